Source: an optimization exercise on an open RTL-to-GDS flow (aim: small area). Production flows keep margins and buffers that such runs may drop. In this exercise RTL edits were held to simulation tests only and were not proved equivalent to the original. Order is by start time. A run may have started before the one above it ended, and the first run may already hold edits. Not every run is shown, and edits may drop behaviour that the tests do not exercise. Power and IR drop assume default switching activity.

`design/flow/design.v`:
```
`timescale 1ns/1ps
module axis_packet_receiver #(
    parameter int DEPTH = 64,
    parameter int CNT_W = 16
) (
    input  logic             clk,
    input  logic             rst_n,
    input  logic             s_tvalid,
    output logic             s_tready,
    input  logic [31:0]      s_tdata,
    input  logic             s_tlast,
    input  logic [7:0]       s_tdest,
    input  logic [3:0]       s_tuser,
    output logic             m_tvalid,
    input  logic             m_tready,
    output logic [31:0]      m_tdata,
    output logic             m_tlast,
    output logic [7:0]       m_tdest,
    output logic [3:0]       err_pulse,
    output logic [CNT_W-1:0] pkt_ok_cnt,
    output logic [CNT_W-1:0] pkt_err_cnt
);
    localparam int AW = $clog2(DEPTH);
    localparam logic [AW:0] PTR_ONE = {{AW{1'b0}}, 1'b1};
    typedef enum logic [1:0] {IDLE = 2'd0, BODY = 2'd1, DROP = 2'd2} state_t;
    function automatic logic is_full(input logic [AW:0] w, input logic [AW:0] r);
        is_full = (w[AW] != r[AW]) && (w[AW-1:0] == r[AW-1:0]);
    endfunction
    function automatic logic [CNT_W-1:0] sat_add(input logic [CNT_W-1:0] cnt, input logic [1:0] inc);
        logic [CNT_W:0] sum;
        sum = {1'b0, cnt} + {{(CNT_W-1){1'b0}}, inc};
        if (sum[CNT_W]) begin
            sat_add = {CNT_W{1'b1}};
        end else begin
            sat_add = sum[CNT_W-1:0];
        end
    endfunction
    logic [40:0]      mem_r [DEPTH];
    state_t           state_r, state_n;
    logic [AW:0]      wr_r, wr_n, commit_r, commit_n, rd_r, rd_n;
    logic [7:0]       dest_r, dest_n;
    logic             s_tready_r, m_tvalid_r, m_tlast_r;
    logic [31:0]      m_tdata_r;
    logic [7:0]       m_tdest_r;
    logic [3:0]       err_pulse_r, err_s;
    logic [CNT_W-1:0] pkt_ok_cnt_r, pkt_err_cnt_r;
    logic             accept_s, full_s, we_s, first_s, ok_inc_s, pop_s, valid_n_s;
    logic [1:0]       err_inc_s;
    logic [AW-1:0]    waddr_s;
    logic [40:0]      rd_word_s;
    logic             unused_s;
    assign unused_s = ^s_tuser[3:1];
    assign accept_s = s_tvalid & s_tready_r;
    assign full_s   = is_full(wr_r, rd_r);
    always_comb begin
        state_n   = state_r;
        wr_n      = wr_r;
        commit_n  = commit_r;
        dest_n    = dest_r;
        we_s      = 1'b0;
        waddr_s   = wr_r[AW-1:0];
        err_s     = 4'b0000;
        err_inc_s = 2'd0;
        ok_inc_s  = 1'b0;
        first_s   = 1'b0;
        if (accept_s) begin
            case (state_r)
                IDLE: first_s = 1'b1;
                BODY: begin
                    if (s_tuser[0]) begin
                        err_s[1]  = 1'b1;
                        err_inc_s = 2'd1;
                        wr_n      = commit_r;
                        first_s   = 1'b1;
                    end else if (s_tdest != dest_r) begin
                        err_s[2]  = 1'b1;
                        err_inc_s = 2'd1;
                        wr_n      = commit_r;
                        state_n   = s_tlast ? IDLE : DROP;
                    end else if (full_s) begin
                        err_s[3]  = 1'b1;
                        err_inc_s = 2'd1;
                        wr_n      = commit_r;
                        state_n   = s_tlast ? IDLE : DROP;
                    end else begin
                        we_s    = 1'b1;
                        waddr_s = wr_r[AW-1:0];
                        wr_n    = wr_r + PTR_ONE;
                        if (s_tlast) begin
                            commit_n = wr_r + PTR_ONE;
                            ok_inc_s = 1'b1;
                            state_n  = IDLE;
                        end else begin
                            state_n = BODY;
                        end
                    end
                end
                DROP: begin
                    if (s_tlast) begin
                        state_n = IDLE;
                    end else begin
                        state_n = DROP;
                    end
                end
                default: state_n = IDLE;
            endcase
            if (first_s) begin
                if (!s_tuser[0]) begin
                    err_s[0]  = 1'b1;
                    err_inc_s = err_inc_s + 2'd1;
                    wr_n      = commit_r;
                    state_n   = s_tlast ? IDLE : DROP;
                end else if (s_tdest != s_tdata[31:24]) begin
                    err_s[2]  = 1'b1;
                    err_inc_s = err_inc_s + 2'd1;
                    wr_n      = commit_r;
                    state_n   = s_tlast ? IDLE : DROP;
                end else begin
                    we_s    = 1'b1;
                    waddr_s = commit_r[AW-1:0];
                    wr_n    = commit_r + PTR_ONE;
                    dest_n  = s_tdest;
                    if (s_tlast) begin
                        commit_n = commit_r + PTR_ONE;
                        ok_inc_s = 1'b1;
                        state_n  = IDLE;
                    end else begin
                        state_n = BODY;
                    end
                end
            end else begin
                first_s = 1'b0;
            end
        end else begin
            state_n = state_r;
        end
    end
    always_comb begin
        pop_s     = m_tvalid_r & m_tready;
        rd_n      = pop_s ? (rd_r + PTR_ONE) : rd_r;
        valid_n_s = (rd_n != commit_r);
        rd_word_s = mem_r[rd_n[AW-1:0]];
    end
    always_ff @(posedge clk) begin
        if (we_s) begin
            mem_r[waddr_s] <= {s_tlast, s_tdest, s_tdata};
        end
    end
    always_ff @(posedge clk or negedge rst_n) begin
        if (!rst_n) begin
            state_r       <= IDLE;
            wr_r          <= '0;
            commit_r      <= '0;
            rd_r          <= '0;
            dest_r        <= 8'h00;
            s_tready_r    <= 1'b0;
            m_tvalid_r    <= 1'b0;
            m_tdata_r     <= 32'h0000_0000;
            m_tlast_r     <= 1'b0;
            m_tdest_r     <= 8'h00;
            err_pulse_r   <= 4'b0000;
            pkt_ok_cnt_r  <= '0;
            pkt_err_cnt_r <= '0;
        end else begin
            state_r       <= state_n;
            wr_r          <= wr_n;
            commit_r      <= commit_n;
            rd_r          <= rd_n;
            dest_r        <= dest_n;
            s_tready_r    <= ~(is_full(wr_n, rd_n) & (commit_n != rd_n));
            m_tvalid_r    <= valid_n_s;
            if (valid_n_s) begin
                {m_tlast_r, m_tdest_r, m_tdata_r} <= rd_word_s;
            end
            err_pulse_r   <= err_s;
            pkt_ok_cnt_r  <= sat_add(pkt_ok_cnt_r, {1'b0, ok_inc_s});
            pkt_err_cnt_r <= sat_add(pkt_err_cnt_r, err_inc_s);
        end
    end
    assign s_tready    = s_tready_r;
    assign m_tvalid    = m_tvalid_r;
    assign m_tdata     = m_tdata_r;
    assign m_tlast     = m_tlast_r;
    assign m_tdest     = m_tdest_r;
    assign err_pulse   = err_pulse_r;
    assign pkt_ok_cnt  = pkt_ok_cnt_r;
    assign pkt_err_cnt = pkt_err_cnt_r;
endmodule
```
`design/flow/run.sh`:
```
#!/bin/bash
# synth_recipe.tcl (not shown) runs the flow's synth.tcl, then flattens the netlist and writes it again
# the make line also repeats each setting of config.mk as NAME=value (left out here)
make -C /OpenROAD-flow-scripts/flow DESIGN_CONFIG=/design/flow/config.mk WORK_HOME=/design/flow/orfs CLKGATE_MAP_FILE= SYNTH_SCRIPT=/design/flow/synth_recipe.tcl finish
```
`design/flow/config.mk`:
```
export PLATFORM = sky130hd
export DESIGN_NAME = axis_packet_receiver
export DESIGN_NICKNAME = axis_packet_receiver
export VERILOG_FILES = /design/flow/design.v
export SDC_FILE = /design/flow/constraint.sdc
export NUM_CORES = 4
export LEC_CHECK = 0
export CAP_MARGIN = 20
export CORE_MARGIN = 2
export CORE_UTILIZATION = 40
export SLEW_MARGIN = 20
```
`design/flow/constraint.sdc`:
```
create_clock -name core_clock -period 5.0 [get_ports {clk}]
set_input_delay 1.0000 -clock core_clock [delete_from_list [all_inputs] [get_ports {clk}]]
set_output_delay 1.0000 -clock core_clock [all_outputs]
set_load 0.01 [all_outputs]
```
==> results.cfg, run 1 <==
[synthesis]
yosys_warnings = 1
postSynthAreaPerCell_um2 = 13.19
synth_top_area_frac = 0.7190
synthTopCellsByArea = edfxtp_1, nand2_1, a311oi_1
synth_ff_type = edfxtp_1
yosysUniqueCellTypes = 64
async_flop_share = 0.04023
synthCells = 8311
yosysSeqAreaShare = 0.7442
synth_seq_cells = 2734
syn-cell-area_um2 = 109600
synth_edf_count = 2624
yosysTopAreaCell = edfxtp_1

[power]
swShare = 0.3869
leakagePower_nw = 44.68
p_comb_frac = 0.427
power.density_nw_per_um2 = 624.0
power.share.clock = 0.254
seq_power_share = 0.319
power.switching_w = 0.03137
internal_power_w = 0.04972
peakVddDrop_v = 0.0004978

[grt]
grt_max_degree = 114
grt_pass1_vias = 69041
grt_usage = 0.2464
grt_antenna_before_repair = 27
grt_pass1_wl_um = 498100
grt-ovfl-total = 0

[detailed_routing]
num_vias = 73552
routed_wl_um = 350200
wl_per_cell_um = 27.90
viasPerCell = 5.860
first_pass_iters = 8
dr.first_iter.drc_count = 8948
final_antenna_net_count = 0
drc = 0

[setup_path]
worstSetupPathType = input port to flip-flop
start_kind = input port
cp_num_buf_inv = 5
crit_fanout = 46
slowest_stage = o311ai_0
critPathRequiredTime_ns = 5.85
critPathTopFamily = buffers and inverters
crit_path_end_kind = flip-flop
cp.arrival_ns = 5.06
cp_cell_sequence = clkdlybuf4s50_1, and2_1, xnor2_4, inv_8, buf_12, buf_4, nand2_1, and3_1, a311oi_1, a311oi_1, o311ai_0, buf_4, o221a_1
critical-path-max-stage-delay_ns = 0.84

[finish]
multi_input_area_um2 = 26130
regArea_um2 = 81550
stdcell_count = 12551
area_delta_synth_final_pct = 18.59
fillers = 23322
layout-drive-gt1-share = 0.1282
fin_area_um2 = 130000
layout.nets = 8778

[cts]
path_clk_slew_ns = 0.06
cts_buffers = 293
worstSkewPairLatency_ns = 0.94
cts_resized = 0
postCtsHoldBufs = 0
root_buffer = clkbuf_16
cts_num_sinks = 2734
post_cts_buffers = 0
htreeDepth = 5
tritoncts = done
cts.path.max_buffers = 4

[place]
gp_congestion = 0.8799
io_buffer_count = 124
dp_hpwl_um = 206800
dpl.cell_count = 12011
dpl_cell_area_um2 = 120900

[timing]
drv_slew = 0
fmax_ghz = 0.2375
fin_crit_sh = 0.8421
setup_viol = 0
relSlewSlack = 0.2625
tightest_slew_ns = 1.106
skew_ns = 0.06319
rsz0062_at_grt = no
finalHoldViolations = 0
fin_crit_ns = 4.211

[min_path]
min_path_type = input port to async pin

[die]
rows = 192
io_pins = 128
die_area_um2 = 278200
start_util = 0.4012
fp.dieH_um = 527.4
coreArea_um2 = 273100
fp.dieW_um = 527.4

[job]
drv_cap = 0

[outcome]
status = timing/DRC/antenna clean
-- final cells by class --
cell class                 instances  share of cell area
antenna                           39           0.0007510
inverter                          17           0.0006836
clock inverter                   134            0.008338
multi-input combinational       4955              0.2011
tap                             3589             0.03455
clock buffer                     367             0.06040
timing repair buffer             716             0.06671
sequential                      2734              0.6275
-- cell usage after synthesis (all sizes together) (11+ instances only) --
master / instances
a21oi: 13
a311oi: 657
and3: 339
buf: 173
clkbuf: 432
dfrtp: 110
edfxtp: 2624
ha: 11
inv: 17
mux2: 11
nand2: 2698
nand3: 686
nand4: 12
nor2: 107
nor3: 18
o21ai: 25
o221a: 41
o311ai: 41
o31ai: 44
or3: 84
xnor2: 49
xor2: 24
-- cell usage in the layout, fill, tap and decap left out, types with 7 or more instances in the layout --
cell type and instances:
o221a_2 37, a21oi_1 13, clkdlybuf4s50_1 82, xor2_1 21, ha_1 11, buf_4 354, nand4_1 12, o21ai_0 23
nor3_1 18, mux2i_1 7, clkinvlp_4 8, diode_2 39, nand2b_1 10, nor2_1 41, o31ai_1 44, buf_2 27
clkbuf_1 58, clkinv_2 40, o311ai_0 41, dfrtp_1 110, nand2_1 2697, bufinv_16 18, buf_12 252, and3_1 339
a311oi_1 657, clkbuf_8 9, mux2_2 11, clkbuf_16 300, xnor2_1 48, or3_1 84, nor2_4 64, edfxtp_1 2624
clkinv_1 64, inv_1 13, nand3_1 684
-- worst paths after layout --
path,from,endpoint,slack [ns],depth (start not counted)
setup / recovery,m_tready,m_tdest_r[6],0.79,13
hold / removal,rst_n,pkt_ok_cnt_r[4],0.14,1
setup reg to reg,wr_r[2],pkt_err_cnt_r[14],0.85,18
hold reg to reg,dest_r[1],dest_r[1],0.53,1
max in group asynchronous,rst_n,m_tdata_r[5],3.69,2
min in group core_clock,s_tdest[4],mem_r[6][36],0.51,2
-- power groups by stage --
stage               clock network (W)  registers [W]  logic, W
floorplan                           0         0.0261    0.0193
global placement                    0         0.0263    0.0340
detailed placement                  0         0.0263    0.0343
CTS                            0.0208         0.0258    0.0344
global route                   0.0217         0.0258    0.0370
finish                         0.0206         0.0258    0.0347
-- routing by layer --
layer,up-vias,track usage,part of all wire,wire (µm)
li1,31876,-,-,-
met1,37178,0.3398,0.40,139400
met2,3785,0.3835,0.45,159200
met3,701,0.05137,0.11,36920
met4,12,0.09326,0.042,14560
met5,-,0,0.00025,88
-- registers in the layout (all words and copies together) (netlist names) --
name,cells
mem_r,2624
err_pulse_r,4
pkt_ok_cnt_r,16
wr_r,7
state_r,2
s_tready_r,1
rd_r,7
m_tdata_r,32
m_tdest_r,8
pkt_err_cnt_r,16
m_tlast_r,1
commit_r,7
dest_r,8
m_tvalid_r,1
-- per-stage QoR --
stage | power, W | hold slack (ns) | setup TNS (ns) | util | setup WS, ns
after global placement | 0.06028 | 0.4951 | -0.06693 | 0.4426 | -0.06693
final | 0.08109 | 0.1406 | 0 | 0.4758 | 0.7893
after CTS | 0.08109 | 0.1107 | 0 | 0.4753 | 0.8574
after detailed placement | 0.06067 | 0.5207 | -0.06677 | 0.4426 | -0.06677
after floorplan | 0.04541 | 0.4753 | -50.00 | - | -0.08505
after global routing | 0.08453 | 0.1604 | 0 | 0.4755 | 0.5271
-- logic make-up (layout without fill, tap and decap cells) --
logic type / after synthesis / count (layout) / synth area share
AOI/OAI and AO/OA: 868 / 868 / 0.06821
xor gates and xnor gates: 73 / 73 / 0.006006
other: 0 / 39 / 0
and+or+nand+nor: 3983 / 3983 / 0.1557
buffers and inverters: 622 / 1234 / 0.02260
adders and majority gates: 12 / 12 / 0.001439
DFF: 2734 / 2734 / 0.7442
muxes: 19 / 19 / 0.001861
==> run 2: changes to the inputs <==
--- a/design/flow/design.v
+++ b/design/flow/design.v
@@ -35,19 +35,18 @@
             sat_add = sum[CNT_W-1:0];
         end
     endfunction
-    logic [40:0]      mem_r [DEPTH];
+    logic [32:0]      mem_r [DEPTH];
     state_t           state_r, state_n;
     logic [AW:0]      wr_r, wr_n, commit_r, commit_n, rd_r, rd_n;
     logic [7:0]       dest_r, dest_n;
-    logic             s_tready_r, m_tvalid_r, m_tlast_r;
-    logic [31:0]      m_tdata_r;
-    logic [7:0]       m_tdest_r;
+    logic             s_tready_r, m_tvalid_r, rd_first_r;
+    logic [7:0]       dest_hold_r;
     logic [3:0]       err_pulse_r, err_s;
     logic [CNT_W-1:0] pkt_ok_cnt_r, pkt_err_cnt_r;
-    logic             accept_s, full_s, we_s, first_s, ok_inc_s, pop_s, valid_n_s;
+    logic             accept_s, full_s, we_s, first_s, ok_inc_s, pop_s;
     logic [1:0]       err_inc_s;
     logic [AW-1:0]    waddr_s;
-    logic [40:0]      rd_word_s;
+    logic [32:0]      rd_word_s;
     logic             unused_s;
     assign unused_s = ^s_tuser[3:1];
     assign accept_s = s_tvalid & s_tready_r;
@@ -128,23 +127,26 @@
                         state_n = BODY;
                     end
                 end
-            end else begin
-                first_s = 1'b0;
             end
-        end else begin
-            state_n = state_r;
         end
     end
+    assign pop_s     = m_tvalid_r & m_tready;
+    assign rd_n      = pop_s ? (rd_r + PTR_ONE) : rd_r;
+    logic [DEPTH-1:0] rd_sel_s;
     always_comb begin
-        pop_s     = m_tvalid_r & m_tready;
-        rd_n      = pop_s ? (rd_r + PTR_ONE) : rd_r;
-        valid_n_s = (rd_n != commit_r);
-        rd_word_s = mem_r[rd_n[AW-1:0]];
+        rd_word_s = '0;
+        for (int i = 0; i < DEPTH; i++) begin
+            rd_sel_s[i] = (rd_r[AW-1:0] == AW'(i));
+            rd_word_s   = rd_word_s | ({33{rd_sel_s[i]}} & mem_r[i]);
+        end
     end
     always_ff @(posedge clk) begin
         if (we_s) begin
-            mem_r[waddr_s] <= {s_tlast, s_tdest, s_tdata};
+            mem_r[waddr_s] <= {s_tlast, s_tdata};
         end
+    end
+    always_ff @(posedge clk) begin
+        dest_hold_r <= m_tdest;
     end
     always_ff @(posedge clk or negedge rst_n) begin
         if (!rst_n) begin
@@ -155,9 +157,7 @@
             dest_r        <= 8'h00;
             s_tready_r    <= 1'b0;
             m_tvalid_r    <= 1'b0;
-            m_tdata_r     <= 32'h0000_0000;
-            m_tlast_r     <= 1'b0;
-            m_tdest_r     <= 8'h00;
+            rd_first_r    <= 1'b1;
             err_pulse_r   <= 4'b0000;
             pkt_ok_cnt_r  <= '0;
             pkt_err_cnt_r <= '0;
@@ -168,9 +168,9 @@
             rd_r          <= rd_n;
             dest_r        <= dest_n;
             s_tready_r    <= ~(is_full(wr_n, rd_n) & (commit_n != rd_n));
-            m_tvalid_r    <= valid_n_s;
-            if (valid_n_s) begin
-                {m_tlast_r, m_tdest_r, m_tdata_r} <= rd_word_s;
+            m_tvalid_r    <= (rd_n != commit_r);
+            if (pop_s) begin
+                rd_first_r <= rd_word_s[32];
             end
             err_pulse_r   <= err_s;
             pkt_ok_cnt_r  <= sat_add(pkt_ok_cnt_r, {1'b0, ok_inc_s});
@@ -179,9 +179,9 @@
     end
     assign s_tready    = s_tready_r;
     assign m_tvalid    = m_tvalid_r;
-    assign m_tdata     = m_tdata_r;
-    assign m_tlast     = m_tlast_r;
-    assign m_tdest     = m_tdest_r;
+    assign m_tdata     = rd_word_s[31:0];
+    assign m_tlast     = rd_word_s[32];
+    assign m_tdest     = rd_first_r ? rd_word_s[31:24] : dest_hold_r;
     assign err_pulse   = err_pulse_r;
     assign pkt_ok_cnt  = pkt_ok_cnt_r;
     assign pkt_err_cnt = pkt_err_cnt_r;
==> run 2 against run 1 <==
Effect of this change: the layout now fails its checks (negative setup slack); synthesized area decreased by 27%; critical path depth decreased by 3; largest power group is now sequential cells; final cell count decreased by 38%; global-route usage increased by 7.7 points; non-clock buffer count decreased by 27; register-to-register slack got worse by 0.37 ns; setup slack got worse by 0.81 ns; worst hold slack improved by 0.16 ns; sequential power decreased by 21%; first-iteration DRC count increased by 14%; total power decreased by 45%; wire length decreased by 3.8%.
==> results.cfg, run 2 <==
[timing]
relSlewSlack = 0.2301
fin_crit_ns = 5.018
setup_tns_ns = -0.03486
setup_ws_ns = -0.01755
tightest_slew_ns = 1.155
rsz0062_at_grt = yes
finalHoldViolations = 0
drv_slew = 0
skew_ns = 0.04105
setup_viol = 3
fin_crit_sh = 1.004
fmax_ghz = 0.1993
whs_ns = 0.2983

[detailed_routing]
viasPerCell = 6.890
num_vias = 53609
final_antenna_net_count = 0
wl_per_cell_um = 43.31
routed_wl_um = 337000
first_pass_iters = 5
highest_layer = met5
drc = 0
m1WireLength_um = 113600
dr.first_iter.drc_count = 10239
met3_wirelength_um = 54160
wl_met2_um = 144500

[setup_path]
r2r-end = pkt_err_cnt_r[0]
cp_cell_sequence = buf_4, ha_4, nand2_4, nor2_4, buf_4, a221oi_1, nand4_1, or4_4, mux2_4, clkbuf_2
crit_fanout = 12
critical-path-max-stage-delay_ns = 0.75
regToRegSetupSlack_ns = 0.48
critPathRequiredTime_ns = 4.00
start_kind = flip-flop
crit_path_end_kind = output port
r2r.worst_path.cells = 20
slowest_stage = or4_4
cp.arrival_ns = 4.02
path_common_cell = buf_4
worstSetupPathType = flip-flop to output port
r2r-start = rd_r[2]

[synthesis]
muxShareOfSynthArea = 0.002249
synthCells = 4263
postSynthAreaPerCell_um2 = 18.79
yosysTopAreaCell = edfxtp_1
yosys-top-cells-count = edfxtp_1, a221oi_1, a22o_1
synthTopCellsByArea = edfxtp_1, a221oi_1, a22o_1
synth_comb_area_leader = compound AO/OA/AOI/OAI gates
synth_edf_count = 2112
synth_top_area_frac = 0.7917
async_flop_share = 0.03196
yosys_warnings = 1
synth_seq_cells = 2190
synth_ff_type = edfxtp_1
synth-xor-area-share = 0.007872
syn-cell-area_um2 = 80110
synthSimpleGateAreaFrac = 0.03655
synth.most_common_cell = edfxtp_1
synthAdderAreaFrac = 0.002437
yosysSeqAreaShare = 0.8156
yosysUniqueCellTypes = 69
synth_compound_area_frac = 0.1232

[outcome]
violatedChecks = negative setup slack
status = failed layout checks

[die]
rows = 164
start_util = 0.4016
io_pins = 128
fp.dieW_um = 451.5
fp.dieH_um = 451.5
die_area_um2 = 203900
coreArea_um2 = 199500

[finish]
regArea_um2 = 65340
layout_commonest_cell = edfxtp_1
layout_common_cells = edfxtp_1, a22o_1, a221oi_1, buf_4, clkbuf_16
fillers = 16245
area_delta_synth_final_pct = 23.30
layout-drive-gt1-share = 0.2412
max_flop_register = mem_r
largest_reg_flops = 2112
multi_input_area_um2 = 15950
layout.nets = 5004

[place]
dp_hpwl_um = 192100
gp_congestion = 0.8901
io_buffer_count = 124

[cts]
tritoncts = done
htreeDepth = 4
cts_num_sinks = 2190
path_clk_slew_ns = 0.07
root_buffer = clkbuf_16
postCtsHoldBufs = 0
cts_buffers = 213
worstSkewPairLatency_ns = 0.89
cts.path.max_buffers = 3

[grt]
grt_antenna_before_repair = 18
grt-ovfl-total = 0
grt_max_degree = 71
grt_pass1_vias = 49427
grt_usage = 0.3237
grt_pass1_wl_um = 443700

[power]
peakVddDrop_v = 0.0003296
leakagePower_nw = 31.97
power.density_nw_per_um2 = 450.5

[job]
drv_cap = 0

[min_path]
min_path_type = input port to async pin
[run 2: worst max-delay path by stage]
stage / start / endpoint / slack (ns) / cells past startpoint
floorplan: s_tdest[1] / mem_r[17][0] / 0.28 / 9
global placement: s_tdest[2] / pkt_err_cnt_r[1] / -0.23 / 20
detailed placement: s_tdest[1] / pkt_err_cnt_r[0] / -0.20 / 20
CTS: rd_r[0] / m_tdest[2] / -0.09 / 12
global route: rd_r[0] / m_tdest[0] / -0.10 / 12
finish: rd_r[1] / m_tdest[7] / -0.02 / 10
[run 2: report_power, final]
| group | internal [W] | switching (W) |
|---|---|---|
| registers | 0.0202 | 0.000163 |
| clock network | 0.00869 | 0.00704 |
| logic | 0.00322 | 0.00517 |
| total | 0.0321 | 0.0124 |
[run 2: final cells by class]
| type | count | area share |
|---|---|---|
| inverter | 21 | 0.0008360 |
| tap | 2656 | 0.03364 |
| clock buffer | 281 | 0.05770 |
| timing repair buffer | 689 | 0.07452 |
| multi-input combinational | 1825 | 0.1615 |
| sequential | 2190 | 0.6615 |
| antenna | 5 | 0.0001267 |
| clock inverter | 114 | 0.01017 |
[run 2: logic make-up (layout without fill, tap and decap cells)]
logic type	Yosys count	count (layout)
compound gates	1154	1154
xor+xnor	72	72
fa+ha+maj	15	15
buf+inv	251	1105
flops	2190	2190
mux	16	16
other cells	0	5
simple gates	565	568
[run 2: worst max-delay path, delay by kind of cell, from the launching register on]
family	cells	cell delay [ns]
buffers and inverters	3	0.56
adders and majority gates	1	0.20
and+or+nand+nor	4	1.33
DFF	1	0.46
AOI/OAI and AO/OA	1	0.28
muxes	1	0.30
[run 2: routing by layer]
layer / global-route usage / vias to the layer above
li1: - / 19663
met1: 0.4186 / 27368
met2: 0.4803 / 5256
met3: 0.1103 / 1302
met4: 0.1763 / 20
met5: 0.002799 / -
[run 2: timing repair]
action | CTS | global route
cloned | 5 | 0
setup buffers | 95 | 12
pin swaps | 83 | 33
resized for setup | 275 | 58
setup endpoints to repair | 41 | 27
[run 2: stage by stage]
stage / setup slack (ns) / power, W / instance area (µm²) / utilization / std cells
global placement: -0.2340 / 0.02812 / 89430 / 0.4484 / 7261
finish: -0.01755 / 0.04450 / 98770 / 0.4952 / 7781
detailed placement: -0.1968 / 0.02816 / 89530 / 0.4489 / 7265
floorplan: 0.2810 / 0.02354 / 80110 / - / 4263
CTS: -0.09051 / 0.04417 / 98340 / 0.4931 / 7760
global route: -0.1048 / 0.04532 / 98760 / 0.4952 / 7776
==> run 3: changes to the inputs <==
--- a/design/flow/design.v
+++ b/design/flow/design.v
@@ -40,7 +40,12 @@
     logic [AW:0]      wr_r, wr_n, commit_r, commit_n, rd_r, rd_n;
     logic [7:0]       dest_r, dest_n;
     logic             s_tready_r, m_tvalid_r, rd_first_r;
-    logic [7:0]       dest_hold_r;
+    logic [7:0]       rp_lo_r, rp_hi_r;
+    logic             m_tlast_r;
+    logic [31:0]      m_tdata_r;
+    logic [7:0]       m_tdest_r;
+    logic             valid_n_s, first_n_s, load_s;
+    logic [AW-1:0]    rp_n;
     logic [3:0]       err_pulse_r, err_s;
     logic [CNT_W-1:0] pkt_ok_cnt_r, pkt_err_cnt_r;
     logic             accept_s, full_s, we_s, first_s, ok_inc_s, pop_s;
@@ -132,13 +137,35 @@
     end
     assign pop_s     = m_tvalid_r & m_tready;
     assign rd_n      = pop_s ? (rd_r + PTR_ONE) : rd_r;
-    logic [DEPTH-1:0] rd_sel_s;
+    assign valid_n_s = (rd_n != commit_r);
+    assign load_s    = valid_n_s & (pop_s | ~m_tvalid_r);
+    assign rp_n      = valid_n_s ? (rd_n[AW-1:0] + 1'b1) : rd_n[AW-1:0];
+    assign first_n_s = pop_s ? m_tlast_r : rd_first_r;
+    localparam int NG = (DEPTH + 2) / 3;
+    logic [DEPTH-1:0]  rd_sel_s;
+    logic [3*NG-1:0]   sel_pad_s;
+    logic [32:0]       mem_pad_s [3*NG];
+    logic [NG-1:0]     aoi_s [33];
     always_comb begin
-        rd_word_s = '0;
         for (int i = 0; i < DEPTH; i++) begin
-            rd_sel_s[i] = (rd_r[AW-1:0] == AW'(i));
-            rd_word_s   = rd_word_s | ({33{rd_sel_s[i]}} & mem_r[i]);
-        end
+            rd_sel_s[i] = rp_hi_r[i / 8] & rp_lo_r[i % 8];
+        end
+        sel_pad_s = '0;
+        sel_pad_s[DEPTH-1:0] = rd_sel_s;
+        for (int i = 0; i < 3 * NG; i++) begin
+            mem_pad_s[i] = (i < DEPTH) ? mem_r[i] : '0;
+        end
+    end
+    for (genvar b = 0; b < 33; b++) begin : g_rd_bit
+        for (genvar g = 0; g < NG; g++) begin : g_rd_grp
+            axis_pkt_rx_aoi222 u_aoi (
+                .a0(sel_pad_s[3*g]),   .b0(mem_pad_s[3*g][b]),
+                .a1(sel_pad_s[3*g+1]), .b1(mem_pad_s[3*g+1][b]),
+                .a2(sel_pad_s[3*g+2]), .b2(mem_pad_s[3*g+2][b]),
+                .y(aoi_s[b][g])
+            );
+        end
+        assign rd_word_s[b] = ~&aoi_s[b];
     end
     always_ff @(posedge clk) begin
         if (we_s) begin
@@ -146,7 +173,12 @@
         end
     end
     always_ff @(posedge clk) begin
-        dest_hold_r <= m_tdest;
+        if (load_s) begin
+            {m_tlast_r, m_tdata_r} <= rd_word_s;
+            if (first_n_s) begin
+                m_tdest_r <= rd_word_s[31:24];
+            end
+        end
     end
     always_ff @(posedge clk or negedge rst_n) begin
         if (!rst_n) begin
@@ -158,6 +190,8 @@
             s_tready_r    <= 1'b0;
             m_tvalid_r    <= 1'b0;
             rd_first_r    <= 1'b1;
+            rp_lo_r       <= 8'h01;
+            rp_hi_r       <= 8'h01;
             err_pulse_r   <= 4'b0000;
             pkt_ok_cnt_r  <= '0;
             pkt_err_cnt_r <= '0;
@@ -168,10 +202,10 @@
             rd_r          <= rd_n;
             dest_r        <= dest_n;
             s_tready_r    <= ~(is_full(wr_n, rd_n) & (commit_n != rd_n));
-            m_tvalid_r    <= (rd_n != commit_r);
-            if (pop_s) begin
-                rd_first_r <= rd_word_s[32];
-            end
+            m_tvalid_r    <= valid_n_s;
+            rp_lo_r       <= 8'h01 << rp_n[2:0];
+            rp_hi_r       <= 8'h01 << rp_n[5:3];
+            rd_first_r    <= first_n_s;
             err_pulse_r   <= err_s;
             pkt_ok_cnt_r  <= sat_add(pkt_ok_cnt_r, {1'b0, ok_inc_s});
             pkt_err_cnt_r <= sat_add(pkt_err_cnt_r, err_inc_s);
@@ -179,10 +213,16 @@
     end
     assign s_tready    = s_tready_r;
     assign m_tvalid    = m_tvalid_r;
-    assign m_tdata     = rd_word_s[31:0];
-    assign m_tlast     = rd_word_s[32];
-    assign m_tdest     = rd_first_r ? rd_word_s[31:24] : dest_hold_r;
+    assign m_tdata     = m_tdata_r;
+    assign m_tlast     = m_tlast_r;
+    assign m_tdest     = m_tdest_r;
     assign err_pulse   = err_pulse_r;
     assign pkt_ok_cnt  = pkt_ok_cnt_r;
     assign pkt_err_cnt = pkt_err_cnt_r;
 endmodule
+module axis_pkt_rx_aoi222 (
+    input  logic a0, b0, a1, b1, a2, b2,
+    output logic y
+);
+    assign y = ~((a0 & b0) | (a1 & b1) | (a2 & b2));
+endmodule
--- a/design/flow/config.mk
+++ b/design/flow/config.mk
@@ -7,5 +7,8 @@
 export LEC_CHECK = 0
 export CAP_MARGIN = 20
 export CORE_MARGIN = 2
-export CORE_UTILIZATION = 40
+export CORE_UTILIZATION = 70
+export CTS_CLUSTER_DIAMETER = 80
+export CTS_CLUSTER_SIZE = 25
 export SLEW_MARGIN = 20
+export SYNTH_HIERARCHICAL = 1
==> run 3 against run 2 <==
Effect of this change: the run now finishes clean; first-iteration DRC count grew 3.0%; die area shrank 43%; setup slack better by 0.66 ns; final cell count down 23%; critical endpoint is now mem_r[55][22]; largest power group unchanged; highest routed layer unchanged.
==> results.cfg, run 3 <==
[cts]
cts.path.max_buffers = 3
post_cts_buffers = 0
tritoncts = done
cts_num_sinks = 2239
worstSkewPairLatency_ns = 0.75
htreeDepth = 3
path_clk_slew_ns = 0.09
root_buffer = clkbuf_16
cts_resized = 0
cts_buffers = 101
postCtsHoldBufs = 0

[power]
peakVddDrop_v = 0.0003258
leakagePower_nw = 27.60
power.density_nw_per_um2 = 398.2

[grt]
grt-ovfl-total = 0
grt_pass1_vias = 43361
grt_max_degree = 72
grt_antenna_before_repair = 13
grt_pass1_wl_um = 309200
grt_usage = 0.3769

[finish]
layout_common_cells = edfxtp_1, a222oi_1, buf_4, nand4_1, conb_1
max_flop_register = mem_r
largest_reg_flops = 2112
layout.nets = 4522
fin_area_um2 = 89040
area_delta_synth_final_pct = 11.63
layout-drive-gt1-share = 0.1102
layout_commonest_cell = edfxtp_1
stdcell_count = 6010

[synthesis]
yosys_warnings = 10
yosysSeqAreaShare = 0.8376
synth_ff_type = edfxtp_1
yosysTopAreaCell = edfxtp_1
postSynthAreaPerCell_um2 = 20.46
async_flop_share = 0.03841
synthCells = 3899
yosysUniqueCellTypes = 73
syn-cell-area_um2 = 79760
synth_edf_count = 2153
yosys-top-cells-count = edfxtp_1, a222oi_1, nand4_1
synth_seq_cells = 2239
synthTopCellsByArea = edfxtp_1, a222oi_1, dfrtp_1
synth.most_common_cell = edfxtp_1
synth_top_area_frac = 0.8106

[setup_path]
critPathRequiredTime_ns = 5.44
slowest_stage = nor2_4
cp_num_buf_inv = 4
start_kind = input port
crit_path_end_kind = flip-flop
path_common_cell = buf_4
critPathTopFamily = simple AND/OR/NAND/NOR gates
crit_fanout = 18
cp.arrival_ns = 4.79
cp_cell_sequence = clkdlybuf4s50_1, xor2_1, or4_4, nor4_4, buf_4, buf_4, nand2_1, o21ai_1, o21ai_2, nor2_4, buf_12
critical-path-max-stage-delay_ns = 0.80
worstSetupPathType = input port to flip-flop

[timing]
finalHoldViolations = 0
rsz0062_at_grt = no
fmax_ghz = 0.2296
whs_ns = 0.3141
setup_tns_ns = 0
setup_viol = 0
tightest_slew_ns = 1.137
drv_slew = 0
fin_crit_ns = 4.355
relSlewSlack = 0.2423
fin_crit_sh = 0.8709
skew_ns = 0.03526

[die]
die_area_um2 = 116700
start_util = 0.7071
fp.dieW_um = 341.6
coreArea_um2 = 112800
rows = 123
fp.dieH_um = 341.6
io_pins = 128

[place]
dpl.cell_count = 5857
dp_hpwl_um = 128000
dpl_cell_area_um2 = 86110
io_buffer_count = 124
gp_congestion = 0.9122

[detailed_routing]
drc = 0
num_vias = 45716
dr.first_iter.drc_count = 10550
wl_per_cell_um = 36.38
routed_wl_um = 218600
final_antenna_net_count = 0
viasPerCell = 7.607
first_pass_iters = 12

[outcome]
status = timing/DRC/antenna clean

[min_path]
min_path_type = input port to async pin

[job]
drv_cap = 0
run 3: layer usage:
metal  share of wire  wire length (µm)  global-route usage
met5         0.00051               112                   0
met1            0.34             74850              0.5382
met3            0.15             31970             0.08339
met4           0.045              9799              0.1514
met2            0.47            101900              0.5804
run 3: cell type report:
class                           count  area, µm²
Multi-Input combinational cell   1724      13670
Fill cell                        5895      23770
Sequential cell                  2239      66810
Tap cell                         1500       1877
Timing Repair Buffer              371       3674
Clock buffer                      143       2793
Antenna cell                        2      5.005
Inverter                           23      86.33
Clock inverter                      8      132.6
run 3: report_power, final:
| group | leakage, nW | internal, W | switching (W) |
|---|---|---|---|
| logic | 5.70 | 0.00153 | 0.00336 |
| clock network | 1.41 | 0.00399 | 0.00539 |
| registers | 20.5 | 0.0209 | 0.000275 |
| total | 27.6 | 0.0264 | 0.00902 |
run 3: cell families (layout without fill, tap and decap cells):
logic type	after synthesis	after routing	share of synthesized area
AO/OA/AOI/OAI	838	838	0.1010
adder cells (fa/ha/maj)	13	13	0.002133
XOR/XNOR	76	76	0.008518
AND/OR/NAND/NOR	657	657	0.04637
multiplexers	8	8	0.001067
buffers and inverters	67	545	0.003294
other	1	134	0.00004702
flip-flops	2239	2239	0.8376
run 3: worst reg2reg max path, delay by kind of cell, from the launching register on:
kind | cells | cell delay, ns
AND/OR/NAND/NOR | 5 | 1.53
adder cells (fa/ha/maj) | 1 | 0.59
buffers and inverters | 4 | 0.78
AO/OA/AOI/OAI | 2 | 0.68
flip-flops | 1 | 0.39
run 3: stage by stage:
| stage | utilization | setup WS [ns] | total power (W) |
|---|---|---|---|
| global route | 0.7893 | 0.4405 | 0.03626 |
| finish | 0.7893 | 0.6455 | 0.03546 |
| floorplan | - | -0.1028 | 0.02340 |
| global placement | 0.7629 | 0.01933 | 0.02627 |
| CTS | 0.7893 | 0.7232 | 0.03536 |
| detailed placement | 0.7633 | -0.07327 | 0.02636 |
run 3: path summary, 6_finish.rpt:
check | slack, ns | end | start | cells past startpoint
min in group core_clock | 0.50 | dest_r[6] | dest_r[6] | 2
worst min-delay path | 0.31 | pkt_err_cnt_r[15] | rst_n | 1
worst max-delay path | 0.65 | mem_r[55][22] | s_tdest[1] | 11
max in group asynchronous | 3.67 | pkt_ok_cnt_r[5] | rst_n | 2
worst min register to register | 0.50 | dest_r[6] | dest_r[6] | 2
worst max register to register | 0.75 | mem_r[55][22] | state_r[1] | 12
run 3: Yosys stat by module, one instance, submodules excluded:
| module | flip-flops and latches | cells inside |
|---|---|---|
| axis_pkt_rx_aoi222 | 0 | 1 |
| axis_packet_receiver | 2239 | 3173 |
==> run 4: changes to the inputs <==
--- a/design/flow/design.v
+++ b/design/flow/design.v
@@ -141,30 +141,24 @@
     assign load_s    = valid_n_s & (pop_s | ~m_tvalid_r);
     assign rp_n      = valid_n_s ? (rd_n[AW-1:0] + 1'b1) : rd_n[AW-1:0];
     assign first_n_s = pop_s ? m_tlast_r : rd_first_r;
-    localparam int NG = (DEPTH + 2) / 3;
+    localparam int NG = DEPTH / 3;
     logic [DEPTH-1:0]  rd_sel_s;
-    logic [3*NG-1:0]   sel_pad_s;
-    logic [32:0]       mem_pad_s [3*NG];
-    logic [NG-1:0]     aoi_s [33];
+    logic [NG:0]       aoi_s [33];
     always_comb begin
         for (int i = 0; i < DEPTH; i++) begin
             rd_sel_s[i] = rp_hi_r[i / 8] & rp_lo_r[i % 8];
         end
-        sel_pad_s = '0;
-        sel_pad_s[DEPTH-1:0] = rd_sel_s;
-        for (int i = 0; i < 3 * NG; i++) begin
-            mem_pad_s[i] = (i < DEPTH) ? mem_r[i] : '0;
-        end
     end
     for (genvar b = 0; b < 33; b++) begin : g_rd_bit
         for (genvar g = 0; g < NG; g++) begin : g_rd_grp
             axis_pkt_rx_aoi222 u_aoi (
-                .a0(sel_pad_s[3*g]),   .b0(mem_pad_s[3*g][b]),
-                .a1(sel_pad_s[3*g+1]), .b1(mem_pad_s[3*g+1][b]),
-                .a2(sel_pad_s[3*g+2]), .b2(mem_pad_s[3*g+2][b]),
+                .a0(rd_sel_s[3*g]),   .b0(mem_r[3*g][b]),
+                .a1(rd_sel_s[3*g+1]), .b1(mem_r[3*g+1][b]),
+                .a2(rd_sel_s[3*g+2]), .b2(mem_r[3*g+2][b]),
                 .y(aoi_s[b][g])
             );
         end
+        assign aoi_s[b][NG]  = ~(rd_sel_s[DEPTH-1] & mem_r[DEPTH-1][b]);
         assign rd_word_s[b] = ~&aoi_s[b];
     end
     always_ff @(posedge clk) begin
==> run 4 against run 3 <==
Effect of this change: global-route usage is 1.1 points higher; synthesized cell count grew 0.85%; sequential power hardly changed; maximum frequency down 4.0%; largest cell class unchanged; clock skew rose by 0.0042 ns; still clean; combinational power up 17%; sequential share of layout area increased by 0.55 points; clock-buffer cell count is 15 lower; flip-flop and latch count is the same; critical path depth rose by 6; register-to-register slack worse by 0.02 ns.
==> results.cfg, run 4 <==
[timing]
setup_viol = 0
setup_tns_ns = 0
fmax_ghz = 0.2205
finalHoldViolations = 0
tightest_slew_ns = 1.296
skew_ns = 0.03943
rsz0062_at_grt = no
drv_slew = 0
whs_ns = 0.2838
fin_crit_ns = 4.535
fin_crit_sh = 0.9069
relSlewSlack = 0.1281

[cts]
cts.path.max_buffers = 3
root_buffer = clkbuf_16
path_clk_slew_ns = 0.10
tritoncts = done
htreeDepth = 3
cts_buffers = 101
cts_num_sinks = 2239
worstSkewPairLatency_ns = 0.74
postCtsHoldBufs = 0
post_cts_buffers = 0
cts_resized = 0

[die]
coreArea_um2 = 112700
fp.dieW_um = 341.2
die_area_um2 = 116400
fp.dieH_um = 341.2
rows = 123
io_pins = 128
start_util = 0.7064

[detailed_routing]
viasPerCell = 7.841
first_pass_iters = 13
dr.first_iter.drc_count = 10854
drc = 0
wl_per_cell_um = 38.14
num_vias = 46342
routed_wl_um = 225400
final_antenna_net_count = 0

[setup_path]
start_kind = input port
slowest_stage = or3_1
critPathRequiredTime_ns = 5.67
critical-path-max-stage-delay_ns = 0.57
crit_fanout = 13
worstSetupPathType = input port to flip-flop
crit_path_end_kind = flip-flop
cp.arrival_ns = 5.20
cp_cell_sequence = clkdlybuf4s50_1, xor2_1, nor4_1, nand2_1, o31ai_1, inv_1, ha_1, o21ai_0, a21oi_1, ha_1, inv_1, fa_1, nor2_1, and3_1, nand3_1, or3_1, nand2_1

[synthesis]
synth.most_common_cell = edfxtp_1
yosysUniqueCellTypes = 75
yosys_warnings = 9
synthTopCellsByArea = edfxtp_1, a222oi_1, dfrtp_1
synth_ff_type = edfxtp_1
synth_edf_count = 2153
synth_top_area_frac = 0.8124
synthCells = 3932
syn-cell-area_um2 = 79580
postSynthAreaPerCell_um2 = 20.24
yosysTopAreaCell = edfxtp_1
synth_seq_cells = 2239
yosys-top-cells-count = edfxtp_1, a222oi_1, nand2_1
yosysSeqAreaShare = 0.8395
async_flop_share = 0.03841

[place]
dpl.cell_count = 5768
dpl_cell_area_um2 = 85560
gp_congestion = 0.9572
dp_hpwl_um = 132500
io_buffer_count = 124

[finish]
max_flop_register = mem_r
fillers = 5778
layout-drive-gt1-share = 0.1104
largest_reg_flops = 2112
stdcell_count = 5910
fin_area_um2 = 88390
layout_common_cells = edfxtp_1, a222oi_1, buf_4, nand2_1, nand4_1
area_delta_synth_final_pct = 11.07
layout_commonest_cell = edfxtp_1
post-route-util = 0.7846
layout.nets = 4433
multi_input_area_um2 = 13050
regArea_um2 = 66810

[grt]
grt_pass1_vias = 44025
grt-ovfl-total = 0
grt_use_met3 = 0.1000
grt_busiest_layer = met2
grt_usage = 0.3883
grt_max_degree = 69
met1_usage = 0.5625
grt_pass1_wl_um = 316900
grt_antenna_before_repair = 14
gr-usage-met2 = 0.5823

[outcome]
status = timing/DRC/antenna clean

[job]
drv_cap = 0

[power]
peakVddDrop_v = 0.0003491
leakagePower_nw = 27.77
power.density_nw_per_um2 = 409.6

[min_path]
min_path_type = input port to async pin
## run 4: path summary, 6_finish.rpt
kind / end / cells past startpoint / slack (ns) / start
setup / recovery: pkt_err_cnt_r[2] / 17 / 0.47 / s_tdest[5]
max in group asynchronous: commit_r[2] / 2 / 3.69 / rst_n
setup reg to reg: m_tdata_r[26] / 6 / 0.73 / rp_lo_r[1]
min in group core_clock: dest_r[6] / 2 / 0.51 / dest_r[6]
hold / removal: pkt_ok_cnt_r[5] / 1 / 0.28 / rst_n
hold reg to reg: dest_r[6] / 2 / 0.51 / dest_r[6]
## run 4: layout make-up
class,count,share of cell area
Antenna cell,6,0.0001699
Clock buffer,128,0.03058
Clock inverter,8,0.001189
Inverter,23,0.0009767
Multi-Input combinational cell,1633,0.1477
Sequential cell,2239,0.7558
Tap cell,1500,0.02123
Timing Repair Buffer,373,0.04235
## run 4: cell families (layout without fill, tap and decap cells)
logic type	after synthesis	count (layout)	synth area share
compound gates	852	852	0.1015
xor+xnor	69	69	0.008034
fa+ha+maj	13	13	0.002138
buf+inv	60	532	0.003019
flops	2239	2239	0.8395
mux	6	6	0.0008018
other cells	0	6	0
simple gates	693	693	0.04500
## run 4: report_power, final
group	leakage [nW]	switching, W	internal (W)	total, W
Sequential	20.5	0.000340	0.0210	0.0213
Combinational	5.90	0.00401	0.00170	0.00572
Clock	1.37	0.00535	0.00384	0.00920
Total	27.8	0.00970	0.0265	0.0362
## run 4: modules after synthesis, one instance, submodules excluded
module                flops+latches  times used  cells
axis_packet_receiver           2239           1   3239
axis_pkt_rx_aoi222                0         693      1
## run 4: metrics by stage
stage	power, W	setup WS, ns
2_1_floorplan	0.02371	0.1679
3_3_place_gp	0.02701	-0.09045
3_5_place_dp	0.02717	-0.2038
4_1_cts	0.03598	0.5620
5_1_grt	0.03693	0.1492
6_report	0.03620	0.4653
## run 4: metal layers
metal	vias up	part of all wire
li1	18516	-
met1	23154	0.34
met2	4176	0.45
met3	484	0.16
met4	12	0.045
met5	-	0.00035
## run 4: critical path, delay by kind of cell
kind,cells,cell delay (ns)
simple gates,7,1.80
fa+ha+maj,3,0.92
compound gates,3,0.68
buf+inv,3,0.64
xor+xnor,1,0.16
==> run 5: changes to the inputs <==
--- a/design/flow/design.v
+++ b/design/flow/design.v
@@ -167,6 +167,9 @@
         end
     end
     always_ff @(posedge clk) begin
+        dest_r <= dest_n;
+    end
+    always_ff @(posedge clk) begin
         if (load_s) begin
             {m_tlast_r, m_tdata_r} <= rd_word_s;
             if (first_n_s) begin
@@ -180,7 +183,6 @@
             wr_r          <= '0;
             commit_r      <= '0;
             rd_r          <= '0;
-            dest_r        <= 8'h00;
             s_tready_r    <= 1'b0;
             m_tvalid_r    <= 1'b0;
             rd_first_r    <= 1'b1;
@@ -194,7 +196,6 @@
             wr_r          <= wr_n;
             commit_r      <= commit_n;
             rd_r          <= rd_n;
-            dest_r        <= dest_n;
             s_tready_r    <= ~(is_full(wr_n, rd_n) & (commit_n != rd_n));
             m_tvalid_r    <= valid_n_s;
             rp_lo_r       <= 8'h01 << rp_n[2:0];
--- a/design/flow/config.mk
+++ b/design/flow/config.mk
@@ -8,7 +8,7 @@
 export CAP_MARGIN = 20
 export CORE_MARGIN = 2
 export CORE_UTILIZATION = 70
-export CTS_CLUSTER_DIAMETER = 80
-export CTS_CLUSTER_SIZE = 25
+export CTS_CLUSTER_DIAMETER = 70
+export CTS_CLUSTER_SIZE = 28
 export SLEW_MARGIN = 20
 export SYNTH_HIERARCHICAL = 1
==> run 5 against run 4 <==
Effect of this change: flip-flop and latch count unchanged; largest cell class unchanged; critical path depth fell by 1; non-clock buffer count shrank 40; synthesized cell count decreased by 1.5%; wire length down 2.5%; synthesized area decreased by 0.36%; die area decreased by 0.36%; total power rose by 2.5%; worst hold slack got worse by 0.054 ns; utilization about the same; clock power up 6.1%; register-to-register slack is essentially flat.
==> results.cfg, run 5 <==
[cts]
tritoncts = done
htreeDepth = 3
cts_resized = 0
post_cts_buffers = 0
worstSkewPairLatency_ns = 0.76
cts.path.max_buffers = 3
cts_num_sinks = 2239
path_clk_slew_ns = 0.10
cts_buffers = 101
postCtsHoldBufs = 0
root_buffer = clkbuf_16

[synthesis]
syn-cell-area_um2 = 79290
synthCells = 3872
yosys-top-cells-count = edfxtp_1, a222oi_1, nand2_1
synth_top_area_frac = 0.8184
postSynthAreaPerCell_um2 = 20.48
synthTopCellsByArea = edfxtp_1, a222oi_1, dfrtp_1
synth_ff_type = edfxtp_1
yosysTopAreaCell = edfxtp_1
synth_seq_cells = 2239
synth_edf_count = 2161
yosysUniqueCellTypes = 69
yosys_warnings = 9
async_flop_share = 0.03484
synth.most_common_cell = edfxtp_1
yosysSeqAreaShare = 0.8431

[setup_path]
critPathTopFamily = simple AND/OR/NAND/NOR gates
cp_num_buf_inv = 1
critPathRequiredTime_ns = 5.65
cp.arrival_ns = 5.19
path_common_cell = nand2_1
slowest_stage = clkdlybuf4s50_1
crit_path_end_kind = flip-flop
critical-path-max-stage-delay_ns = 0.49
start_kind = input port
worstSetupPathType = input port to flip-flop
crit_fanout = 13
cp_cell_sequence = clkdlybuf4s50_1, xor2_1, nor4_4, nand2_1, nor2_1, nand2_1, nand2_1, nand2_1, nor2_1, ha_1, and3_1, and2_1, nand2_1, nor3_1, nand4_1, o21ai_0

[place]
gp_congestion = 0.9134
io_buffer_count = 124
dpl_cell_area_um2 = 85110
pre_cts_ws_ns = -0.1978
dp_hpwl_um = 125600

[grt]
grt_pass1_wl_um = 310500
grt_pass1_vias = 44059
grt_max_degree = 65
grt_antenna_before_repair = 19
grt_usage = 0.3816
grt-ovfl-total = 0

[power]
power.switching_w = 0.01033
leakagePower_nw = 27.54
power.share.clock = 0.263
seq_power_share = 0.573
swShare = 0.2782
p_comb_frac = 0.164
internal_power_w = 0.02679
peakVddDrop_v = 0.0004568
power.density_nw_per_um2 = 420.3

[finish]
layout.nets = 4341
area_delta_synth_final_pct = 11.39
antenna_cells = 0
fin_area_um2 = 88320
largest_reg_flops = 2112
post-route-util = 0.7851
multi_input_area_um2 = 12860
regArea_um2 = 66850
layout_common_cells = edfxtp_1, a222oi_1, nand2_1, buf_4, nand4_1
layout-drive-gt1-share = 0.1156
max_flop_register = mem_r
fillers = 5771
layout_commonest_cell = edfxtp_1

[timing]
skew_ns = 0.04874
setup_tns_ns = 0
setup_ws_ns = 0.4617
drv_slew = 0
tightest_slew_ns = 1.183
setup_viol = 0
fin_crit_sh = 0.9077
fmax_ghz = 0.2203
fin_crit_ns = 4.538
rsz0062_at_grt = no
relSlewSlack = 0.2048
finalHoldViolations = 0

[die]
die_area_um2 = 116000
fp.dieW_um = 340.6
rows = 123
fp.dieH_um = 340.6
coreArea_um2 = 112500
start_util = 0.7048
io_pins = 128

[min_path]
min_path_type = input port to async pin

[detailed_routing]
routed_wl_um = 219700
viasPerCell = 7.734
drc = 0
dr.first_iter.drc_count = 9770
wl_per_cell_um = 37.66
num_vias = 45120
first_pass_iters = 10
final_antenna_net_count = 0

[outcome]
status = timing/DRC/antenna clean

[job]
drv_cap = 0
run 5: changes by cell type in the layout (fill, tap and decap cells not counted), sizes merged, moves of 10 or more:
cell    change
buf        -40
nand2      -32
clkinv     +24
clkbuf     -18
inv        +13
xor2       +10
run 5: Yosys stat by module, one instance, submodules excluded:
module | cell area [µm²] | copies in the design | cells | flops+latches
axis_pkt_rx_aoi222 | 10.01 | 693 | 1 | 0
axis_packet_receiver | 72350 | 1 | 3179 | 2239
run 5: layer usage:
metal / GRT usage / part of all wire / wire (µm) / vias to the layer above
li1: - / - / - / 18237
met2: 0.6004 / 0.47 / 103100 / 3851
met4: 0.1598 / 0.048 / 10550 / 18
met3: 0.1018 / 0.15 / 33590 / 535
met1: 0.5169 / 0.33 / 72370 / 22479
met5: 0 / 0.00044 / 97 / -
run 5: final timing paths:
path,startpoint,to,slack [ns],depth (start not counted)
max in group asynchronous,rst_n,rd_first_r,3.81,2
min in group core_clock,pkt_ok_cnt_r[12],pkt_ok_cnt_r[12],0.55,1
worst max-delay path,s_tdest[2],pkt_ok_cnt_r[11],0.46,16
worst max register to register,state_r[1],pkt_ok_cnt_r[11],0.74,15
worst min-delay path,rst_n,pkt_ok_cnt_r[11],0.23,1
worst min register to register,pkt_ok_cnt_r[12],pkt_ok_cnt_r[12],0.55,1
run 5: stage by stage:
stage | instances | hold WS (ns) | power, W
2_1_floorplan | 3872 | 0.4984 | 0.02382
3_3_place_gp | 5676 | 0.4963 | 0.02737
3_5_place_dp | 5676 | 0.5227 | 0.02749
4_1_cts | 5834 | 0.2390 | 0.03687
5_1_grt | 5834 | 0.2822 | 0.03789
6_report | 5834 | 0.2293 | 0.03712
run 5: layout make-up:
cell class                      count  area share
Clock inverter                     48    0.006686
Inverter                           27    0.001147
Sequential cell                  2239      0.7568
Clock buffer                      110     0.02948
Timing Repair Buffer              333     0.03904
Tap cell                         1500     0.02125
Multi-Input combinational cell   1577      0.1456
run 5: kinds of logic (layout without fill, tap and decap cells):
group	Yosys count	count (layout)	synth area share
adders and majority gates	13	13	0.002146
muxes	13	13	0.001894
and+or+nand+nor	639	639	0.04191
DFF	2239	2239	0.8431
buffers and inverters	56	518	0.002730
AOI/OAI and AO/OA	840	840	0.1000
xor gates and xnor gates	72	72	0.008221
run 5: power groups by stage:
stage	clock network [W]	logic [W]	registers [W]
floorplan	0	0.00214	0.0217
global placement	0	0.00570	0.0217
detailed placement	0	0.00579	0.0217
CTS	0.00976	0.00584	0.0213
global route	0.0104	0.00622	0.0213
finish	0.00976	0.00608	0.0213
==> run 6: changes to the inputs <==
--- a/design/flow/design.v
+++ b/design/flow/design.v
@@ -40,12 +40,12 @@
     logic [AW:0]      wr_r, wr_n, commit_r, commit_n, rd_r, rd_n;
     logic [7:0]       dest_r, dest_n;
     logic             s_tready_r, m_tvalid_r, rd_first_r;
-    logic [7:0]       rp_lo_r, rp_hi_r;
+    logic [7:0]       rp_lo_s, rp_hi_s;
     logic             m_tlast_r;
     logic [31:0]      m_tdata_r;
     logic [7:0]       m_tdest_r;
     logic             valid_n_s, first_n_s, load_s;
-    logic [AW-1:0]    rp_n;
+    logic [AW-1:0]    rp_s;
     logic [3:0]       err_pulse_r, err_s;
     logic [CNT_W-1:0] pkt_ok_cnt_r, pkt_err_cnt_r;
     logic             accept_s, full_s, we_s, first_s, ok_inc_s, pop_s;
@@ -139,14 +139,16 @@
     assign rd_n      = pop_s ? (rd_r + PTR_ONE) : rd_r;
     assign valid_n_s = (rd_n != commit_r);
     assign load_s    = valid_n_s & (pop_s | ~m_tvalid_r);
-    assign rp_n      = valid_n_s ? (rd_n[AW-1:0] + 1'b1) : rd_n[AW-1:0];
+    assign rp_s      = rd_r[AW-1:0] + {{(AW-1){1'b0}}, m_tvalid_r};
+    assign rp_lo_s   = 8'h01 << rp_s[2:0];
+    assign rp_hi_s   = 8'h01 << rp_s[5:3];
     assign first_n_s = pop_s ? m_tlast_r : rd_first_r;
     localparam int NG = DEPTH / 3;
     logic [DEPTH-1:0]  rd_sel_s;
     logic [NG:0]       aoi_s [33];
     always_comb begin
         for (int i = 0; i < DEPTH; i++) begin
-            rd_sel_s[i] = rp_hi_r[i / 8] & rp_lo_r[i % 8];
+            rd_sel_s[i] = rp_hi_s[i / 8] & rp_lo_s[i % 8];
         end
     end
     for (genvar b = 0; b < 33; b++) begin : g_rd_bit
@@ -186,8 +188,6 @@
             s_tready_r    <= 1'b0;
             m_tvalid_r    <= 1'b0;
             rd_first_r    <= 1'b1;
-            rp_lo_r       <= 8'h01;
-            rp_hi_r       <= 8'h01;
             err_pulse_r   <= 4'b0000;
             pkt_ok_cnt_r  <= '0;
             pkt_err_cnt_r <= '0;
@@ -198,8 +198,6 @@
             rd_r          <= rd_n;
             s_tready_r    <= ~(is_full(wr_n, rd_n) & (commit_n != rd_n));
             m_tvalid_r    <= valid_n_s;
-            rp_lo_r       <= 8'h01 << rp_n[2:0];
-            rp_hi_r       <= 8'h01 << rp_n[5:3];
             rd_first_r    <= first_n_s;
             err_pulse_r   <= err_s;
             pkt_ok_cnt_r  <= sat_add(pkt_ok_cnt_r, {1'b0, ok_inc_s});
--- a/design/flow/config.mk
+++ b/design/flow/config.mk
@@ -7,8 +7,8 @@
 export LEC_CHECK = 0
 export CAP_MARGIN = 20
 export CORE_MARGIN = 2
-export CORE_UTILIZATION = 70
-export CTS_CLUSTER_DIAMETER = 70
-export CTS_CLUSTER_SIZE = 28
+export CORE_UTILIZATION = 75
+export CTS_CLUSTER_DIAMETER = 80
+export CTS_CLUSTER_SIZE = 25
 export SLEW_MARGIN = 20
 export SYNTH_HIERARCHICAL = 1
==> run 6 against run 5 <==
Effect of this change: the layout now fails its checks (negative setup slack); maximum frequency down 10%; highest routed layer unchanged; non-clock buffer count grew 78; wire length up 2.7%; sequential share of layout area about the same; global-route usage grew 4.1 points; critical path depth down 5; largest power group unchanged.
==> results.cfg, run 6 <==
[outcome]
status = failed layout checks
violatedChecks = negative setup slack

[synthesis]
synth_edf_count = 2161
synthCells = 3891
syn-cell-area_um2 = 78780
yosysUniqueCellTypes = 60
yosysSeqAreaShare = 0.8434
postSynthAreaPerCell_um2 = 20.25
synthTopCellsByArea = edfxtp_1, a222oi_1, dfrtp_1
synth_seq_cells = 2223
yosys_warnings = 9
synth_top_area_frac = 0.8237
synth_ff_type = edfxtp_1
synth.most_common_cell = edfxtp_1
yosys-top-cells-count = edfxtp_1, a222oi_1, nor2_1
yosysTopAreaCell = edfxtp_1
async_flop_share = 0.02789

[setup_path]
regToRegSetupSlack_ns = -0.06
crit_fanout = 16
crit_path_end_kind = flip-flop
start_kind = flip-flop
cp.arrival_ns = 5.54
critPathRequiredTime_ns = 5.48
worstSetupPathType = flip-flop to flip-flop
slowest_stage = nand3_1
cp_cell_sequence = ha_1, ha_1, xor2_1, nand3_1, nor2_2, buf_4, a222oi_1, nand4_1, nor4_1, buf_4, nand3_1
critical-path-max-stage-delay_ns = 0.86

[detailed_routing]
first_pass_iters = 12
wl_met2_um = 104300
num_vias = 46711
wl_per_cell_um = 39.10
final_antenna_net_count = 0
highest_layer = met5
drc = 0
routed_wl_um = 225500
met3_wirelength_um = 40660
viasPerCell = 8.098
m1WireLength_um = 69690
dr.first_iter.drc_count = 11347

[die]
die_area_um2 = 107700
fp.dieW_um = 328.1
rows = 118
start_util = 0.7590
fp.dieH_um = 328.1
coreArea_um2 = 103800
io_pins = 128

[power]
peakVddDrop_v = 0.0003554
power.density_nw_per_um2 = 477.2
power.total_w = 0.04192
leakagePower_nw = 27.30

[grt]
grt_pass1_vias = 45281
grt_usage = 0.4221
grt_antenna_before_repair = 14
grt_max_degree = 65
grt-ovfl-total = 0
grt_pass1_wl_um = 318500

[cts]
post_cts_buffers = 0
cts_num_sinks = 2223
worstSkewPairLatency_ns = 0.74
htreeDepth = 3
tritoncts = done
postCtsHoldBufs = 0
root_buffer = clkbuf_16
path_clk_slew_ns = 0.10
cts_buffers = 99
cts.path.max_buffers = 3

[place]
io_buffer_count = 124
dp_hpwl_um = 130500
dpl_cell_area_um2 = 85080
gp_congestion = 0.9447

[finish]
layout-drive-gt1-share = 0.1338
fin_area_um2 = 87840
largest_reg_flops = 2112
layout.nets = 4429
layout_commonest_cell = edfxtp_1
max_flop_register = mem_r
area_delta_synth_final_pct = 11.50
layout_common_cells = edfxtp_1, a222oi_1, buf_4, nand4_1, nand2_1

[timing]
fin_crit_sh = 1.012
drv_slew = 0
relSlewSlack = 0.1789
tightest_slew_ns = 1.228
setup_ws_ns = -0.06225
fmax_ghz = 0.1975
setup_viol = 1
finalHoldViolations = 0
skew_ns = 0.04348
rsz0062_at_grt = no
fin_crit_ns = 5.062
setup_tns_ns = -0.06225

[min_path]
min_path_type = input port to async pin

[job]
drv_cap = 0
[run 6: final cells by class]
| cell class | instances | area (µm²) |
|---|---|---|
| Inverter | 28 | 105.1 |
| Timing Repair Buffer | 411 | 4054 |
| Multi-Input combinational cell | 1603 | 12790 |
| Fill cell | 4383 | 15950 |
| Clock inverter | 7 | 122.6 |
| Clock buffer | 114 | 2597 |
| Antenna cell | 2 | 5.005 |
| Tap cell | 1380 | 1727 |
| Sequential cell | 2223 | 66450 |
[run 6: kinds of logic after synthesis]
family | share of synthesized area
DFF | 0.8434
AOI/OAI and AO/OA | 0.09629
and+or+nand+nor | 0.04471
xor gates and xnor gates | 0.009116
buffers and inverters | 0.003208
adders and majority gates | 0.002319
muxes | 0.0009370
[run 6: per-module statistics from Yosys (local to each module, per instance)]
module	times used	area (µm²)	flops+latches
axis_packet_receiver	1	71840	2223
axis_pkt_rx_aoi222	693	10.01	0
[run 6: metrics by stage]
step                cells  hold WS, ns  utilization  setup WS (ns)
CTS                  5766      0.04939       0.8460         0.1457
global placement     5645       0.5101       0.8197        0.05420
detailed placement   5645       0.5208       0.8197       -0.05155
floorplan            3891       0.5076            -        -0.8494
finish               5768      0.07572       0.8463       -0.06225
global route         5766      0.06973       0.8463       0.005157
[run 6: metal layers]
metal,global-route usage,vias up
li1,-,18327
met1,0.5812,22729
met2,0.6456,5006
met3,0.1299,633
met4,0.1717,16
met5,0,-
[run 6: what timing repair did]
item / 4_1_cts / 5_1_grt
pin swaps: 0 / 1
gates resized for setup: 2 / 6
setup endpoints to repair: 4 / 9
[run 6: where the power goes]
group	total [W]	switching, W	internal (W)	leakage [nW]
combinational	0.0116	0.00818	0.00346	5.70
clock	0.00909	0.00533	0.00376	1.33
sequential	0.0212	0.000200	0.0210	20.3
[run 6: final timing paths]
| kind | end | from | cells after the start |
|---|---|---|---|
| worst min-delay path | pkt_ok_cnt_r[8] | rst_n | 1 |
| worst max register to register | m_tdata_r[12] | m_tvalid_r | 11 |
| min in group core_clock | pkt_ok_cnt_r[15] | pkt_ok_cnt_r[15] | 1 |
| worst max-delay path | m_tdata_r[12] | m_tvalid_r | 11 |
| worst min register to register | pkt_ok_cnt_r[15] | pkt_ok_cnt_r[15] | 1 |
| max in group asynchronous | wr_r[0] | rst_n | 2 |
[run 6: worst max-delay path, delay by kind of cell (launching register included)]
kind | cells | cell delay (ns)
buffers and inverters | 2 | 0.58
AO/OA/AOI/OAI | 1 | 0.37
flip-flops | 1 | 0.51
adder cells (fa/ha/maj) | 2 | 0.63
XOR/XNOR | 1 | 0.19
AND/OR/NAND/NOR | 5 | 2.51
==> run 7: changes to the inputs <==
--- a/design/flow/config.mk
+++ b/design/flow/config.mk
@@ -7,8 +7,9 @@
 export LEC_CHECK = 0
 export CAP_MARGIN = 20
 export CORE_MARGIN = 2
-export CORE_UTILIZATION = 75
+export CORE_UTILIZATION = 70
 export CTS_CLUSTER_DIAMETER = 80
 export CTS_CLUSTER_SIZE = 25
+export GPL_ROUTABILITY_DRIVEN = 0
 export SLEW_MARGIN = 20
 export SYNTH_HIERARCHICAL = 1
==> run 7 against run 6 <==
Effect of this change: now clean on timing, DRC and antenna; final cell count is 2.1% higher; critical endpoint is now m_tdata_r[21]; design area grew 0.30%; largest power group unchanged; wire length down 3.6%; sequential power about the same; critical path depth is the same; total power decreased by 0.39%; clock power hardly changed; die area increased by 7.1%.
==> results.cfg, run 7 <==
[finish]
layout-drive-gt1-share = 0.1333
layout_common_cells = edfxtp_1, a222oi_1, buf_4, nand4_1, nand2_1
max_flop_register = mem_r
layout.nets = 4422
fillers = 5882
layout_commonest_cell = edfxtp_1
largest_reg_flops = 2112
post-route-util = 0.7864
area_delta_synth_final_pct = 11.84
multi_input_area_um2 = 12860
regArea_um2 = 66450

[detailed_routing]
num_vias = 45496
viasPerCell = 7.727
wl_per_cell_um = 36.92
first_pass_iters = 13
drc = 0
dr.first_iter.drc_count = 10890
routed_wl_um = 217400
final_antenna_net_count = 0

[synthesis]
synthTopCellsByArea = edfxtp_1, a222oi_1, dfrtp_1
async_flop_share = 0.02789
yosys_warnings = 9
synth_top_area_frac = 0.8237
postSynthAreaPerCell_um2 = 20.25
synth_ff_type = edfxtp_1
yosys-top-cells-count = edfxtp_1, a222oi_1, nor2_1
synthCells = 3891
synth_seq_cells = 2223
synth_edf_count = 2161
synth.most_common_cell = edfxtp_1
yosysTopAreaCell = edfxtp_1
syn-cell-area_um2 = 78780
yosysUniqueCellTypes = 60
yosysSeqAreaShare = 0.8434

[place]
dp_hpwl_um = 128000
io_buffer_count = 124

[power]
power.switching_w = 0.01344
swShare = 0.3219
power.share.clock = 0.217
peakVddDrop_v = 0.0003966
p_comb_frac = 0.275
internal_power_w = 0.02832
leakagePower_nw = 27.29
seq_power_share = 0.507
power.density_nw_per_um2 = 473.9

[timing]
rsz0062_at_grt = no
whs_ns = 0.4526
relSlewSlack = 0.2057
skew_ns = 0.03042
fin_crit_ns = 4.790
finalHoldViolations = 0
setup_viol = 0
setup_tns_ns = 0
fin_crit_sh = 0.9580
fmax_ghz = 0.2088
drv_slew = 0
tightest_slew_ns = 1.189

[setup_path]
critical-path-max-stage-delay_ns = 0.68
r2r-start = rd_r[0]
worstSetupPathType = flip-flop to flip-flop
r2r.worst_path.cells = 11
r2r-end = m_tdata_r[21]
crit_fanout = 12
cp.arrival_ns = 5.23
critPathRequiredTime_ns = 5.44
regToRegSetupSlack_ns = 0.21
crit_path_end_kind = flip-flop
slowest_stage = nor4_1
start_kind = flip-flop
cp_cell_sequence = ha_1, ha_1, xor2_1, nand2_1, nor2_2, buf_4, a222oi_1, nand4_1, nor4_1, buf_4, nand3_1

[grt]
grt_pass1_wl_um = 308000
grt_max_degree = 65
grt_usage = 0.3772
grt_pass1_vias = 43972
grt_antenna_before_repair = 16
grt-ovfl-total = 0

[die]
fp.dieW_um = 339.5
coreArea_um2 = 112000
io_pins = 128
die_area_um2 = 115200
fp.dieH_um = 339.5
rows = 123
start_util = 0.7032

[cts]
htreeDepth = 3
path_clk_slew_ns = 0.10
cts_buffers = 99
cts_resized = 0
cts.path.max_buffers = 3
root_buffer = clkbuf_16
tritoncts = done
worstSkewPairLatency_ns = 0.74
post_cts_buffers = 0
cts_num_sinks = 2223
postCtsHoldBufs = 0

[outcome]
status = timing/DRC/antenna clean

[job]
drv_cap = 0

[min_path]
min_path_type = input port to async pin
run 7: cell counts after synthesis:
Identical to the previous run, type by type.
run 7: worst max-delay path by stage:
stage / start / to / slack, ns / depth (start not counted)
global route: rd_r[0] / m_tdata_r[15] / 0.11 / 14
detailed placement: s_tdest[7] / pkt_err_cnt_r[4] / 0.06 / 20
CTS: rd_r[0] / m_tdata_r[23] / 0.09 / 14
floorplan: s_tdest[7] / mem_r[13][0] / -0.85 / 9
global placement: s_tdest[5] / pkt_err_cnt_r[1] / 0.09 / 20
finish: rd_r[0] / m_tdata_r[21] / 0.21 / 11
run 7: through the flow:
| step | power [W] | worst slack [ns] | instances | area (µm²) |
|---|---|---|---|---|
| after detailed placement | 0.03263 | 0.05881 | 5755 | 85250 |
| after floorplan | 0.02535 | -0.8494 | 3891 | 78800 |
| after global placement | 0.03239 | 0.08916 | 5755 | 85240 |
| after global routing | 0.04253 | 0.1108 | 5882 | 88090 |
| final | 0.04176 | 0.2098 | 5888 | 88110 |
| after CTS | 0.04134 | 0.09287 | 5879 | 87990 |
run 7: kinds of logic after synthesis:
kind of cell,Yosys count,share of synthesized area
flip-flops,2223,0.8434
adder cells (fa/ha/maj),14,0.002319
multiplexers,7,0.0009370
AND/OR/NAND/NOR,712,0.04471
AO/OA/AOI/OAI,788,0.09629
buffers and inverters,65,0.003208
XOR/XNOR,82,0.009116
run 7: final cells by class:
class / count / share of cell area
multi-input combinational: 1603 / 0.1459
antenna: 6 / 0.0001704
tap: 1500 / 0.02130
inverter: 28 / 0.001193
timing repair buffer: 404 / 0.04620
clock buffer: 116 / 0.02981
sequential: 2223 / 0.7541
clock inverter: 8 / 0.001264
run 7: per-module statistics from Yosys (local to each module, per instance):
module / flops+latches / area [µm²] / times used / cells
axis_packet_receiver: 2223 / 71840 / 1 / 3198
axis_pkt_rx_aoi222: 0 / 10.01 / 693 / 1
run 7: critical path, delay by kind of cell, from the launching register on:
kind            cells  cell delay [ns]
fa+ha+maj           2             0.68
flops               1             0.48
compound gates      1             0.42
simple gates        5             2.23
xor+xnor            1             0.18
buf+inv             2             0.52
run 7: power by group through the flow:
stage          sequential (W)  combinational (W)  clock (W)
6_report               0.0212             0.0115    0.00908
5_1_grt                0.0212             0.0116    0.00971
4_1_cts                0.0212             0.0111    0.00909
3_5_place_dp           0.0216             0.0110          0
3_3_place_gp           0.0216             0.0108          0
2_1_floorplan          0.0216            0.00374          0
run 7: routing by layer:
metal | vias up | routed length, µm | global-route usage
met3 | 437 | 33150 | 0.08669
met4 | 18 | 8312 | 0.1334
met1 | 22653 | 75150 | 0.5475
met5 | - | 126 | 0
met2 | 4061 | 100600 | 0.5784
li1 | 18327 | - | -
==> run 8: changes to the inputs <==
--- a/design/flow/design.v
+++ b/design/flow/design.v
@@ -40,12 +40,13 @@
     logic [AW:0]      wr_r, wr_n, commit_r, commit_n, rd_r, rd_n;
     logic [7:0]       dest_r, dest_n;
     logic             s_tready_r, m_tvalid_r, rd_first_r;
+    logic [AW-1:0]    rp_r;
     logic [7:0]       rp_lo_s, rp_hi_s;
     logic             m_tlast_r;
     logic [31:0]      m_tdata_r;
     logic [7:0]       m_tdest_r;
     logic             valid_n_s, first_n_s, load_s;
-    logic [AW-1:0]    rp_s;
+    logic [AW-1:0]    rp_n;
     logic [3:0]       err_pulse_r, err_s;
     logic [CNT_W-1:0] pkt_ok_cnt_r, pkt_err_cnt_r;
     logic             accept_s, full_s, we_s, first_s, ok_inc_s, pop_s;
@@ -139,13 +140,13 @@
     assign rd_n      = pop_s ? (rd_r + PTR_ONE) : rd_r;
     assign valid_n_s = (rd_n != commit_r);
     assign load_s    = valid_n_s & (pop_s | ~m_tvalid_r);
-    assign rp_s      = rd_r[AW-1:0] + {{(AW-1){1'b0}}, m_tvalid_r};
-    assign rp_lo_s   = 8'h01 << rp_s[2:0];
-    assign rp_hi_s   = 8'h01 << rp_s[5:3];
+    assign rp_n      = valid_n_s ? (rd_n[AW-1:0] + 1'b1) : rd_n[AW-1:0];
     assign first_n_s = pop_s ? m_tlast_r : rd_first_r;
     localparam int NG = DEPTH / 3;
     logic [DEPTH-1:0]  rd_sel_s;
     logic [NG:0]       aoi_s [33];
+    assign rp_lo_s = 8'h01 << rp_r[2:0];
+    assign rp_hi_s = 8'h01 << rp_r[5:3];
     always_comb begin
         for (int i = 0; i < DEPTH; i++) begin
             rd_sel_s[i] = rp_hi_s[i / 8] & rp_lo_s[i % 8];
@@ -188,6 +189,7 @@
             s_tready_r    <= 1'b0;
             m_tvalid_r    <= 1'b0;
             rd_first_r    <= 1'b1;
+            rp_r          <= '0;
             err_pulse_r   <= 4'b0000;
             pkt_ok_cnt_r  <= '0;
             pkt_err_cnt_r <= '0;
@@ -198,6 +200,7 @@
             rd_r          <= rd_n;
             s_tready_r    <= ~(is_full(wr_n, rd_n) & (commit_n != rd_n));
             m_tvalid_r    <= valid_n_s;
+            rp_r          <= rp_n;
             rd_first_r    <= first_n_s;
             err_pulse_r   <= err_s;
             pkt_ok_cnt_r  <= sat_add(pkt_ok_cnt_r, {1'b0, ok_inc_s});
==> run 8 against run 7 <==
Effect of this change: worst hold slack got worse by 0.098 ns; synthesized cell count increased by 0.67%; clock skew decreased by 0.0062 ns; global-route usage decreased by 0.93 points; highest routed layer unchanged; setup slack improved by 0.29 ns.
==> results.cfg, run 8 <==
[outcome]
status = timing/DRC/antenna clean

[setup_path]
cp-startpoint = wr_r[3]
critical-path-max-stage-delay_ns = 0.72
slowest_stage = dfrtp_1
r2r-end = pkt_err_cnt_r[6]
critPathRequiredTime_ns = 5.63
start_kind = flip-flop
crit_path_end_kind = flip-flop
cp_num_buf_inv = 2
r2r-start = wr_r[3]
worstSetupPathType = flip-flop to flip-flop
crit_fanout = 13
critPathTopFamily = simple AND/OR/NAND/NOR gates
regToRegSetupSlack_ns = 0.50
r2r.worst_path.cells = 19
cp_cell_sequence = xor2_1, nor4_2, and4_1, nor3_1, nor2_1, ha_1, a21oi_1, nor2_1, ha_1, inv_1, fa_1, nor2_1, and3_1, and3_1, and3_1, and2_1, nand4_1, buf_4, nand2_1
cp.arrival_ns = 5.13

[finish]
area_delta_synth_final_pct = 11.10
regArea_um2 = 66600
layout.nets = 4406
layout-drive-gt1-share = 0.1265
layout_commonest_cell = edfxtp_1
largest_reg_flops = 2112
layout_common_cells = edfxtp_1, a222oi_1, buf_4, nand4_1, nand2_1
max_flop_register = mem_r
fillers = 5902
post-route-util = 0.7820
multi_input_area_um2 = 12930

[timing]
fin_crit_ns = 4.500
drv_slew = 0
finalHoldViolations = 0
relSlewSlack = 0.2001
rsz0062_at_grt = no
setup_viol = 0
skew_ns = 0.02424
fin_crit_sh = 0.8999
fmax_ghz = 0.2222
tightest_slew_ns = 1.190

[detailed_routing]
met3_wirelength_um = 32150
num_vias = 45161
final_antenna_net_count = 0
wl_per_cell_um = 36.26
wl_met2_um = 97380
dr.first_iter.drc_count = 10017
highest_layer = met5
routed_wl_um = 212700
m1WireLength_um = 74010
first_pass_iters = 10
drc = 0
viasPerCell = 7.699

[place]
dp_hpwl_um = 123500
io_buffer_count = 124

[synthesis]
synth.most_common_cell = edfxtp_1
postSynthAreaPerCell_um2 = 20.19
yosys-top-cells-count = edfxtp_1, a222oi_1, nor2_1
yosysSeqAreaShare = 0.8422
synth_seq_cells = 2229
syn-cell-area_um2 = 79080
yosysUniqueCellTypes = 75
yosys_warnings = 9
synth_top_area_frac = 0.8206
synth_edf_count = 2161
async_flop_share = 0.03051
synthTopCellsByArea = edfxtp_1, a222oi_1, dfrtp_1
synth_ff_type = edfxtp_1
yosysTopAreaCell = edfxtp_1
synthCells = 3917

[grt]
grt_usage = 0.3679
grt_pass1_wl_um = 302000
grt-ovfl-total = 0
grt_max_degree = 69
grt_antenna_before_repair = 9
grt_pass1_vias = 43248

[cts]
postCtsHoldBufs = 0
cts_resized = 0
cts_num_sinks = 2229
tritoncts = done
cts_buffers = 100
path_clk_slew_ns = 0.10
post_cts_buffers = 0
root_buffer = clkbuf_16
htreeDepth = 3
worstSkewPairLatency_ns = 0.72
cts.path.max_buffers = 3

[power]
power.total_w = 0.03717
peakVddDrop_v = 0.0004258
power.density_nw_per_um2 = 423.1
leakagePower_nw = 27.17

[min_path]
min_path_type = input port to async pin

[die]
fp.dieW_um = 340.1
fp.dieH_um = 340.1
coreArea_um2 = 112300
rows = 123
die_area_um2 = 115700
io_pins = 128
start_util = 0.7039

[job]
drv_cap = 0
run 8: cell types whose count changed after synthesis, moves of 6 or more:
cell | previous run | this run
nor2_1 | 194 | 208
a21oi_1 | 16 | 23
or2_2 | 8 | 2
nor2b_1 | 12 | 4
nand4_1 | 142 | 155
nand3b_1 | 1 | 9
nor3_1 | 25 | 14
and3_1 | 10 | 18
o211ai_1 | 2 | 8
dfrtp_1 | 61 | 67
nand2b_1 | 13 | 6
inv_1 | 28 | 19
xnor2_1 | 45 | 34
run 8: worst register-to-register path, delay by kind of cell (launching register included):
family                   cells  cell delay (ns)
AO/OA/AOI/OAI                1             0.07
XOR/XNOR                     1             0.16
adder cells (fa/ha/maj)      3             0.75
buffers and inverters        2             0.27
flip-flops                   1             0.72
AND/OR/NAND/NOR             12             2.45
run 8: layout make-up:
class                      instances  area share
antenna                            1  0.00002848
clock buffer                     116     0.02941
clock inverter                     7    0.001139
inverter                          20   0.0008545
multi-input combinational       1626      0.1472
sequential                      2229      0.7580
tap                             1500     0.02136
timing repair buffer             367     0.04196
run 8: logic make-up (layout without fill, tap and decap cells):
| logic type | after synthesis | after routing | share of synthesized area |
|---|---|---|---|
| flip-flops | 2229 | 2229 | 0.8422 |
| AO/OA/AOI/OAI | 794 | 794 | 0.09622 |
| AND/OR/NAND/NOR | 743 | 743 | 0.04775 |
| XOR/XNOR | 70 | 70 | 0.007753 |
| buffers and inverters | 62 | 510 | 0.003164 |
| adder cells (fa/ha/maj) | 13 | 13 | 0.002152 |
| multiplexers | 6 | 6 | 0.0007911 |
| other | 0 | 1 | 0 |
run 8: how the worst max path moves through the flow:
stage | depth (start not counted) | to | slack, ns
2_1_floorplan | 8 | mem_r[0][0] | 0.41
3_3_place_gp | 21 | pkt_err_cnt_r[7] | 0.05
3_5_place_dp | 21 | pkt_err_cnt_r[7] | -0.11
4_1_cts | 19 | pkt_err_cnt_r[6] | 0.57
5_1_grt | 19 | pkt_err_cnt_r[6] | 0.28
6_report | 19 | pkt_err_cnt_r[6] | 0.50
run 8: stage by stage:
step / worst slack [ns] / instance area (µm²) / hold slack, ns / cells / setup TNS [ns]
after floorplan: 0.4069 / 79080 / 0.5076 / 3917 / 0
after global placement: 0.05436 / 85170 / 0.4929 / 5742 / 0
after detailed placement: -0.1085 / 85170 / 0.5246 / 5742 / -0.6747
after CTS: 0.5698 / 87850 / 0.3519 / 5865 / 0
after global routing: 0.2776 / 87850 / 0.4046 / 5866 / 0
final: 0.5003 / 87850 / 0.3544 / 5866 / 0
run 8: metal layers:
| metal | global-route usage | up-vias |
|---|---|---|
| met2 | 0.5546 | 3783 |
| met4 | 0.1390 | 8 |
| li1 | - | 18369 |
| met3 | 0.07981 | 420 |
| met1 | 0.5434 | 22581 |
| met5 | 0 | - |
run 8: modules after synthesis, one instance, submodules excluded:
module,cells,flip-flops and latches,area [µm²],times used
axis_packet_receiver,3224,2229,72140,1
axis_pkt_rx_aoi222,1,0,10.01,693
run 8: where the power goes:
| group | switching [W] | internal (W) | leakage [nW] |
|---|---|---|---|
| Clock | 0.00523 | 0.00374 | 1.31 |
| Sequential | 0.000254 | 0.0209 | 20.3 |
| Combinational | 0.00496 | 0.00206 | 5.53 |
| Total | 0.0104 | 0.0267 | 27.2 |
==> run 9: changes to the inputs <==
--- a/design/flow/config.mk
+++ b/design/flow/config.mk
@@ -8,8 +8,8 @@
 export CAP_MARGIN = 20
 export CORE_MARGIN = 2
 export CORE_UTILIZATION = 70
-export CTS_CLUSTER_DIAMETER = 80
-export CTS_CLUSTER_SIZE = 25
+export CTS_CLUSTER_DIAMETER = 70
+export CTS_CLUSTER_SIZE = 28
 export GPL_ROUTABILITY_DRIVEN = 0
 export SLEW_MARGIN = 20
 export SYNTH_HIERARCHICAL = 1
==> run 9 against run 8 <==
Effect of this change: still clean on timing, DRC and antenna; non-clock buffer count unchanged; sequential power about the same; flip-flop and latch count unchanged; global-route usage increased by 0.13 points; design area increased by 0.73%; synthesized area unchanged; sequential share of layout area decreased by 0.55 points; critical path type unchanged; critical endpoint is now pkt_err_cnt_r[7]; largest cell class unchanged; largest power group unchanged; highest routed layer unchanged.
==> results.cfg, run 9 <==
[setup_path]
start_kind = flip-flop
critical-path-max-stage-delay_ns = 0.71
crit_path_end_kind = flip-flop
regToRegSetupSlack_ns = 0.54
cp.arrival_ns = 5.11
crit_fanout = 13
r2r-start = wr_r[3]
critPathRequiredTime_ns = 5.64
critPathTopFamily = simple AND/OR/NAND/NOR gates
r2r-end = pkt_err_cnt_r[7]
worstSetupPathType = flip-flop to flip-flop
slowest_stage = dfrtp_1
cp.depth = 19
setup.worst_path.end = pkt_err_cnt_r[7]
cp-startpoint = wr_r[3]
cp_num_buf_inv = 2
r2r.worst_path.cells = 19
cp_cell_sequence = xor2_1, nor4_2, and4_1, nor3_1, nor2_1, ha_1, a21oi_1, nor2_1, ha_1, inv_1, fa_1, nor2_1, and3_1, and3_1, and3_1, and2_1, nand4_1, buf_4, o21ai_0

[timing]
tightest_slew_ns = 1.265
skew_ns = 0.03538
rsz0062_at_grt = no
setup_viol = 0
whs_ns = 0.3494
setup_ws_ns = 0.5355
relSlewSlack = 0.1495
drv_slew = 0
fmax_ghz = 0.2240
fin_crit_ns = 4.464
finalHoldViolations = 0
fin_crit_sh = 0.8929

[synthesis]
synth_top_area_frac = 0.8206
synth.most_common_cell = edfxtp_1
yosys_warnings = 9
async_flop_share = 0.03051
yosys-top-cells-count = edfxtp_1, a222oi_1, nor2_1
yosysSeqAreaShare = 0.8422
synth_ff_type = edfxtp_1
yosysTopAreaCell = edfxtp_1
postSynthAreaPerCell_um2 = 20.19
synth_seq_cells = 2229
synthCells = 3917
yosysUniqueCellTypes = 75
synthTopCellsByArea = edfxtp_1, a222oi_1, dfrtp_1
synth_edf_count = 2161
syn-cell-area_um2 = 79080

[detailed_routing]
routed_wl_um = 213400
num_vias = 45252
dr.first_iter.drc_count = 9778
drc = 0
wl_per_cell_um = 36.06
viasPerCell = 7.648
first_pass_iters = 13
final_antenna_net_count = 0

[cts]
postCtsHoldBufs = 0
post_cts_buffers = 0
cts.path.max_buffers = 3
cts_buffers = 104
worstSkewPairLatency_ns = 0.74
cts_num_sinks = 2229
path_clk_slew_ns = 0.10
cts_resized = 0
tritoncts = done
htreeDepth = 3
root_buffer = clkbuf_16

[finish]
area_delta_synth_final_pct = 11.91
stdcell_count = 5917
layout.nets = 4410
layout_common_cells = edfxtp_1, a222oi_1, buf_4, nand4_1, nand2_1
multi_input_area_um2 = 12930
fillers = 5831
regArea_um2 = 66600
largest_reg_flops = 2112
max_flop_register = mem_r
layout-drive-gt1-share = 0.1370
layout_commonest_cell = edfxtp_1

[grt]
grt-ovfl-total = 0
grt_antenna_before_repair = 14
grt_usage = 0.3692
grt_pass1_vias = 43209
grt_pass1_wl_um = 303200
grt_max_degree = 69

[power]
power.switching_w = 0.01097
leakagePower_nw = 27.48
internal_power_w = 0.02717
power.density_nw_per_um2 = 430.9
power.share.clock = 0.260
peakVddDrop_v = 0.0004480
p_comb_frac = 0.185
swShare = 0.2876
seq_power_share = 0.555

[place]
dpl.cell_count = 5742
io_buffer_count = 124
pre_cts_ws_ns = -0.1085
dp_hpwl_um = 123500

[die]
coreArea_um2 = 112300
rows = 123
start_util = 0.7039
io_pins = 128
die_area_um2 = 115700
fp.dieW_um = 340.1
fp.dieH_um = 340.1

[outcome]
status = timing/DRC/antenna clean

[job]
drv_cap = 0

[min_path]
min_path_type = input port to async pin
==> run 9: cell counts after synthesis <==
Identical to the previous run, type by type.
==> run 9: worst register-to-register path: cells and delay by family, from the launching register on <==
family,cells,cell delay [ns]
AND/OR/NAND/NOR,11,2.36
adder cells (fa/ha/maj),3,0.74
flip-flops,1,0.71
buffers and inverters,2,0.26
XOR/XNOR,1,0.16
AO/OA/AOI/OAI,2,0.16
==> run 9: power groups by stage <==
stage	logic, W	clock network, W	registers [W]
CTS	0.00682	0.00997	0.0212
global route	0.00711	0.0106	0.0212
finish	0.00704	0.00992	0.0212
global placement	0.00664	0	0.0216
floorplan	0.00235	0	0.0216
detailed placement	0.00679	0	0.0216
==> run 9: metrics by stage <==
| stage | utilization | cell area (µm²) | power [W] | TNS, ns |
|---|---|---|---|---|
| finish | 0.7877 | 88500 | 0.03813 | 0 |
| global route | 0.7877 | 88490 | 0.03887 | 0 |
| global placement | 0.7581 | 85170 | 0.02822 | 0 |
| floorplan | - | 79080 | 0.02393 | 0 |
| CTS | 0.7877 | 88490 | 0.03796 | 0 |
| detailed placement | 0.7581 | 85170 | 0.02839 | -0.6747 |
==> run 9: modules after synthesis, one instance, submodules excluded <==
module                area (µm²)  cells inside  flip-flops and latches  times used
axis_packet_receiver       72140          3224                    2229           1
axis_pkt_rx_aoi222         10.01             1                       0         693
==> run 9: worst min path at each step <==
stage,start,depth (start not counted),slack (ns),endpoint
finish,rst_n,1,0.35,pkt_err_cnt_r[3]
global route,rst_n,1,0.40,err_pulse_r[1]
global placement,pkt_ok_cnt_r[12],1,0.49,pkt_ok_cnt_r[12]
CTS,rst_n,1,0.32,pkt_err_cnt_r[7]
detailed placement,pkt_ok_cnt_r[12],1,0.52,pkt_ok_cnt_r[12]
floorplan,mem_r[63][0],2,0.51,m_tdata_r[0]
==> run 9: logic make-up after synthesis <==
family / synth area share
flops: 0.8422
mux: 0.0007911
compound gates: 0.09622
buf+inv: 0.003164
fa+ha+maj: 0.002152
simple gates: 0.04775
xor+xnor: 0.007753
==> run 9: area by class of cell <==
type                       count  area share
sequential                  2229      0.7525
multi-input combinational   1626      0.1462
timing repair buffer         367     0.04165
clock buffer                 118     0.03084
tap                         1500     0.02121
clock inverter                56    0.006758
inverter                      20   0.0008483
antenna                        1  0.00002828
==> run 9: per-layer routing <==
layer  share of wire  up-vias  GRT usage  wire length, µm
li1                -    18438          -                -
met1            0.34    22521     0.5362            73430
met2            0.46     3814     0.5586            97120
met3            0.15      463    0.08685            32920
met4           0.046       16     0.1436             9783
met5         0.00050        -          0              107
==> run 10: changes to the inputs <==
--- a/design/flow/config.mk
+++ b/design/flow/config.mk
@@ -7,9 +7,9 @@
 export LEC_CHECK = 0
 export CAP_MARGIN = 20
 export CORE_MARGIN = 2
-export CORE_UTILIZATION = 70
-export CTS_CLUSTER_DIAMETER = 70
-export CTS_CLUSTER_SIZE = 28
+export CORE_UTILIZATION = 75
+export CTS_CLUSTER_DIAMETER = 80
+export CTS_CLUSTER_SIZE = 25
 export GPL_ROUTABILITY_DRIVEN = 0
 export SLEW_MARGIN = 20
 export SYNTH_HIERARCHICAL = 1
==> run 10 against run 9 <==
Effect of this change: combinational power grew 0.9%; first-iteration DRC count grew 14%; die area shrank 6.6%; total power shrank 2.6%; utilization grew 4.7 points; worst hold slack lost 0.048 ns; critical path depth is the same; maximum frequency grew 1.6%; global-route usage grew 3.0 points; critical endpoint unchanged.
==> results.cfg, run 10 <==
[synthesis]
synth_ff_type = edfxtp_1
yosysUniqueCellTypes = 75
synthTopCellsByArea = edfxtp_1, a222oi_1, dfrtp_1
synth.most_common_cell = edfxtp_1
synthCells = 3917
yosysSeqAreaShare = 0.8422
yosysTopAreaCell = edfxtp_1
yosys-top-cells-count = edfxtp_1, a222oi_1, nor2_1
syn-cell-area_um2 = 79080
async_flop_share = 0.03051
synth_edf_count = 2161
synth_top_area_frac = 0.8206
yosys_warnings = 9
postSynthAreaPerCell_um2 = 20.19
synth_seq_cells = 2229

[timing]
fin_crit_sh = 0.8789
whs_ns = 0.3017
fin_crit_ns = 4.395
tightest_slew_ns = 1.206
setup_ws_ns = 0.6053
fmax_ghz = 0.2275
rsz0062_at_grt = no
skew_ns = 0.03458
setup_viol = 0
relSlewSlack = 0.1938
finalHoldViolations = 0
drv_slew = 0

[finish]
stdcell_count = 5743
max_flop_register = mem_r
layout-drive-gt1-share = 0.1253
layout.nets = 4398
fillers = 4734
layout_commonest_cell = edfxtp_1
largest_reg_flops = 2112
area_delta_synth_final_pct = 10.85
layout_common_cells = edfxtp_1, a222oi_1, buf_4, nand4_1, nand2_1
fin_area_um2 = 87650

[power]
power.density_nw_per_um2 = 423.8
leakagePower_nw = 27.12
peakVddDrop_v = 0.0004155

[setup_path]
slowest_stage = dfrtp_1
critPathRequiredTime_ns = 5.64
critical-path-max-stage-delay_ns = 0.70
worstSetupPathType = flip-flop to flip-flop
cp_cell_sequence = xor2_1, nor4_2, and4_1, nor3_1, nor2_1, ha_1, a21oi_1, nor2_1, ha_1, inv_1, fa_1, nor2_1, and3_1, and3_1, and3_1, and2_1, nand4_1, buf_4, o21ai_0
cp_num_buf_inv = 2
critPathTopFamily = simple AND/OR/NAND/NOR gates
crit_path_end_kind = flip-flop
crit_fanout = 13
start_kind = flip-flop
cp.arrival_ns = 5.03

[detailed_routing]
drc = 0
wl_per_cell_um = 37.14
num_vias = 45743
dr.first_iter.drc_count = 11163
final_antenna_net_count = 0
viasPerCell = 7.965
first_pass_iters = 14
routed_wl_um = 213300

[die]
die_area_um2 = 108000
start_util = 0.7533
io_pins = 128
fp.dieW_um = 328.7
rows = 119
coreArea_um2 = 105000
fp.dieH_um = 328.7

[cts]
htreeDepth = 3
tritoncts = done
post_cts_buffers = 0
root_buffer = clkbuf_16
cts_buffers = 99
cts.path.max_buffers = 3
worstSkewPairLatency_ns = 0.74
cts_num_sinks = 2229
cts_resized = 0
path_clk_slew_ns = 0.10
postCtsHoldBufs = 0

[place]
dp_hpwl_um = 121700
dpl_cell_area_um2 = 85010
io_buffer_count = 124
pre_cts_ws_ns = -0.03468
dpl.cell_count = 5626

[min_path]
min_path_type = input port to async pin

[grt]
grt_busiest_layer = met2
grt_antenna_before_repair = 13
grt_max_degree = 65
grt_pass1_vias = 44547
met1_usage = 0.5582
grt_usage = 0.3996
gr-usage-met2 = 0.6054
grt_pass1_wl_um = 303300
grt_use_met3 = 0.1096
grt-ovfl-total = 0

[job]
drv_cap = 0

[outcome]
status = timing/DRC/antenna clean
-- run 10: cell types whose count changed in the layout (fill, tap and decap cells not counted), sizes merged --
cell / delta
buf: -7
clkbuf: -10
diode: +2
bufinv: -1
inv: -24
clkinv: -20
clkinvlp: -5
-- run 10: area by class of cell --
class | count | area, µm² | share of cell area
antenna | 3 | 7.507 | 0.00008565
clock buffer | 108 | 2554 | 0.02913
clock inverter | 6 | 85.08 | 0.0009707
inverter | 20 | 75.07 | 0.0008565
multi-input combinational | 1626 | 12960 | 0.1479
sequential | 2229 | 66600 | 0.7597
tap | 1391 | 1740 | 0.01986
timing repair buffer | 360 | 3636 | 0.04148
-- run 10: worst register-to-register path: cells and delay by family, from the launching register on --
kind / cells / cell delay, ns
AO/OA/AOI/OAI: 2 / 0.17
XOR/XNOR: 1 / 0.17
adder cells (fa/ha/maj): 3 / 0.74
buffers and inverters: 2 / 0.26
flip-flops: 1 / 0.70
AND/OR/NAND/NOR: 11 / 2.29
-- run 10: path summary, 6_finish.rpt --
check	end	slack, ns	startpoint	cells after the start
worst max register to register	pkt_err_cnt_r[7]	0.61	wr_r[3]	19
worst min-delay path	pkt_err_cnt_r[15]	0.30	rst_n	1
min in group core_clock	pkt_ok_cnt_r[12]	0.52	pkt_ok_cnt_r[12]	1
worst min register to register	pkt_ok_cnt_r[12]	0.52	pkt_ok_cnt_r[12]	1
max in group asynchronous	rd_first_r	3.70	rst_n	2
worst max-delay path	pkt_err_cnt_r[7]	0.61	wr_r[3]	19
-- run 10: Yosys stat by module, one instance, submodules excluded --
module	cell area, µm²	flops+latches	times used	cells
axis_packet_receiver	72140	2229	1	3224
axis_pkt_rx_aoi222	10.01	0	693	1
-- run 10: layer usage --
layer,share of wire,vias to the layer above
met5,0.00029,-
met4,0.053,8
met3,0.17,585
met2,0.46,4387
met1,0.32,22433
li1,-,18330
-- run 10: power breakdown --
group | total [W] | internal, W | switching, W
logic | 0.00710 | 0.00209 | 0.00502
registers | 0.0212 | 0.0209 | 0.000253
clock network | 0.00886 | 0.00366 | 0.00520
total | 0.0371 | 0.0267 | 0.0105
-- run 10: cells by family (layout without fill, tap and decap cells) --
group / Yosys count / count (layout) / share of synthesized area
mux: 6 / 6 / 0.0007911
flops: 2229 / 2229 / 0.8422
compound gates: 794 / 794 / 0.09622
fa+ha+maj: 13 / 13 / 0.002152
xor+xnor: 70 / 70 / 0.007753
other cells: 0 / 3 / 0
buf+inv: 62 / 494 / 0.003164
simple gates: 743 / 743 / 0.04775
-- run 10: stage by stage --
stage	setup TNS, ns	total power, W	util
after global placement	0	0.02818	0.8098
after global routing	0	0.03773	0.8350
after detailed placement	-0.03468	0.02836	0.8098
final	0	0.03715	0.8350
after floorplan	0	0.02393	-
after CTS	0	0.03684	0.8349
==> run 11: changes to the inputs <==
--- a/design/flow/config.mk
+++ b/design/flow/config.mk
@@ -7,7 +7,7 @@
 export LEC_CHECK = 0
 export CAP_MARGIN = 20
 export CORE_MARGIN = 2
-export CORE_UTILIZATION = 75
+export CORE_UTILIZATION = 80
 export CTS_CLUSTER_DIAMETER = 80
 export CTS_CLUSTER_SIZE = 25
 export GPL_ROUTABILITY_DRIVEN = 0
==> run 11 against run 10 <==
Effect of this change: first-iteration DRC count grew 33%; maximum frequency shrank 2.5%; wire length grew 6.8%; synthesized cell count is the same; largest power group unchanged; worst hold slack gained 0.025 ns; clock-buffer cell count grew 9; clock power grew 3.0%; global-route usage grew 5.4 points; total power grew 1.3%; critical endpoint is now m_tdata_r[17].
==> results.cfg, run 11 <==
[setup_path]
cp.arrival_ns = 4.88
cp_cell_sequence = or3_1, nor2_2, buf_4, a222oi_1, nand4_1, nor4_2, nand3_1
critPathRequiredTime_ns = 5.37
start_kind = flip-flop
slowest_stage = nor4_2
worstSetupPathType = flip-flop to flip-flop
crit_fanout = 22
cp_num_buf_inv = 1
crit_path_end_kind = flip-flop
critPathTopFamily = simple AND/OR/NAND/NOR gates
critical-path-max-stage-delay_ns = 1.05

[timing]
skew_ns = 0.04526
drv_slew = 0
tightest_slew_ns = 1.216
rsz0062_at_grt = no
setup_viol = 0
fin_crit_ns = 4.508
fmax_ghz = 0.2219
whs_ns = 0.3263
fin_crit_sh = 0.9015
finalHoldViolations = 0
relSlewSlack = 0.1820

[synthesis]
postSynthAreaPerCell_um2 = 20.19
synth_top_area_frac = 0.8206
synth.most_common_cell = edfxtp_1
async_flop_share = 0.03051
yosys-top-cells-count = edfxtp_1, a222oi_1, nor2_1
synth_edf_count = 2161
yosysSeqAreaShare = 0.8422
synth_ff_type = edfxtp_1
synthTopCellsByArea = edfxtp_1, a222oi_1, dfrtp_1
yosys_warnings = 9
synth_seq_cells = 2229
yosysTopAreaCell = edfxtp_1
synthCells = 3917
yosysUniqueCellTypes = 75
syn-cell-area_um2 = 79080

[die]
rows = 115
start_util = 0.8058
fp.dieW_um = 318.4
die_area_um2 = 101400
io_pins = 128
fp.dieH_um = 318.4
coreArea_um2 = 98130

[finish]
fillers = 3550
layout.nets = 4388
layout_common_cells = edfxtp_1, a222oi_1, buf_4, nand4_1, nand2_1
largest_reg_flops = 2112
stdcell_count = 5642
layout-drive-gt1-share = 0.1237
fin_area_um2 = 87530
max_flop_register = mem_r
area_delta_synth_final_pct = 10.69
layout_commonest_cell = edfxtp_1
post-route-util = 0.8920

[place]
dpl.cell_count = 5511
dpl_cell_area_um2 = 84790
io_buffer_count = 124
dp_hpwl_um = 124100

[detailed_routing]
final_antenna_net_count = 0
dr.first_iter.drc_count = 14813
wl_per_cell_um = 40.38
viasPerCell = 8.449
m1WireLength_um = 65990
wl_met2_um = 104400
highest_layer = met5
drc = 0
num_vias = 47669
first_pass_iters = 17
routed_wl_um = 227800
met3_wirelength_um = 43410

[grt]
grt_max_degree = 70
grt_antenna_before_repair = 18
grt-ovfl-total = 0
grt_pass1_vias = 45986
grt_pass1_wl_um = 324700
grt_usage = 0.4534

[cts]
htreeDepth = 3
postCtsHoldBufs = 0
cts_resized = 0
path_clk_slew_ns = 0.10
worstSkewPairLatency_ns = 0.75
cts.path.max_buffers = 3
cts_num_sinks = 2229
cts_buffers = 99
post_cts_buffers = 0
tritoncts = done
root_buffer = clkbuf_16

[min_path]
min_path_type = input port to async pin

[power]
peakVddDrop_v = 0.0004301
leakagePower_nw = 27.11
power.density_nw_per_um2 = 429.8

[job]
drv_cap = 0

[outcome]
status = timing/DRC/antenna clean
## run 11: cell counts after synthesis
No cell type changed its count.
## run 11: final cells by class
| type | instances | area (µm²) | share of cell area |
|---|---|---|---|
| Sequential cell | 2229 | 66600 | 0.7608 |
| Multi-Input combinational cell | 1626 | 12930 | 0.1477 |
| Timing Repair Buffer | 350 | 3607 | 0.04121 |
| Clock buffer | 117 | 2587 | 0.02956 |
| Tap cell | 1287 | 1610 | 0.01840 |
| Clock inverter | 8 | 110.1 | 0.001258 |
| Inverter | 20 | 75.07 | 0.0008577 |
| Antenna cell | 5 | 12.51 | 0.0001429 |
## run 11: through the flow
stage / TNS, ns / worst slack (ns) / total power [W]
after floorplan: 0 / 0.4069 / 0.02393
after global placement: 0 / 0.05987 / 0.02800
after detailed placement: -0.6439 / -0.08354 / 0.02826
after CTS: 0 / 0.6086 / 0.03700
after global routing: 0 / 0.2703 / 0.03797
final: 0 / 0.4925 / 0.03762
## run 11: path summary, 6_finish.rpt
check | endpoint | depth (start not counted) | start | slack (ns)
min reg2reg | pkt_ok_cnt_r[12] | 1 | pkt_ok_cnt_r[12] | 0.54
min | pkt_err_cnt_r[12] | 1 | rst_n | 0.33
max | m_tdata_r[17] | 7 | rp_r[5] | 0.49
max in group asynchronous | state_r[0] | 2 | rst_n | 3.72
max reg2reg | m_tdata_r[17] | 7 | rp_r[5] | 0.49
min in group core_clock | pkt_ok_cnt_r[12] | 1 | pkt_ok_cnt_r[12] | 0.54
## run 11: cell families (layout without fill, tap and decap cells)
family,after synthesis,count (layout),share of synthesized area
flops,2229,2229,0.8422
compound gates,794,794,0.09622
simple gates,743,743,0.04775
xor+xnor,70,70,0.007753
buf+inv,62,495,0.003164
fa+ha+maj,13,13,0.002152
mux,6,6,0.0007911
other cells,0,5,0
## run 11: Yosys stat by module (local to each module, per instance)
module / area, µm² / cells inside / flip-flops and latches / times used
axis_packet_receiver: 72140 / 3224 / 2229 / 1
axis_pkt_rx_aoi222: 10.01 / 1 / 0 / 693
## run 11: report_power, final
part / leakage [nW] / switching [W] / internal [W]
registers: 20.3 / 0.000255 / 0.0209
clock network: 1.31 / 0.00539 / 0.00374
logic: 5.46 / 0.00528 / 0.00203
total: 27.1 / 0.0109 / 0.0267
## run 11: worst reg2reg max path, stage by stage (launching register included)
cell and delay [ns]:
dfrtp_1 0.71, or3_1 0.62, nor2_2 0.31, buf_4 0.34, a222oi_1 0.41, nand4_1 0.38, nor4_2 1.05, nand3_1 0.35
## run 11: per-layer routing
layer / up-vias / global-route usage
li1: 18335 / -
met5: - / 0
met2: 5745 / 0.6936
met3: 909 / 0.1452
met1: 22656 / 0.6092
met4: 24 / 0.2127

afterwards: timing with drivers on the ports:
How much do the figures lean on ideal ports? The routed layouts below were timed once more, with nothing changed but the port constraints. Step 1 sets driving cells, clkbuf_16 on the clock port and buf_2 on the other inputs (assumed; they add their load-dependent delay and slew). Step 2 moves the port delays by t, midway between the first and last clock arrival at a register: inputs arrive t later, outputs are due t later. That takes back most of the time a late clock gives input paths. Three values: no drivers, after step 1, after step 2; two values: the first two.
run | t (ns) | setup WS [ns] | latest minus earliest clock arrival (ns)
run 1 | 1.002 | 0.789 / 0.848 / -0.144 | 0.065 / 0.065
run 2 | 0.948 | -0.018 / -0.100 / -0.185 | 0.046 / 0.045
run 3 | 0.814 | 0.645 / 0.711 / -0.103 | 0.037 / 0.037
run 4 | 0.803 | 0.465 / 0.519 / -0.284 | 0.039 / 0.040
run 5 | 0.821 | 0.462 / 0.520 / -0.301 | 0.054 / 0.054
run 6 | 0.796 | -0.062 / -0.062 / -0.066 | 0.044 / 0.044
run 7 | 0.798 | 0.210 / 0.210 / 0.015 | 0.036 / 0.037
run 8 | 0.786 | 0.500 / 0.500 / -0.129 | 0.031 / 0.031
run 9 | 0.796 | 0.536 / 0.536 / -0.119 | 0.039 / 0.038
run 10 | 0.801 | 0.605 / 0.605 / -0.044 | 0.035 / 0.035
run 11 | 0.807 | 0.492 / 0.492 / -0.173 | 0.046 / 0.045
With both steps, setup timing fails in 8 of these runs, where it was met with ideal ports. For run 1, which loses most, drivers alone change the setup slack by +0.059 ns; drivers and shift together by -0.933 ns.
